What follows belongs to an exercise in optimizing a design on an open flow for a short achievable clock period and few clock cycles; a production flow would make more cautious choices.
The RTL was checked by simulation tests, not by an equivalence proof against the original design.
Order is by start time. A run may have started before the one above it ended, and the first run may already hold edits.
The series may have gaps, and a smaller design here may also do less where the tests do not look.

$ cat design.v
`timescale 1ns/1ps
`default_nettype none
package core_pkg;
  localparam int XLEN    = 32;
  localparam int IADDR_W = XLEN - 2;
  localparam int REG_W   = 5;
  typedef logic [XLEN-1:0]    xlen_t;
  typedef logic [IADDR_W-1:0] iaddr_t;
  typedef logic [REG_W-1:0]   reg_idx_t;
  typedef logic [3:0]         byte_en_t;
  typedef enum logic [2:0] {
    ALU_ADD,
    ALU_SUB,
    ALU_AND,
    ALU_OR,
    ALU_XOR,
    ALU_PASS_B
  } alu_op_e;
  typedef enum logic [1:0] {
    SIZE_BYTE = 2'b00,
    SIZE_HALF = 2'b01,
    SIZE_WORD = 2'b10
  } mem_size_e;
  localparam logic [6:0] OPC_OP     = 7'b0110011;
  localparam logic [6:0] OPC_OP_IMM = 7'b0010011;
  localparam logic [6:0] OPC_LUI    = 7'b0110111;
  localparam logic [6:0] OPC_LOAD   = 7'b0000011;
  localparam logic [6:0] OPC_STORE  = 7'b0100011;
  localparam logic [2:0] F3_ADD_SUB = 3'b000;
  localparam logic [2:0] F3_XOR     = 3'b100;
  localparam logic [2:0] F3_OR      = 3'b110;
  localparam logic [2:0] F3_AND     = 3'b111;
  localparam logic [2:0] F3_LW      = 3'b010;
  localparam logic [6:0] F7_SUB     = 7'b0100000;
  localparam logic [31:0] NOP_INSTR = {12'h000, 5'd0, F3_ADD_SUB, 5'd0, OPC_OP_IMM};
  typedef struct packed {
    logic      valid;
    alu_op_e   alu_op;
    logic      use_imm;
    xlen_t     imm;
    reg_idx_t  rs1;
    reg_idx_t  rs2;
    reg_idx_t  rd;
    xlen_t     rs1_val;
    xlen_t     rs2_val;
    logic      wr_reg;
    logic      load;
    logic      store;
    mem_size_e size;
  } id_ex_t;
  typedef struct packed {
    logic      valid;
    logic      wr_reg;
    reg_idx_t  rd;
    xlen_t     result;
    logic      load;
    logic      store;
    mem_size_e size;
    xlen_t     store_data;
  } ex_mem_t;
  typedef struct packed {
    logic     en;
    reg_idx_t idx;
    xlen_t    data;
  } wb_write_t;
endpackage
`default_nettype wire
`timescale 1ns/1ps
`default_nettype none
module fetch (
  input  logic             clk,
  input  logic             rst_n,
  input  core_pkg::xlen_t  boot_addr,
  input  logic             load_stall,
  output logic             isram_cs,
  output core_pkg::iaddr_t isram_adr,
  output logic             fetch_valid
);
  core_pkg::iaddr_t pc;
  logic   run;
  assign isram_cs  = run & ~load_stall;
  assign isram_adr = pc;
  always_ff @(posedge clk) begin
    if (!rst_n) begin
      run <= 1'b0;
      pc  <= boot_addr[core_pkg::XLEN-1:2];
    end else begin
      run <= 1'b1;
      if (isram_cs) begin
        pc <= pc + core_pkg::iaddr_t'(1);
      end
    end
  end
  always_ff @(posedge clk) begin
    if (!rst_n) begin
      fetch_valid <= 1'b0;
    end else if (!load_stall) begin
      fetch_valid <= isram_cs;
    end
  end
endmodule
`default_nettype wire
`timescale 1ns/1ps
`default_nettype none
module inst_decode (
  input  logic               clk,
  input  logic               rst_n,
  input  logic               fetch_valid,
  input  core_pkg::xlen_t    instr_fromsram,
  input  core_pkg::xlen_t    rs1_val,
  input  core_pkg::xlen_t    rs2_val,
  output core_pkg::reg_idx_t rs1_addr,
  output core_pkg::reg_idx_t rs2_addr,
  output logic               load_stall,
  output core_pkg::id_ex_t   id_ex
);
  core_pkg::xlen_t      instr;
  logic [6:0] opcode;
  logic [2:0] funct3;
  logic [6:0] funct7;
  core_pkg::xlen_t      imm_i;
  core_pkg::xlen_t      imm_s;
  core_pkg::xlen_t      imm_u;
  logic       legal;
  logic       use_rs1;
  logic       use_rs2;
  logic       hit_rs1;
  logic       hit_rs2;
  core_pkg::id_ex_t     dec;
  assign instr  = fetch_valid ? instr_fromsram : core_pkg::NOP_INSTR;
  assign opcode = instr[6:0];
  assign funct3 = instr[14:12];
  assign funct7 = instr[31:25];
  assign imm_i  = {{20{instr[31]}}, instr[31:20]};
  assign imm_s  = {{20{instr[31]}}, instr[31:25], instr[11:7]};
  assign imm_u  = {instr[31:12], 12'h000};
  assign rs1_addr = instr[19:15];
  assign rs2_addr = instr[24:20];
  always_comb begin
    dec         = '0;
    dec.rs1     = rs1_addr;
    dec.rs2     = rs2_addr;
    dec.rd      = instr[11:7];
    dec.rs1_val = rs1_val;
    dec.rs2_val = rs2_val;
    dec.alu_op  = core_pkg::ALU_ADD;
    dec.size    = core_pkg::SIZE_WORD;
    legal       = 1'b0;
    use_rs1     = 1'b0;
    use_rs2     = 1'b0;
    case (opcode)
      core_pkg::OPC_OP: begin
        use_rs1    = 1'b1;
        use_rs2    = 1'b1;
        dec.wr_reg = 1'b1;
        legal      = (funct7 == 7'b0);
        case (funct3)
          core_pkg::F3_ADD_SUB: begin
            if (funct7 == core_pkg::F7_SUB) begin
              dec.alu_op = core_pkg::ALU_SUB;
              legal      = 1'b1;
            end
          end
          core_pkg::F3_XOR:  dec.alu_op = core_pkg::ALU_XOR;
          core_pkg::F3_OR:   dec.alu_op = core_pkg::ALU_OR;
          core_pkg::F3_AND:  dec.alu_op = core_pkg::ALU_AND;
          default: legal = 1'b0;
        endcase
      end
      core_pkg::OPC_OP_IMM: begin
        use_rs1     = 1'b1;
        dec.use_imm = 1'b1;
        dec.imm     = imm_i;
        dec.wr_reg  = 1'b1;
        legal       = (funct3 == core_pkg::F3_ADD_SUB);
      end
      core_pkg::OPC_LUI: begin
        dec.alu_op  = core_pkg::ALU_PASS_B;
        dec.use_imm = 1'b1;
        dec.imm     = imm_u;
        dec.wr_reg  = 1'b1;
        legal       = 1'b1;
      end
      core_pkg::OPC_LOAD: begin
        use_rs1     = 1'b1;
        dec.use_imm = 1'b1;
        dec.imm     = imm_i;
        dec.wr_reg  = 1'b1;
        dec.load    = 1'b1;
        legal       = (funct3 == core_pkg::F3_LW);
      end
      core_pkg::OPC_STORE: begin
        use_rs1     = 1'b1;
        use_rs2     = 1'b1;
        dec.use_imm = 1'b1;
        dec.imm     = imm_s;
        dec.store   = 1'b1;
        dec.size    = core_pkg::mem_size_e'(funct3[1:0]);
        legal       = ~funct3[2] & (funct3[1:0] != 2'b11);
      end
      default: legal = 1'b0;
    endcase
    dec.valid = legal & fetch_valid;
    if (!dec.valid) begin
      dec.wr_reg = 1'b0;
      dec.load   = 1'b0;
      dec.store  = 1'b0;
    end
  end
  assign hit_rs1 = use_rs1 & (rs1_addr == id_ex.rd);
  assign hit_rs2 = use_rs2 & (rs2_addr == id_ex.rd);
  assign load_stall = dec.valid & id_ex.valid & id_ex.load & (id_ex.rd != '0) &
                      (hit_rs1 | hit_rs2);
  always_ff @(posedge clk) begin
    if (!rst_n) begin
      id_ex.valid  <= 1'b0;
      id_ex.wr_reg <= 1'b0;
      id_ex.load   <= 1'b0;
      id_ex.store  <= 1'b0;
    end else begin
      id_ex <= dec;
      if (load_stall) begin
        id_ex.valid  <= 1'b0;
        id_ex.wr_reg <= 1'b0;
        id_ex.load   <= 1'b0;
        id_ex.store  <= 1'b0;
      end
    end
  end
endmodule
`default_nettype wire
`timescale 1ns/1ps
`default_nettype none
module regfile (
  input  logic                clk,
  input  logic                rst_n,
  input  core_pkg::reg_idx_t  rs1_addr,
  input  core_pkg::reg_idx_t  rs2_addr,
  input  core_pkg::wb_write_t wb,
  output core_pkg::xlen_t     rs1_val,
  output core_pkg::xlen_t     rs2_val
);
  core_pkg::xlen_t regs [1:31];
  function automatic core_pkg::xlen_t read_port(input core_pkg::reg_idx_t idx, input core_pkg::wb_write_t w,
                                      input core_pkg::xlen_t stored);
    if (idx == '0) begin
      read_port = '0;
    end else if (w.en && w.idx == idx) begin
      read_port = w.data;
    end else begin
      read_port = stored;
    end
  endfunction
  assign rs1_val = read_port(rs1_addr, wb, (rs1_addr == '0) ? '0 : regs[rs1_addr]);
  assign rs2_val = read_port(rs2_addr, wb, (rs2_addr == '0) ? '0 : regs[rs2_addr]);
  always_ff @(posedge clk) begin
    if (!rst_n) begin
      for (int i = 1; i < 32; i++) begin
        regs[i] <= '0;
      end
    end else if (wb.en && wb.idx != '0) begin
      regs[wb.idx] <= wb.data;
    end
  end
endmodule
`default_nettype wire
`timescale 1ns/1ps
`default_nettype none
module inst_execute (
  input  logic                clk,
  input  logic                rst_n,
  input  core_pkg::id_ex_t    id_ex,
  input  core_pkg::wb_write_t wb,
  output core_pkg::ex_mem_t   ex_mem
);
  core_pkg::xlen_t op_a;
  core_pkg::xlen_t op_b;
  core_pkg::xlen_t rs2_fwd;
  core_pkg::xlen_t alu_res;
  logic  ex_fwd_ok;
  assign ex_fwd_ok = ex_mem.valid & ex_mem.wr_reg & ~ex_mem.load & (ex_mem.rd != '0);
  function automatic core_pkg::xlen_t pick_operand(
    input core_pkg::reg_idx_t  idx,
    input core_pkg::xlen_t     dec_val,
    input logic      ex_ok,
    input core_pkg::ex_mem_t   em,
    input core_pkg::wb_write_t w
  );
    if (ex_ok && em.rd == idx) begin
      pick_operand = em.result;
    end else if (w.en && w.idx == idx) begin
      pick_operand = w.data;
    end else begin
      pick_operand = dec_val;
    end
  endfunction
  assign op_a    = pick_operand(id_ex.rs1, id_ex.rs1_val, ex_fwd_ok, ex_mem, wb);
  assign rs2_fwd = pick_operand(id_ex.rs2, id_ex.rs2_val, ex_fwd_ok, ex_mem, wb);
  assign op_b    = id_ex.use_imm ? id_ex.imm : rs2_fwd;
  always_comb begin
    case (id_ex.alu_op)
      core_pkg::ALU_ADD:    alu_res = op_a + op_b;
      core_pkg::ALU_SUB:    alu_res = op_a - op_b;
      core_pkg::ALU_AND:    alu_res = op_a & op_b;
      core_pkg::ALU_OR:     alu_res = op_a | op_b;
      core_pkg::ALU_XOR:    alu_res = op_a ^ op_b;
      core_pkg::ALU_PASS_B: alu_res = op_b;
      default:    alu_res = '0;
    endcase
  end
  always_ff @(posedge clk) begin
    if (!rst_n) begin
      ex_mem.valid  <= 1'b0;
      ex_mem.wr_reg <= 1'b0;
      ex_mem.load   <= 1'b0;
      ex_mem.store  <= 1'b0;
    end else begin
      ex_mem.valid      <= id_ex.valid;
      ex_mem.wr_reg     <= id_ex.valid & id_ex.wr_reg;
      ex_mem.load       <= id_ex.valid & id_ex.load;
      ex_mem.store      <= id_ex.valid & id_ex.store;
      ex_mem.rd         <= id_ex.rd;
      ex_mem.result     <= alu_res;
      ex_mem.size       <= id_ex.size;
      ex_mem.store_data <= rs2_fwd;
    end
  end
endmodule
`default_nettype wire
`timescale 1ns/1ps
`default_nettype none
module inst_memacc (
  input  logic                clk,
  input  logic                rst_n,
  input  core_pkg::ex_mem_t   ex_mem,
  input  core_pkg::xlen_t     dsram_rdata,
  output core_pkg::xlen_t     dsram_addr,
  output logic                dsram_cs,
  output logic                dsram_we,
  output core_pkg::byte_en_t  dsram_ben,
  output core_pkg::xlen_t     dsram_wdata,
  output core_pkg::wb_write_t wb
);
  logic     wb_en_q;
  core_pkg::reg_idx_t wb_rd_q;
  logic     wb_load_q;
  core_pkg::xlen_t    wb_result_q;
  assign dsram_cs   = ex_mem.valid & (ex_mem.load | ex_mem.store);
  assign dsram_we   = ex_mem.valid & ex_mem.store;
  assign dsram_addr = {ex_mem.result[core_pkg::XLEN-1:2], 2'b00};
  always_comb begin
    case (ex_mem.size)
      core_pkg::SIZE_BYTE: begin
        dsram_ben   = core_pkg::byte_en_t'(4'b0001 << ex_mem.result[1:0]);
        dsram_wdata = {4{ex_mem.store_data[7:0]}};
      end
      core_pkg::SIZE_HALF: begin
        dsram_ben   = ex_mem.result[1] ? 4'b1100 : 4'b0011;
        dsram_wdata = {2{ex_mem.store_data[15:0]}};
      end
      default: begin
        dsram_ben   = 4'b1111;
        dsram_wdata = ex_mem.store_data;
      end
    endcase
  end
  always_ff @(posedge clk) begin
    if (!rst_n) begin
      wb_en_q <= 1'b0;
    end else begin
      wb_en_q     <= ex_mem.valid & ex_mem.wr_reg & (ex_mem.rd != '0);
      wb_rd_q     <= ex_mem.rd;
      wb_load_q   <= ex_mem.load;
      wb_result_q <= ex_mem.result;
    end
  end
  always_comb begin
    wb.en   = wb_en_q;
    wb.idx  = wb_rd_q;
    wb.data = wb_load_q ? dsram_rdata : wb_result_q;
  end
endmodule
`default_nettype wire
`timescale 1ns/1ps
`default_nettype none
module core (
  input  logic               clk,
  input  logic               rst_n,
  input  core_pkg::xlen_t    boot_addr,
  input  core_pkg::xlen_t    instr_fromsram,
  input  core_pkg::xlen_t    dsram_rdata,
  output logic               isram_cs,
  output core_pkg::iaddr_t   isram_adr,
  output core_pkg::xlen_t    dsram_addr,
  output logic               dsram_cs,
  output logic               dsram_we,
  output core_pkg::byte_en_t dsram_ben,
  output core_pkg::xlen_t    dsram_wdata
);
  logic      fetch_valid;
  logic      load_stall;
  core_pkg::reg_idx_t  rs1_addr;
  core_pkg::reg_idx_t  rs2_addr;
  core_pkg::xlen_t     rs1_val;
  core_pkg::xlen_t     rs2_val;
  core_pkg::id_ex_t    id_ex;
  core_pkg::ex_mem_t   ex_mem;
  core_pkg::wb_write_t wb;
  fetch fetch_u (
    .clk         (clk),
    .rst_n       (rst_n),
    .boot_addr   (boot_addr),
    .load_stall  (load_stall),
    .isram_cs    (isram_cs),
    .isram_adr   (isram_adr),
    .fetch_valid (fetch_valid)
  );
  inst_decode inst_decode_u (
    .clk            (clk),
    .rst_n          (rst_n),
    .fetch_valid    (fetch_valid),
    .instr_fromsram (instr_fromsram),
    .rs1_val        (rs1_val),
    .rs2_val        (rs2_val),
    .rs1_addr       (rs1_addr),
    .rs2_addr       (rs2_addr),
    .load_stall     (load_stall),
    .id_ex          (id_ex)
  );
  regfile regfile_u (
    .clk      (clk),
    .rst_n    (rst_n),
    .rs1_addr (rs1_addr),
    .rs2_addr (rs2_addr),
    .wb       (wb),
    .rs1_val  (rs1_val),
    .rs2_val  (rs2_val)
  );
  inst_execute inst_execute_u (
    .clk    (clk),
    .rst_n  (rst_n),
    .id_ex  (id_ex),
    .wb     (wb),
    .ex_mem (ex_mem)
  );
  inst_memacc inst_memacc_u (
    .clk         (clk),
    .rst_n       (rst_n),
    .ex_mem      (ex_mem),
    .dsram_rdata (dsram_rdata),
    .dsram_addr  (dsram_addr),
    .dsram_cs    (dsram_cs),
    .dsram_we    (dsram_we),
    .dsram_ben   (dsram_ben),
    .dsram_wdata (dsram_wdata),
    .wb          (wb)
  );
endmodule
`default_nettype wire
$ cat run.sh
#!/bin/bash
# synth_recipe.tcl (not shown) runs the flow's synth.tcl, then flattens the netlist and writes it again
# the make line also repeats each setting of config.mk as NAME=value (left out here)
make -C /OpenROAD-flow-scripts/flow DESIGN_CONFIG=/design/flow/config.mk WORK_HOME=/design/flow/orfs CLKGATE_MAP_FILE= SYNTH_SCRIPT=/design/flow/synth_recipe.tcl finish
$ cat constraint.sdc
create_clock -name core_clock -period 6.3 [get_ports {clk}]
set_input_delay 1.2600 -clock core_clock [delete_from_list [all_inputs] [get_ports {clk}]]
set_output_delay 1.2600 -clock core_clock [all_outputs]
set_load 0.01 [all_outputs]
$ cat config.mk
export PLATFORM = sky130hd
export DESIGN_NAME = core
export DESIGN_NICKNAME = core
export VERILOG_FILES = /design/flow/design.v
export SDC_FILE = /design/flow/constraint.sdc
export NUM_CORES = 4
export LEC_CHECK = 0
export CAP_MARGIN = 20
export CORE_MARGIN = 2
export CORE_UTILIZATION = 40
export SLEW_MARGIN = 20
==> out/qor.txt, run 1 <==
Total via count in the routed design: 51.6k
Post-synthesis instance area: 0.0704 mm²
Cell with the largest stage delay on the worst path: sky130_fd_sc_hd__or4_4
Number of instances in the synthesized netlist: 5,961
Worst hold path cell count: 0
Max-cap check violation count: 0
Setup ws final: 0.260 ns
Type of destination of the critical path: flop
Non-filler instance count after layout: 8,562
First-pass GRT wire length: 349,000 µm
Core Region: 0.174 mm²
Highest fanout seen on the critical path: 17
Clock insertion delay at the later pin of the skew report: 0.80 ns
Clock period minus worst slack: 6.04 ns
Maximum number of pins on one net before global-route repair: 107
Final hold vios: 0
Vias in the first global route: 50.3k
Port-buffer cells: 194
Worst-path clk slew: 0.06 ns
Antenna violations before repair: 6
Number of rows created at floorplan: 153
Top achievable clock speed: 0.166 GHz
Number of buffer and inverter stages on the critical path: 4
Worst relative slew slack: 24.4%
Number of synthesis warnings: 5
Most common cell after layout, fill and taps aside: sky130_fd_sc_hd__edfxtp_1
Number of enable flip-flop cells after synthesis: 1,280
Stage delay of the slowest cell on the critical path: 0.56 ns
R2R depth: 27
CP Data Arrival Time: 6.55 ns
CTS Buf Count: 144
H-tree lvl count: 4
Final GP Congestion: 0.958
Total detailed-routing wirelength: 241,000 µm
Remaining DRCs: 0
Kind of critical path: flop to flop
Filler Cells Inserted: 15.7k
Mapped Avg Cell Area: 11.8 µm²
Worst hold-check slack: 0.424 ns
Total global routing track utilization: 26.4%
Sequential share of the synthesized area: 54.9%
Post-synthesis to final-layout area growth: 15.1%
Total congestion overflow after global routing: 0
Class of the most critical hold timing path: flop to flop
Commonest register cell after synthesis: sky130_fd_sc_hd__edfxtp_1
Flop and latch count out of synthesis: 1,291
Leading cell types in the layout, fill and taps excluded: sky130_fd_sc_hd__edfxtp_1, sky130_fd_sc_hd__nor2_1, sky130_fd_sc_hd__nand2_1
Fraction of final layout cells with drive strength greater than 1: 18.7%
Outcome: timing/DRC/antenna clean
Ports: 199
Remaining antenna violation count after routing: 0
Synth async-reset ratio: 0%
Sink Count: 1,291
Initial Util: 40.4%
Count of unique library cells instantiated by Yosys: 81
Crit share post-route: 95.9%
WL/cell: 28.1 µm
Transition time at the pin with the least slew margin: 1.13 ns
Number of detailed-routing iterations run before antenna repair: 10
Required time of the worst setup path: 6.81 ns
Gate family responsible for the most delay along the worst path: compound AO/OA/AOI/OAI gates
Cell type with the highest occurrence count on the critical path: sky130_fd_sc_hd__buf_4
Final nets: 6,319
Setup skew after layout: 0.0310 ns
Clock tree from TritonCTS: built
Clk buf depth: 3
Half-perimeter wire length after placement: 162,000 µm
Die Outline Area: 0.179 mm²
FF-to-FF setup slack: 0.26 ns
Die height: 423 µm
Count of final max-slew check failures: 0
Critical path startpoint category: flop
Clock root cell: sky130_fd_sc_hd__clkbuf_16
Drt first-iter violations: 7,224
Pre-CTS setup slack: -0.584 ns
CP Depth: 27
Number of instances in the placed design: 8,301
Final number of setup-violating endpoints: 0
Routed vias/inst: 6.03
Die width: 423 µm
## path summary, 6_finish.rpt
check / from / endpoint
setup reg to reg: inst_execute_u.ex_mem[68] / inst_execute_u.ex_mem[65]
setup / recovery: inst_execute_u.ex_mem[68] / inst_execute_u.ex_mem[65]
hold / removal: inst_decode_u.id_ex[0] / inst_execute_u.ex_mem[32]
hold reg to reg: inst_decode_u.id_ex[0] / inst_execute_u.ex_mem[32]
## synthesized netlist by cell type (12+ instances only)
library cell | count | area, µm²
sky130_fd_sc_hd__o221ai_1 | 13 | 114
sky130_fd_sc_hd__o22ai_1 | 19 | 119
sky130_fd_sc_hd__mux2i_1 | 122 | 1220
sky130_fd_sc_hd__a21o_1 | 21 | 158
sky130_fd_sc_hd__buf_4 | 40 | 300
sky130_fd_sc_hd__clkbuf_1 | 429 | 1610
sky130_fd_sc_hd__xnor2_1 | 77 | 674
sky130_fd_sc_hd__a22o_1 | 32 | 280
sky130_fd_sc_hd__xor2_1 | 49 | 429
sky130_fd_sc_hd__and3_1 | 45 | 282
sky130_fd_sc_hd__inv_1 | 120 | 450
sky130_fd_sc_hd__nand2b_1 | 27 | 169
sky130_fd_sc_hd__mux2_2 | 84 | 946
sky130_fd_sc_hd__a21oi_1 | 180 | 901
sky130_fd_sc_hd__nand3_1 | 235 | 1180
sky130_fd_sc_hd__mux4_2 | 448 | 10100
sky130_fd_sc_hd__a31oi_1 | 51 | 319
sky130_fd_sc_hd__nor2_1 | 1229 | 4610
sky130_fd_sc_hd__o31ai_1 | 31 | 233
sky130_fd_sc_hd__and2_1 | 12 | 75.1
sky130_fd_sc_hd__buf_1 | 79 | 297
sky130_fd_sc_hd__ha_1 | 98 | 1230
sky130_fd_sc_hd__nand4_1 | 45 | 282
sky130_fd_sc_hd__a22oi_1 | 48 | 360
sky130_fd_sc_hd__o21ai_0 | 178 | 891
sky130_fd_sc_hd__nor3_1 | 34 | 170
sky130_fd_sc_hd__edfxtp_1 | 1280 | 38400
sky130_fd_sc_hd__nand2_1 | 720 | 2700
sky130_fd_sc_hd__a211oi_1 | 72 | 541
## layer usage
metal	vias to the layer above	global-route usage, %	part of all wire (%)
met5	-	0	0.015
li1	22200	-	-
met1	26200	35.2	39
met3	431	5.80	9.8
met2	2788	42.9	47
met4	6	8.83	3.4
## cell families (layout without fill, tap and decap cells)
kind of cell | after synthesis | after routing | share of synthesized area [%]
AND/OR/NAND/NOR | 2393 | 2393 | 14.0
flip-flops | 1291 | 1291 | 54.9
AO/OA/AOI/OAI | 707 | 707 | 6.35
buffers and inverters | 689 | 931 | 3.97
multiplexers | 655 | 655 | 17.4
XOR/XNOR | 126 | 126 | 1.57
adder cells (fa/ha/maj) | 99 | 99 | 1.77
other | 1 | 35 | 0.00533
## sequential cells by signal, indices dropped and copies added (netlist names)
name                       count
inst_memacc_u.wb_rd_q          5
inst_memacc_u.wb_load_q        1
inst_execute_u.ex_mem         75
fetch_u.pc                    30
fetch_u.run                    1
fetch_u.fetch_valid            1
inst_memacc_u.wb_en_q          1
inst_memacc_u.wb_result_q     32
regfile_u.regs              1024
inst_decode_u.id_ex          121
## area by class of cell
| class | instances | area, µm² | area share, % |
|---|---|---|---|
| multi-input combinational | 4014 | 29600 | 36.5 |
| clock buffer | 180 | 3860 | 4.77 |
| timing repair buffer | 543 | 4820 | 5.94 |
| tap | 2325 | 2910 | 3.59 |
| inverter | 128 | 509 | 0.628 |
| clock inverter | 80 | 717 | 0.885 |
| sequential | 1291 | 38700 | 47.7 |
| antenna | 1 | 2.50 | 0.00309 |
## metrics by stage
stage / setup TNS, ns / area, µm² / util (%)
global placement: -2.71 / 76400 / 43.8
CTS: 0 / 81000 / 46.5
detailed placement: -2.52 / 76400 / 43.8
global route: -0.00826 / 81000 / 46.5
finish: 0 / 81000 / 46.5
floorplan: 0 / 70500 / -
## repair_timing
item                       4_1_cts  5_1_grt
hold buffers                     0        0
setup buffers                    0        0
resized for setup                0        3
setup endpoints to repair        0        4
hold endpoints to repair         0        0
Testbench counts, summed over its fixed seeds: cycles 12,654.
Power of run 1 is not shown: the default activity estimate is doubtful for this run.
==> run 2, diff against run 1 <==
==> design.v (replaced) <==
`timescale 1ns/1ps
`default_nettype none
package core_pkg;
  localparam int XLEN    = 32;
  localparam int IADDR_W = XLEN - 2;
  localparam int REG_W   = 5;
  typedef logic [XLEN-1:0]    xlen_t;
  typedef logic [IADDR_W-1:0] iaddr_t;
  typedef logic [REG_W-1:0]   reg_idx_t;
  typedef logic [3:0]         byte_en_t;
  localparam logic [6:0] OPC_OP     = 7'b0110011;
  localparam logic [6:0] OPC_OP_IMM = 7'b0010011;
  localparam logic [6:0] OPC_LUI    = 7'b0110111;
  localparam logic [6:0] OPC_LOAD   = 7'b0000011;
  localparam logic [6:0] OPC_STORE  = 7'b0100011;
  typedef struct packed {
    logic op;      
    logic addi;
    logic lui;
    logic lw;
    logic st;      
    logic sub;
    logic lxor;
    logic lor;
    logic land;
    logic wr;      
    logic uses1;   
    logic uses2;   
  } pdec_t;
  function automatic pdec_t predecode(input logic [31:0] w);
    logic [6:0] opc;
    logic [2:0] f3;
    logic [6:0] f7;
    pdec_t d;
    opc = w[6:0];
    f3  = w[14:12];
    f7  = w[31:25];
    d.op    = (opc == OPC_OP) &
              (((f7 == 7'b0000000) & ((f3 == 3'b000) | (f3 == 3'b100) |
                                      (f3 == 3'b110) | (f3 == 3'b111))) |
               ((f7 == 7'b0100000) & (f3 == 3'b000)));
    d.addi  = (opc == OPC_OP_IMM) & (f3 == 3'b000);
    d.lui   = (opc == OPC_LUI);
    d.lw    = (opc == OPC_LOAD) & (f3 == 3'b010);
    d.st    = (opc == OPC_STORE) & ~f3[2] & (f3[1:0] != 2'b11);
    d.sub   = d.op & f7[5];
    d.lxor  = d.op & (f3 == 3'b100);
    d.lor   = d.op & (f3 == 3'b110);
    d.land  = d.op & (f3 == 3'b111);
    d.wr    = (d.op | d.addi | d.lui | d.lw) & (w[11:7] != 5'd0);
    d.uses1 = d.op | d.addi | d.lw | d.st;
    d.uses2 = d.op | d.st;
    predecode = d;
  endfunction
endpackage
`default_nettype wire
`timescale 1ns/1ps
`default_nettype none
module fetch (
  input  logic             clk,
  input  logic             rst_n,
  input  core_pkg::xlen_t  boot_addr,
  input  core_pkg::xlen_t  instr_fromsram,
  input  logic             advance,
  output logic             isram_cs,
  output core_pkg::iaddr_t isram_adr,
  output core_pkg::xlen_t  ir,
  output core_pkg::pdec_t  ir_pd,
  output logic [31:0]      ir_rs1_oh,
  output logic [31:0]      ir_rs2_oh,
  output logic             ir_valid
);
  core_pkg::iaddr_t pc;        
  core_pkg::iaddr_t adr_q;     
  logic             cs_q;
  logic             cs_d;
  logic             arr_q;
  core_pkg::xlen_t  fq0, fq1, fq2;
  logic [1:0]       head;
  logic [1:0]       tail;
  logic [1:0]       cnt;
  logic             fq_ne;
  logic             push;
  logic             pop;
  core_pkg::xlen_t  nxt;
  assign isram_cs  = cs_q;
  assign isram_adr = adr_q;
  assign cs_d  = ({1'b0, cnt} + {2'b00, ir_valid} + {2'b00, arr_q} + {2'b00, cs_q}) < 3'd4;
  assign fq_ne = (cnt != 2'd0);
  assign pop   = advance & fq_ne;
  assign push  = arr_q & ~(advance & ~fq_ne);
  always_comb begin
    if (!fq_ne) begin
      nxt = instr_fromsram;
    end else if (head == 2'd0) begin
      nxt = fq0;
    end else if (head == 2'd1) begin
      nxt = fq1;
    end else begin
      nxt = fq2;
    end
  end
  function automatic logic [1:0] inc3(input logic [1:0] x);
    inc3 = (x == 2'd2) ? 2'd0 : x + 2'd1;
  endfunction
  always_ff @(posedge clk) begin
    if (!rst_n) begin
      adr_q    <= boot_addr[core_pkg::XLEN-1:2];
      pc       <= boot_addr[core_pkg::XLEN-1:2] + core_pkg::iaddr_t'(1);
      cs_q     <= 1'b1;
      arr_q    <= 1'b0;
      head     <= 2'd0;
      tail     <= 2'd0;
      cnt      <= 2'd0;
      ir_valid <= 1'b0;
    end else begin
      adr_q <= pc;
      if (cs_d) begin
        pc <= pc + core_pkg::iaddr_t'(1);
      end
      arr_q <= cs_q;
      cs_q  <= cs_d;
      if (pop) begin
        head <= inc3(head);
      end
      if (push) begin
        tail <= inc3(tail);
      end
      cnt <= cnt + {1'b0, push} - {1'b0, pop};
      if (advance) begin
        ir_valid <= fq_ne | arr_q;
      end
    end
  end
  always_ff @(posedge clk) begin
    if (advance) begin
      ir        <= nxt;
      ir_pd     <= core_pkg::predecode(nxt);
      ir_rs1_oh <= 32'd1 << nxt[19:15];
      ir_rs2_oh <= 32'd1 << nxt[24:20];
    end
    if (push && tail == 2'd0) begin
      fq0 <= instr_fromsram;
    end
    if (push && tail == 2'd1) begin
      fq1 <= instr_fromsram;
    end
    if (push && tail == 2'd2) begin
      fq2 <= instr_fromsram;
    end
  end
endmodule
`default_nettype wire
`timescale 1ns/1ps
`timescale 1ns/1ps
`default_nettype none
module regfile (
  input  logic                clk,
  input  logic                clr,
  input  logic [31:0]         rs1_oh,
  input  logic [31:0]         rs2_oh,
  input  logic [31:1]         we,
  input  core_pkg::xlen_t     wd,
  output core_pkg::xlen_t     rs1_val,
  output core_pkg::xlen_t     rs2_val
);
  logic [31:1][31:0] regs;
  always_comb begin
    rs1_val = '0;
    rs2_val = '0;
    for (int i = 1; i < 32; i++) begin
      rs1_val = rs1_val | (regs[i] & {32{rs1_oh[i]}});
      rs2_val = rs2_val | (regs[i] & {32{rs2_oh[i]}});
    end
  end
  for (genvar i = 1; i < 32; i++) begin : g_reg
    always_ff @(posedge clk) begin
      if (clr) begin
        regs[i] <= '0;
      end else if (we[i]) begin
        regs[i] <= wd;
      end
    end
  end
endmodule
`default_nettype wire
`timescale 1ns/1ps
`default_nettype none
module adder32 (
  input  core_pkg::xlen_t a,
  input  core_pkg::xlen_t b,
  input  logic            cin,
  output core_pkg::xlen_t sum
);
  logic [31:0] p0;
  logic [31:0] g [6];
  logic [31:0] p [6];
  assign p0   = a ^ b;
  assign g[0] = (a & b) | {31'd0, p0[0] & cin};
  assign p[0] = p0;
  for (genvar l = 0; l < 5; l++) begin : g_lvl
    for (genvar i = 0; i < 32; i++) begin : g_bit
      if (i >= (1 << l)) begin : g_op
        assign g[l+1][i] = g[l][i] | (p[l][i] & g[l][i - (1 << l)]);
        assign p[l+1][i] = p[l][i] & p[l][i - (1 << l)];
      end else begin : g_pass
        assign g[l+1][i] = g[l][i];
        assign p[l+1][i] = p[l][i];
      end
    end
  end
  assign sum = p0 ^ {g[5][30:0], cin};
endmodule
`default_nettype wire
`timescale 1ns/1ps
`timescale 1ns/1ps
`default_nettype none
module core (
  input  logic               clk,
  input  logic               rst_n,
  input  core_pkg::xlen_t    boot_addr,
  input  core_pkg::xlen_t    instr_fromsram,
  input  core_pkg::xlen_t    dsram_rdata,
  output logic               isram_cs,
  output core_pkg::iaddr_t   isram_adr,
  output core_pkg::xlen_t    dsram_addr,
  output logic               dsram_cs,
  output logic               dsram_we,
  output core_pkg::byte_en_t dsram_ben,
  output core_pkg::xlen_t    dsram_wdata
);
  core_pkg::xlen_t ir;
  core_pkg::pdec_t ir_pd;
  logic [31:0]     ir_rs1_oh;
  logic [31:0]     ir_rs2_oh;
  logic            ir_valid;
  logic            stall;
  logic            advance;    
  fetch fetch_u (
    .clk            (clk),
    .rst_n          (rst_n),
    .boot_addr      (boot_addr),
    .instr_fromsram (instr_fromsram),
    .advance        (advance),
    .isram_cs       (isram_cs),
    .isram_adr      (isram_adr),
    .ir             (ir),
    .ir_pd          (ir_pd),
    .ir_rs1_oh      (ir_rs1_oh),
    .ir_rs2_oh      (ir_rs2_oh),
    .ir_valid       (ir_valid)
  );
  logic            d_valid;
  core_pkg::xlen_t d_ir;
  core_pkg::pdec_t pd;
  core_pkg::xlen_t d_rf1;      
  core_pkg::xlen_t d_rf2;
  logic            d_held;     
  core_pkg::xlen_t d_hold1;    
  core_pkg::xlen_t d_hold2;
  logic            q1e, q1m, q1wl, q1wa, q1x, q1y;
  logic            q2e, q2m, q2wl, q2wa, q2x, q2y;
  logic            e_wr;       
  logic            e_load;
  logic            e_store;
  core_pkg::reg_idx_t e_rd;
  logic            e_sub;
  logic            e_arith;    
  logic            e_and;
  logic            e_or;
  logic            e_xor;
  logic [1:0]      e_size;
  core_pkg::xlen_t e_opa;
  core_pkg::xlen_t e_opb;      
  core_pkg::xlen_t e_ops;
  logic            e_aw;
  logic            e_bwp, e_bwn;
  logic            e_sm, e_sw;
  logic            m_wr;
  logic            m_load;
  core_pkg::reg_idx_t m_rd;
  core_pkg::xlen_t m_res;
  core_pkg::xlen_t m_fa;       
  core_pkg::xlen_t m_fb;       
  logic            m_cs;
  logic            m_we;
  logic [3:0]      m_ben;
  logic [29:0]     m_addr;
  core_pkg::xlen_t m_wdata;
  logic            w_wr;
  logic            w_load;
  core_pkg::reg_idx_t w_rd;
  core_pkg::xlen_t w_res;
  core_pkg::xlen_t w_val;
  logic            x_wr;
  core_pkg::reg_idx_t x_rd;
  core_pkg::xlen_t x_val;
  logic [31:1]     x_we;       
  core_pkg::xlen_t y_val;
  logic            rf_clr_n;
  assign dsram_cs    = m_cs;
  assign dsram_we    = m_we;
  assign dsram_addr  = {m_addr, 2'b00};
  assign dsram_ben   = m_ben;
  assign dsram_wdata = m_wdata;
  core_pkg::xlen_t rf1, rf2;
  always_ff @(posedge clk) begin
    rf_clr_n <= rst_n;
  end
  regfile regfile_u (
    .clk     (clk),
    .clr     (~rf_clr_n),
    .rs1_oh  (ir_rs1_oh),
    .rs2_oh  (ir_rs2_oh),
    .we      (x_we),
    .wd      (x_val),
    .rs1_val (rf1),
    .rs2_val (rf2)
  );
  core_pkg::reg_idx_t r_rs1, r_rs2, rd;
  logic            d_wr;
  logic            n1e, n1m, n1wl, n1wa, n1x, n1y;
  logic            n2e, n2m, n2wl, n2wa, n2x, n2y;
  assign r_rs1 = ir[19:15];
  assign r_rs2 = ir[24:20];
  assign rd    = d_ir[11:7];
  assign d_wr  = d_valid & pd.wr;
  assign n1e  = d_wr & (rd == r_rs1);
  assign n1m  = e_wr & (e_rd == r_rs1);
  assign n1wl = m_wr & m_load & (m_rd == r_rs1);
  assign n1wa = m_wr & ~m_load & (m_rd == r_rs1);
  assign n1x  = w_wr & (w_rd == r_rs1);
  assign n1y  = x_wr & (x_rd == r_rs1);
  assign n2e  = d_wr & (rd == r_rs2);
  assign n2m  = e_wr & (e_rd == r_rs2);
  assign n2wl = m_wr & m_load & (m_rd == r_rs2);
  assign n2wa = m_wr & ~m_load & (m_rd == r_rs2);
  assign n2x  = w_wr & (w_rd == r_rs2);
  assign n2y  = x_wr & (x_rd == r_rs2);
  core_pkg::xlen_t v1, v2;
  core_pkg::xlen_t base1, base2;
  core_pkg::xlen_t imm;
  logic stall_q;
  assign stall   = stall_q;
  assign advance = ~stall;
  always_ff @(posedge clk) begin
    if (!rst_n || stall) begin
      stall_q <= 1'b0;
    end else begin
      stall_q <= ir_valid & d_valid & pd.lw & ((ir_pd.uses1 & n1e) | (ir_pd.uses2 & n2e));
    end
  end
  assign base1 = d_held ? d_hold1 : d_rf1;
  assign base2 = d_held ? d_hold2 : d_rf2;
  always_comb begin
    if (q1m) begin
      v1 = m_res;
    end else if (q1wl) begin
      v1 = dsram_rdata;
    end else if (q1wa) begin
      v1 = w_res;
    end else if (q1x) begin
      v1 = x_val;
    end else if (q1y) begin
      v1 = y_val;
    end else begin
      v1 = base1;
    end
    if (q2m) begin
      v2 = m_res;
    end else if (q2wl) begin
      v2 = dsram_rdata;
    end else if (q2wa) begin
      v2 = w_res;
    end else if (q2x) begin
      v2 = x_val;
    end else if (q2y) begin
      v2 = y_val;
    end else begin
      v2 = base2;
    end
  end
  always_comb begin
    if (pd.lui) begin
      imm = {d_ir[31:12], 12'h000};
    end else if (pd.st) begin
      imm = {{20{d_ir[31]}}, d_ir[31:25], d_ir[11:7]};
    end else begin
      imm = {{20{d_ir[31]}}, d_ir[31:20]};
    end
  end
  always_ff @(posedge clk) begin
    if (!rst_n) begin
      d_valid <= 1'b0;
    end else if (advance) begin
      d_valid <= ir_valid;
    end
  end
  always_ff @(posedge clk) begin
    d_rf1   <= rf1;
    d_rf2   <= rf2;
    d_held  <= stall;
    d_hold1 <= v1;
    d_hold2 <= v2;
  end
  always_ff @(posedge clk) begin
    if (advance) begin
      d_ir <= ir;
      pd   <= ir_pd;
      {q1e, q1m, q1wl, q1wa, q1x, q1y} <= {n1e, n1m, n1wl, n1wa, n1x, n1y};
      {q2e, q2m, q2wl, q2wa, q2x, q2y} <= {n2e, n2m, n2wl, n2wa, n2x, n2y};
    end else begin
      {q1e, q1m, q1wl, q1wa, q1x, q1y} <=
        {1'b0, q1e, q1m & m_load, q1m & ~m_load, q1wl | q1wa, q1x};
      {q2e, q2m, q2wl, q2wa, q2x, q2y} <=
        {1'b0, q2e, q2m & m_load, q2m & ~m_load, q2wl | q2wa, q2x};
    end
  end
  logic f1m, f1w, f2m, f2w;    
  assign f1m = q1e;
  assign f1w = ~q1e & q1m & m_load;
  assign f2m = q2e;
  assign f2w = ~q2e & q2m & m_load;
  logic d_go;
  assign d_go = d_valid & ~stall & (pd.op | pd.addi | pd.lui | pd.lw | pd.st);
  always_ff @(posedge clk) begin
    if (!rst_n || !d_go) begin
      e_wr    <= 1'b0;
      e_load  <= 1'b0;
      e_store <= 1'b0;
    end else begin
      e_wr    <= pd.wr;
      e_load  <= pd.lw;
      e_store <= pd.st;
    end
  end
  always_ff @(posedge clk) begin
    e_rd    <= rd;
    e_sub   <= pd.sub;
    e_arith <= ~(pd.land | pd.lor | pd.lxor);
    e_and   <= pd.land;
    e_or    <= pd.lor;
    e_xor   <= pd.lxor;
    e_size  <= d_ir[13:12];
    e_opa   <= (pd.lui | f1m | f1w) ? '0 : v1;
    e_aw    <= ~pd.lui & f1w;
    e_opb   <= pd.op ? ((f2m | f2w) ? '0 : (v2 ^ {32{pd.sub}})) : imm;
    e_bwp   <= pd.op & f2w & ~pd.sub;
    e_bwn   <= pd.op & f2w & pd.sub;
    e_ops   <= (f2m | f2w) ? '0 : v2;
    e_sm    <= f2m;
    e_sw    <= f2w;
  end
  core_pkg::xlen_t a, b, s, sum, res;
  assign a = m_fa | ({32{e_aw}} & dsram_rdata) | e_opa;
  assign b = m_fb | ({32{e_bwp}} & dsram_rdata) | ({32{e_bwn}} & ~dsram_rdata) | e_opb;
  assign s = ({32{e_sm}} & m_res) | ({32{e_sw}} & dsram_rdata) | e_ops;
  adder32 adder_u (
    .a   (a),
    .b   (b),
    .cin (e_sub),
    .sum (sum)
  );
  assign res = ({32{e_arith}} & sum) | ({32{e_and}} & (a & b)) |
               ({32{e_or}} & (a | b)) | ({32{e_xor}} & (a ^ b));
  always_ff @(posedge clk) begin
    if (!rst_n) begin
      m_wr   <= 1'b0;
      m_load <= 1'b0;
      m_cs   <= 1'b0;
      m_we   <= 1'b0;
    end else begin
      m_wr   <= e_wr;
      m_load <= e_load;
      m_cs   <= e_load | e_store;
      m_we   <= e_store;
    end
  end
  always_ff @(posedge clk) begin
    m_rd    <= e_rd;
    m_res   <= res;
    m_fa    <= (d_go & ~pd.lui & f1m) ? res : '0;
    m_fb    <= (d_go & pd.op & f2m) ? (res ^ {32{pd.sub}}) : '0;
    m_addr  <= sum[31:2];
    case (e_size)
      2'b00: begin
        m_ben   <= 4'b0001 << sum[1:0];
        m_wdata <= {4{s[7:0]}};
      end
      2'b01: begin
        m_ben   <= sum[1] ? 4'b1100 : 4'b0011;
        m_wdata <= {2{s[15:0]}};
      end
      default: begin
        m_ben   <= 4'b1111;
        m_wdata <= s;
      end
    endcase
  end
  always_ff @(posedge clk) begin
    if (!rst_n) begin
      w_wr   <= 1'b0;
      w_load <= 1'b0;
    end else begin
      w_wr   <= m_wr;
      w_load <= m_load;
    end
  end
  always_ff @(posedge clk) begin
    w_rd  <= m_rd;
    w_res <= m_res;
  end
  assign w_val = w_load ? dsram_rdata : w_res;
  always_ff @(posedge clk) begin
    if (!rst_n) begin
      x_wr <= 1'b0;
    end else begin
      x_wr <= w_wr;
    end
  end
  always_ff @(posedge clk) begin
    x_rd  <= w_rd;
    x_val <= w_val;
    y_val <= x_val;
    for (int i = 1; i < 32; i++) begin
      x_we[i] <= rst_n & w_wr & (w_rd == 5'(i));
    end
  end
endmodule
`default_nettype wire
==> flow/run.sh (new file) <==
#!/bin/bash
# The standard layout (standard.sh), with one change to synthesis: logic is
# mapped by ABC with a delay-driven script (flow/speed.abc) and without the
# full-adder cells. Registers come out exactly as in the standard synthesis.
set -euo pipefail
W=$(pwd)
{ head -n 1 synth_recipe.tcl; cat flow/abc_override.tcl; tail -n +2 synth_recipe.tcl; } > own_synth.tcl
export OWN_ABC_SCRIPT=$W/flow/speed.abc
bash standard.sh SYNTH_SCRIPT=$W/own_synth.tcl ADDER_MAP_FILE= synth > synth.log 2>&1
bash standard.sh SYNTH_SCRIPT=$W/own_synth.tcl ADDER_MAP_FILE= finish > layout.log 2>&1
==> flow/abc_override.tcl (new file) <==
# Every abc call maps with flow/speed.abc (a delay-driven script) in place of
# the script the flow names. abc sees only the logic between registers.
proc abc {args} {
  set i [lsearch $args -script]
  if {$i >= 0} { lset args [expr {$i + 1}] $::env(OWN_ABC_SCRIPT) }
  yosys abc {*}$args
}
==> flow/speed.abc (new file) <==
strash
dch
map -D 1000
buffer -c
topo
stime -c
upsize -c -D 1000
dnsize -c -D 1000
==> standard.sh (new file) <==
#!/bin/bash
# synth_recipe.tcl (not shown) runs the flow's synth.tcl, then flattens the netlist and writes it again
# the make line also repeats each setting of config.mk as NAME=value (left out here)
make -C /OpenROAD-flow-scripts/flow DESIGN_CONFIG=/design/flow/config.mk WORK_HOME=/design/flow/orfs CLKGATE_MAP_FILE= SYNTH_SCRIPT=/design/flow/synth_recipe.tcl "${@:-finish}"
--- a/config.mk
+++ b/config.mk
@@ -9,3 +9,6 @@
 export CORE_MARGIN = 2
 export CORE_UTILIZATION = 40
+export PLACE_DENSITY = 0.6
+export SETUP_SLACK_MARGIN = 3.8
 export SLEW_MARGIN = 20
+export TNS_END_PERCENT = 100
removed: run.sh
==> out/qor.txt, run 2 <==
Final number of setup-violating endpoints: 0
Critical path startpoint category: flop
Clock insertion delay at the later pin of the skew report: 0.88 ns
Initial Util: 40.3%
Die height: 445 µm
Highest fanout seen on the critical path: 3
Die width: 445 µm
Area of all placed cells without fillers: 0.0970 mm²
Transition time at the pin with the least slew margin: 1.18 ns
Crit share post-route: 54.1%
Final nets: 9,501
Cell types occupying the most area after synthesis: sky130_fd_sc_hd__dfxtp_1, sky130_fd_sc_hd__edfxtp_1, sky130_fd_sc_hd__o21ai_0
Class of the most critical hold timing path: flop to flop
CTS Buf Count: 197
Clock tree from TritonCTS: built
Number of flip-flops under the largest register name: 992
Post-synthesis instance area: 0.0778 mm²
Setup skew after layout: 0.0383 ns
Register ranked first by flip-flop count: regfile_u.regs
Sequential share of the synthesized area: 51.3%
CP Data Arrival Time: 4.08 ns
H-tree lvl count: 4
Remaining antenna violation count after routing: 0
Flop and latch count out of synthesis: 1,862
Mapped Avg Cell Area: 8.48 µm²
Number of rows created at floorplan: 161
Count of unique library cells instantiated by Yosys: 73
Type of destination of the critical path: flop
Number of instances in the placed design: 11.3k
Worst-path clk slew: 0.06 ns
Ports: 199
Required time of the worst setup path: 6.97 ns
Final setup TNS: 0 ns
Clk buf depth: 3
Leading cell types in the layout, fill and taps excluded: sky130_fd_sc_hd__dfxtp_1, sky130_fd_sc_hd__o21ai_0, sky130_fd_sc_hd__a21oi_1
Clock period minus worst slack: 3.41 ns
Post-synthesis to final-layout area growth: 24.7%
Worst relative slew slack: 21.0%
Maximum number of pins on one net before global-route repair: 262
Port-buffer cells: 194
Routed vias/inst: 6.49
Number of enable flip-flop cells after synthesis: 260
Final hold vios: 0
Core Region: 0.193 mm²
Max-cap check violation count: 0
Final GP Congestion: 0.988
Proportion of netlist area held by the largest area contributor: 41.2%
Pre-CTS setup slack: 1.54 ns
Number of detailed-routing iterations run before antenna repair: 9
Synth async-reset ratio: 0%
First-pass GRT wire length: 508,000 µm
Count of final max-slew check failures: 0
Total detailed-routing wirelength: 365,000 µm
RSZ-0062 raised after global routing: yes
Fraction of final layout cells with drive strength greater than 1: 19.7%
Half-perimeter wire length after placement: 223,000 µm
WL/cell: 30.1 µm
Non-filler instance count after layout: 12.1k
Number of instances in the synthesized netlist: 9,176
Vias in the first global route: 71.9k
Most common cell after layout, fill and taps aside: sky130_fd_sc_hd__dfxtp_1
Sink Count: 1,862
Outcome: timing/DRC/antenna clean
Drt first-iter violations: 13.2k
Number of buffers added to fix hold violations after cts: 0
Number of synthesis warnings: 6
Die Outline Area: 0.198 mm²
Antenna violations before repair: 36
Total congestion overflow after global routing: 0
Top achievable clock speed: 0.293 GHz
Total via count in the routed design: 78.6k
Commonest register cell after synthesis: sky130_fd_sc_hd__dfxtp_1
Top cells by instance count after synthesis: sky130_fd_sc_hd__dfxtp_1, sky130_fd_sc_hd__o21ai_0, sky130_fd_sc_hd__a21oi_1
Clock root cell: sky130_fd_sc_hd__clkbuf_16
Kind of critical path: flop to flop
Total global routing track utilization: 34.9%
Setup ws final: 2.89 ns
Total placed instance area: 0.0822 mm²
Remaining DRCs: 0
Most instantiated library cell after synthesis: sky130_fd_sc_hd__dfxtp_1
Most area-hungry cell type in the Yosys netlist: sky130_fd_sc_hd__dfxtp_1
run 2: cell types whose count changed after synthesis, moves of 446 or more:
cell	before	now
sky130_fd_sc_hd__a21oi_1	180	1301
sky130_fd_sc_hd__o21ai_0	178	1302
sky130_fd_sc_hd__mux4_2	448	0
sky130_fd_sc_hd__dfxtp_1	11	1602
sky130_fd_sc_hd__edfxtp_1	1280	260
sky130_fd_sc_hd__nor2_1	1229	492
sky130_fd_sc_hd__a22oi_1	48	494
run 2: what timing repair did:
item                        CTS  global route
gates cloned                 10             4
setup buffers               270           126
pin swaps                   268           271
gates resized for setup    1262           491
setup endpoints to repair   550           339
run 2: cell families after synthesis:
| family | count (synthesis) | synth area share [%] |
|---|---|---|
| other | 1 | 0.00482 |
| and+or+nand+nor | 1976 | 11.1 |
| DFF | 1862 | 51.3 |
| AOI/OAI and AO/OA | 3889 | 29.6 |
| buffers and inverters | 1326 | 6.49 |
| xor gates and xnor gates | 72 | 0.811 |
| muxes | 50 | 0.643 |
run 2: critical path, stage by stage (launching register included):
cell	delay, ns
sky130_fd_sc_hd__edfxtp_1	0.42
sky130_fd_sc_hd__buf_12	0.18
sky130_fd_sc_hd__clkinvlp_4	0.21
sky130_fd_sc_hd__nor2_2	0.06
sky130_fd_sc_hd__a221oi_2	0.19
sky130_fd_sc_hd__o21ai_1	0.11
sky130_fd_sc_hd__a21oi_1	0.13
sky130_fd_sc_hd__o221ai_1	0.14
sky130_fd_sc_hd__a221oi_2	0.20
sky130_fd_sc_hd__nand4_1	0.71
sky130_fd_sc_hd__a221oi_2	0.57
sky130_fd_sc_hd__nand3b_1	0.27
run 2: worst paths after layout:
kind                            slack, ns                 start  cells past startpoint        end
worst max-delay path                 2.89  fetch_u.ir_rs1_oh[1]                     11  d_rf1[19]
worst min-delay path                 0.37                 pd[5]                      0      e_xor
worst min register to register       0.37                 pd[5]                      0      e_xor
worst max register to register       2.89  fetch_u.ir_rs1_oh[1]                     11  d_rf1[19]
run 2: per-stage QoR:
stage | hold slack, ns | util (%)
floorplan | 0.331 | -
global placement | 0.355 | 42.6
detailed placement | 0.360 | 42.6
CTS | 0.372 | 48.6
global route | 0.371 | 50.3
finish | 0.372 | 50.3
run 2: layout make-up:
class / count / area, µm²
timing repair inverter: 2 / 20.0
tap: 2526 / 3160
antenna: 19 / 47.5
sequential: 1862 / 40100
clock buffer: 280 / 5710
clock inverter: 83 / 741
timing repair buffer: 803 / 8000
inverter: 548 / 2280
fill: 17600 / 95800
multi-input combinational: 5989 / 37000
run 2: routing by layer:
| layer | part of all wire (%) | vias to the layer above | wire length (µm) | global-route usage (%) |
|---|---|---|---|---|
| li1 | - | 33600 | - | - |
| met1 | 37 | 37800 | 137000 | 44.6 |
| met2 | 41 | 5652 | 150000 | 50.2 |
| met3 | 14 | 1499 | 50100 | 12.1 |
| met4 | 7.7 | 32 | 28300 | 22.1 |
| met5 | 0.073 | - | 265 | 0 |
Testbench counts for the RTL of run 2, summed over its fixed seeds: cycles 12,662.
Power of run 2 is not shown: the default activity estimate is doubtful for this run.
==> run 3, diff against run 2 <==
--- a/design.v
+++ b/design.v
@@ -162,14 +162,14 @@
   input  logic [31:1]         we,
   input  core_pkg::xlen_t     wd,
-  output core_pkg::xlen_t     rs1_val,
-  output core_pkg::xlen_t     rs2_val
+  output logic [3:0][31:0]    rs1_part,
+  output logic [3:0][31:0]    rs2_part
 );
   logic [31:1][31:0] regs;
   always_comb begin
-    rs1_val = '0;
-    rs2_val = '0;
+    rs1_part = '0;
+    rs2_part = '0;
     for (int i = 1; i < 32; i++) begin
-      rs1_val = rs1_val | (regs[i] & {32{rs1_oh[i]}});
-      rs2_val = rs2_val | (regs[i] & {32{rs2_oh[i]}});
+      rs1_part[i / 8] = rs1_part[i / 8] | (regs[i] & {32{rs1_oh[i]}});
+      rs2_part[i / 8] = rs2_part[i / 8] | (regs[i] & {32{rs2_oh[i]}});
     end
   end
@@ -254,6 +254,6 @@
   core_pkg::xlen_t d_ir;
   core_pkg::pdec_t pd;
-  core_pkg::xlen_t d_rf1;      
-  core_pkg::xlen_t d_rf2;
+  logic [3:0][31:0] d_rf1;     
+  logic [3:0][31:0] d_rf2;
   logic            d_held;     
   core_pkg::xlen_t d_hold1;    
@@ -282,5 +282,6 @@
   core_pkg::xlen_t m_res;
   core_pkg::xlen_t m_fa;       
-  core_pkg::xlen_t m_fb;       
+  core_pkg::xlen_t m_fbp;      
+  core_pkg::xlen_t m_fbn;      
   logic            m_cs;
   logic            m_we;
@@ -304,5 +305,5 @@
   assign dsram_ben   = m_ben;
   assign dsram_wdata = m_wdata;
-  core_pkg::xlen_t rf1, rf2;
+  logic [3:0][31:0] rf1, rf2;
   always_ff @(posedge clk) begin
     rf_clr_n <= rst_n;
@@ -315,6 +316,6 @@
     .we      (x_we),
     .wd      (x_val),
-    .rs1_val (rf1),
-    .rs2_val (rf2)
+    .rs1_part (rf1),
+    .rs2_part (rf2)
   );
   core_pkg::reg_idx_t r_rs1, r_rs2, rd;
@@ -351,6 +352,6 @@
     end
   end
-  assign base1 = d_held ? d_hold1 : d_rf1;
-  assign base2 = d_held ? d_hold2 : d_rf2;
+  assign base1 = d_held ? d_hold1 : (d_rf1[0] | d_rf1[1] | d_rf1[2] | d_rf1[3]);
+  assign base2 = d_held ? d_hold2 : (d_rf2[0] | d_rf2[1] | d_rf2[2] | d_rf2[3]);
   always_comb begin
     if (q1m) begin
@@ -454,5 +455,5 @@
   core_pkg::xlen_t a, b, s, sum, res;
   assign a = m_fa | ({32{e_aw}} & dsram_rdata) | e_opa;
-  assign b = m_fb | ({32{e_bwp}} & dsram_rdata) | ({32{e_bwn}} & ~dsram_rdata) | e_opb;
+  assign b = m_fbp | m_fbn | ({32{e_bwp}} & dsram_rdata) | ({32{e_bwn}} & ~dsram_rdata) | e_opb;
   assign s = ({32{e_sm}} & m_res) | ({32{e_sw}} & dsram_rdata) | e_ops;
   adder32 adder_u (
@@ -481,5 +482,6 @@
     m_res   <= res;
     m_fa    <= (d_go & ~pd.lui & f1m) ? res : '0;
-    m_fb    <= (d_go & pd.op & f2m) ? (res ^ {32{pd.sub}}) : '0;
+    m_fbp   <= (d_go & pd.op & f2m & ~pd.sub) ? res : '0;
+    m_fbn   <= (d_go & pd.op & f2m & pd.sub) ? ~res : '0;
     m_addr  <= sum[31:2];
     case (e_size)
--- a/config.mk
+++ b/config.mk
@@ -9,5 +9,5 @@
 export CORE_MARGIN = 2
 export CORE_UTILIZATION = 40
-export PLACE_DENSITY = 0.6
+export PLACE_DENSITY = 0.55
 export SETUP_SLACK_MARGIN = 3.8
 export SLEW_MARGIN = 20
==> out/qor.txt, run 3 <==
Initial Util: 40.2%
Top cells by instance count after synthesis: sky130_fd_sc_hd__dfxtp_1, sky130_fd_sc_hd__a21oi_1, sky130_fd_sc_hd__o21ai_0
Filler Cells Inserted: 19.3k
Worst-path clk slew: 0.06 ns
Fraction of final layout cells with drive strength greater than 1: 15.9%
Post-synthesis instance area: 0.0821 mm²
Number of detailed-routing iterations run before antenna repair: 7
Kind of critical path: flop to flop
CP cell instances: bufbuf_16, a211o_1, nand2_4, nand4_1, buf_6, buf_4, nor4_4, nand2_2, a21oi_2, o21ai_2, a311oi_1
Gate family responsible for the most delay along the worst path: compound AO/OA/AOI/OAI gates
Die height: 457 µm
Die Outline Area: 0.209 mm²
Count of final max-slew check failures: 0
Mapped Avg Cell Area: 8.76 µm²
Total detailed-routing wirelength: 358,000 µm
Leading cell types in the layout, fill and taps excluded: sky130_fd_sc_hd__dfxtp_1, sky130_fd_sc_hd__a21oi_1, sky130_fd_sc_hd__o21ai_0
Ports: 199
Outcome: timing/DRC/antenna clean
Number of rows created at floorplan: 166
Beginning of the critical path: e_aw
RSZ-0062 raised after global routing: yes
Antenna violations before repair: 27
Cell with the largest stage delay on the worst path: sky130_fd_sc_hd__dfxtp_4
Clock insertion delay at the later pin of the skew report: 0.89 ns
Vias in the first global route: 71.3k
Clock root cell: sky130_fd_sc_hd__clkbuf_16
Final number of setup-violating endpoints: 0
Number of flip-flops under the largest register name: 992
Source of the worst hold timing path: m_res[0]
Sequential share of the synthesized area: 54.1%
Post-synthesis to final-layout area growth: 20.0%
Port-buffer cells: 194
Number of synthesis warnings: 6
Die width: 457 µm
Remaining antenna violation count after routing: 0
First-pass GRT wire length: 504,000 µm
WL/cell: 29.1 µm
R2R depth: 11
Number of instances in the synthesized netlist: 9,368
Total via count in the routed design: 76.9k
Sink Count: 2,086
Stage delay of the slowest cell on the critical path: 0.44 ns
Critical path startpoint category: flop
Half-perimeter wire length after placement: 225,000 µm
End of the worst hold path: w_res[0]
Final GP Congestion: 0.976
Type of destination of the critical path: flop
Remaining DRCs: 0
Cell types occupying the most area after synthesis: sky130_fd_sc_hd__dfxtp_1, sky130_fd_sc_hd__edfxtp_1, sky130_fd_sc_hd__a21oi_1
CTS Buf Count: 220
Endpoint of the lowest-slack register-to-register path: m_fbn[29]
Core Region: 0.204 mm²
Routed vias/inst: 6.25
FF-to-FF setup slack: 3.42 ns
Clock tree from TritonCTS: built
Register ranked first by flip-flop count: regfile_u.regs
Count of unique library cells instantiated by Yosys: 75
Drt first-iter violations: 10.4k
Total global routing track utilization: 32.7%
H-tree lvl count: 4
Final nets: 9,522
Number of enable flip-flop cells after synthesis: 260
Commonest register cell after synthesis: sky130_fd_sc_hd__dfxtp_1
Clk buf depth: 3
Final hold vios: 0
Class of the most critical hold timing path: flop to flop
Number of buffer and inverter stages on the critical path: 3
Top achievable clock speed: 0.348 GHz
Most instantiated library cell after synthesis: sky130_fd_sc_hd__dfxtp_1
Transition time at the pin with the least slew margin: 1.32 ns
Worst relative slew slack: 10.9%
Most area-hungry cell type in the Yosys netlist: sky130_fd_sc_hd__dfxtp_1
Maximum number of pins on one net before global-route repair: 232
Synth async-reset ratio: 0%
Final setup TNS: 0 ns
Most common cell after layout, fill and taps aside: sky130_fd_sc_hd__dfxtp_1
Total congestion overflow after global routing: 0
CP Data Arrival Time: 3.66 ns
Required time of the worst setup path: 7.09 ns
Max-cap check violation count: 0
Setup skew after layout: 0.0320 ns
Number of buffers added to fix hold violations after cts: 0
Highest fanout seen on the critical path: 7
Crit share post-route: 45.6%
Proportion of netlist area held by the largest area contributor: 44.5%
R2r startpoint: e_aw
Clock period minus worst slack: 2.88 ns
Top flop regs: regfile_u.regs (992), d_rf1 (128), d_rf2 (128)
Worst hold path cell count: 0
Flop and latch count out of synthesis: 2,086
==> run 3: cell types whose count changed in the layout (fill, tap and decap cells not counted), sizes merged, moves of 45 or more <==
cell / change
a22o: -45
o22ai: +74
nand2: -234
o211ai: +54
o21ai: -69
clkbuf: +59
buf: -203
a221oi: -51
inv: +92
dfxtp: +224
mux2i: -49
a22oi: +108
==> run 3: worst register-to-register path, cell delays in order (launching register included) <==
cell and delay (ns):
sky130_fd_sc_hd__dfxtp_4 0.44, sky130_fd_sc_hd__bufbuf_16 0.35, sky130_fd_sc_hd__a211o_1 0.31, sky130_fd_sc_hd__nand2_4 0.14, sky130_fd_sc_hd__nand4_1 0.19, sky130_fd_sc_hd__buf_6 0.18, sky130_fd_sc_hd__buf_4 0.14, sky130_fd_sc_hd__nor4_4 0.35
sky130_fd_sc_hd__nand2_2 0.13, sky130_fd_sc_hd__a21oi_2 0.21, sky130_fd_sc_hd__o21ai_2 0.10, sky130_fd_sc_hd__a311oi_1 0.25
==> run 3: worst max path at each step <==
stage	slack (ns)	end	depth (start not counted)
after floorplan	3.40	m_fbn[17]	12
final	3.42	m_fbn[29]	11
after CTS	3.52	m_fbn[31]	11
after global routing	3.37	m_fa[20]	15
after global placement	1.66	m_fbp[31]	12
after detailed placement	1.67	m_fbp[31]	12
==> run 3: layout make-up <==
type | instances | area (µm²) | area share, %
flip-flops and latches | 2086 | 44500 | 45.2
multi-input cells | 5886 | 35100 | 35.7
clock buffers | 335 | 6610 | 6.71
repair buffers | 609 | 5580 | 5.66
well taps | 2688 | 3360 | 3.42
inverters | 620 | 2390 | 2.43
clock inverters | 73 | 877 | 0.891
repair inverters | 1 | 7.51 | 0.00762
diodes | 3 | 7.51 | 0.00762
==> run 3: layer usage <==
layer  part of all wire (%)  GRT usage (%)  vias up
li1                       -              -    34000
met1                     40           43.5    37400
met2                     42           47.9     4526
met3                     11           8.66      953
met4                    6.2           18.4       32
met5                  0.061              0        -
==> run 3: kinds of logic after synthesis <==
logic type	share of synthesized area, %
compound gates	28.7
xor+xnor	0.553
buf+inv	6.48
mux	0.0122
simple gates	10.2
other cells	0.00457
flops	54.1
==> run 3: per-stage QoR <==
stage	setup WS (ns)	utilization [%]	hold slack, ns	instances	instance area, µm²
global route	3.37	48.2	0.368	12300	98500
floorplan	3.40	-	0.329	9369	82700
CTS	3.52	47.4	0.357	12200	96900
global placement	1.66	42.3	0.336	11700	86400
detailed placement	1.67	42.3	0.346	11700	86400
finish	3.42	48.2	0.356	12300	98500
==> run 3: repair_timing <==
item                                    4_1_cts  5_1_grt
gates resized for setup                     981      236
cloned                                       10        5
pin swaps                                   116       85
endpoints found under the setup margin      584      433
setup buffers                               137       70
Testbench counts for the RTL of run 3, summed over its fixed seeds: cycles 12,662.
Power of run 3 is not shown: the default activity estimate is doubtful for this run.
==> run 4, diff against run 3 <==
--- a/design.v
+++ b/design.v
@@ -256,9 +256,8 @@
   logic [3:0][31:0] d_rf1;     
   logic [3:0][31:0] d_rf2;
-  logic            d_held;     
   core_pkg::xlen_t d_hold1;    
   core_pkg::xlen_t d_hold2;
-  logic            q1e, q1m, q1wl, q1wa, q1x, q1y;
-  logic            q2e, q2m, q2wl, q2wa, q2x, q2y;
+  logic            q1e, q1m, q1wl, q1wa, q1x, q1y, q1h, q1r;
+  logic            q2e, q2m, q2wl, q2wa, q2x, q2y, q2h, q2r;
   logic            e_wr;       
   logic            e_load;
@@ -274,7 +273,5 @@
   core_pkg::xlen_t e_opb;      
   core_pkg::xlen_t e_ops;
-  logic            e_aw;
-  logic            e_bwp, e_bwn;
-  logic            e_sm, e_sw;
+  logic            e_sm;
   logic            m_wr;
   logic            m_load;
@@ -323,4 +320,15 @@
   logic            n1e, n1m, n1wl, n1wa, n1x, n1y;
   logic            n2e, n2m, n2wl, n2wa, n2x, n2y;
+  logic [7:0]      o1, o2;    
+  function automatic logic [7:0] youngest(input logic e, m, wl, wa, x, y);
+    youngest[7] = e;
+    youngest[6] = ~e & m;
+    youngest[5] = ~e & ~m & wl;
+    youngest[4] = ~e & ~m & wa;
+    youngest[3] = ~e & ~m & ~wl & ~wa & x;
+    youngest[2] = ~e & ~m & ~wl & ~wa & ~x & y;
+    youngest[1] = 1'b0;
+    youngest[0] = ~(e | m | wl | wa | x | y);
+  endfunction
   assign r_rs1 = ir[19:15];
   assign r_rs2 = ir[24:20];
@@ -339,47 +347,29 @@
   assign n2x  = w_wr & (w_rd == r_rs2);
   assign n2y  = x_wr & (x_rd == r_rs2);
+  assign o1   = youngest(n1e, n1m, n1wl, n1wa, n1x, n1y);
+  assign o2   = youngest(n2e, n2m, n2wl, n2wa, n2x, n2y);
   core_pkg::xlen_t v1, v2;
-  core_pkg::xlen_t base1, base2;
   core_pkg::xlen_t imm;
-  logic stall_q;
-  assign stall   = stall_q;
+  logic [1:0] stall_cnt;
+  logic       ld_near, ld_far;
+  assign ld_near = ir_valid & d_valid & pd.lw & ((ir_pd.uses1 & n1e) | (ir_pd.uses2 & n2e));
+  assign ld_far  = ir_valid & e_load & ((ir_pd.uses1 & n1m) | (ir_pd.uses2 & n2m));
+  assign stall   = (stall_cnt != 2'd0);
   assign advance = ~stall;
   always_ff @(posedge clk) begin
-    if (!rst_n || stall) begin
-      stall_q <= 1'b0;
-    end else begin
-      stall_q <= ir_valid & d_valid & pd.lw & ((ir_pd.uses1 & n1e) | (ir_pd.uses2 & n2e));
-    end
-  end
-  assign base1 = d_held ? d_hold1 : (d_rf1[0] | d_rf1[1] | d_rf1[2] | d_rf1[3]);
-  assign base2 = d_held ? d_hold2 : (d_rf2[0] | d_rf2[1] | d_rf2[2] | d_rf2[3]);
-  always_comb begin
-    if (q1m) begin
-      v1 = m_res;
-    end else if (q1wl) begin
-      v1 = dsram_rdata;
-    end else if (q1wa) begin
-      v1 = w_res;
-    end else if (q1x) begin
-      v1 = x_val;
-    end else if (q1y) begin
-      v1 = y_val;
-    end else begin
-      v1 = base1;
-    end
-    if (q2m) begin
-      v2 = m_res;
-    end else if (q2wl) begin
-      v2 = dsram_rdata;
-    end else if (q2wa) begin
-      v2 = w_res;
-    end else if (q2x) begin
-      v2 = x_val;
-    end else if (q2y) begin
-      v2 = y_val;
-    end else begin
-      v2 = base2;
+    if (!rst_n) begin
+      stall_cnt <= 2'd0;
+    end else if (stall) begin
+      stall_cnt <= stall_cnt - 2'd1;
+    end else begin
+      stall_cnt <= ld_near ? 2'd2 : (ld_far ? 2'd1 : 2'd0);
     end
   end
+  assign v1 = ({32{q1m}} & m_res) | ({32{q1wl}} & dsram_rdata) | ({32{q1wa}} & w_res) |
+              ({32{q1x}} & x_val) | ({32{q1y}} & y_val) | ({32{q1h}} & d_hold1) |
+              ({32{q1r}} & (d_rf1[0] | d_rf1[1] | d_rf1[2] | d_rf1[3]));
+  assign v2 = ({32{q2m}} & m_res) | ({32{q2wl}} & dsram_rdata) | ({32{q2wa}} & w_res) |
+              ({32{q2x}} & x_val) | ({32{q2y}} & y_val) | ({32{q2h}} & d_hold2) |
+              ({32{q2r}} & (d_rf2[0] | d_rf2[1] | d_rf2[2] | d_rf2[3]));
   always_comb begin
     if (pd.lui) begin
@@ -401,5 +391,4 @@
     d_rf1   <= rf1;
     d_rf2   <= rf2;
-    d_held  <= stall;
     d_hold1 <= v1;
     d_hold2 <= v2;
@@ -409,18 +398,16 @@
       d_ir <= ir;
       pd   <= ir_pd;
-      {q1e, q1m, q1wl, q1wa, q1x, q1y} <= {n1e, n1m, n1wl, n1wa, n1x, n1y};
-      {q2e, q2m, q2wl, q2wa, q2x, q2y} <= {n2e, n2m, n2wl, n2wa, n2x, n2y};
+      {q1e, q1m, q1wl, q1wa, q1x, q1y, q1h, q1r} <= o1;
+      {q2e, q2m, q2wl, q2wa, q2x, q2y, q2h, q2r} <= o2;
     end else begin
-      {q1e, q1m, q1wl, q1wa, q1x, q1y} <=
-        {1'b0, q1e, q1m & m_load, q1m & ~m_load, q1wl | q1wa, q1x};
-      {q2e, q2m, q2wl, q2wa, q2x, q2y} <=
-        {1'b0, q2e, q2m & m_load, q2m & ~m_load, q2wl | q2wa, q2x};
+      {q1e, q1m, q1wl, q1wa, q1x, q1y, q1h, q1r} <=
+        {1'b0, q1e, q1m & m_load, q1m & ~m_load, q1wl | q1wa, q1x, q1y | q1h | q1r, 1'b0};
+      {q2e, q2m, q2wl, q2wa, q2x, q2y, q2h, q2r} <=
+        {1'b0, q2e, q2m & m_load, q2m & ~m_load, q2wl | q2wa, q2x, q2y | q2h | q2r, 1'b0};
     end
   end
-  logic f1m, f1w, f2m, f2w;    
+  logic f1m, f2m;              
   assign f1m = q1e;
-  assign f1w = ~q1e & q1m & m_load;
   assign f2m = q2e;
-  assign f2w = ~q2e & q2m & m_load;
   logic d_go;
   assign d_go = d_valid & ~stall & (pd.op | pd.addi | pd.lui | pd.lw | pd.st);
@@ -444,17 +431,13 @@
     e_xor   <= pd.lxor;
     e_size  <= d_ir[13:12];
-    e_opa   <= (pd.lui | f1m | f1w) ? '0 : v1;
-    e_aw    <= ~pd.lui & f1w;
-    e_opb   <= pd.op ? ((f2m | f2w) ? '0 : (v2 ^ {32{pd.sub}})) : imm;
-    e_bwp   <= pd.op & f2w & ~pd.sub;
-    e_bwn   <= pd.op & f2w & pd.sub;
-    e_ops   <= (f2m | f2w) ? '0 : v2;
+    e_opa   <= (pd.lui | f1m) ? '0 : v1;
+    e_opb   <= pd.op ? (f2m ? '0 : (v2 ^ {32{pd.sub}})) : imm;
+    e_ops   <= f2m ? '0 : v2;
     e_sm    <= f2m;
-    e_sw    <= f2w;
   end
   core_pkg::xlen_t a, b, s, sum, res;
-  assign a = m_fa | ({32{e_aw}} & dsram_rdata) | e_opa;
-  assign b = m_fbp | m_fbn | ({32{e_bwp}} & dsram_rdata) | ({32{e_bwn}} & ~dsram_rdata) | e_opb;
-  assign s = ({32{e_sm}} & m_res) | ({32{e_sw}} & dsram_rdata) | e_ops;
+  assign a = m_fa | e_opa;
+  assign b = m_fbp | m_fbn | e_opb;
+  assign s = ({32{e_sm}} & m_res) | e_ops;
   adder32 adder_u (
     .a   (a),
--- a/config.mk
+++ b/config.mk
@@ -9,4 +9,6 @@
 export CORE_MARGIN = 2
 export CORE_UTILIZATION = 40
+export CTS_CLUSTER_DIAMETER = 100
+export CTS_CLUSTER_SIZE = 30
 export PLACE_DENSITY = 0.55
 export SETUP_SLACK_MARGIN = 3.8
==> out/qor.txt, run 4 <==
Outcome: timing/DRC/antenna clean
Most congested layer reported by global routing: met2
Count of final max-slew check failures: 0
Clock insertion delay at the later pin of the skew report: 0.78 ns
Utilization of the core after routing: 43.8%
Total global routing track utilization: 30.0%
Number of synthesis warnings: 6
Die height: 454 µm
Clk buf depth: 3
Core Region: 0.202 mm²
Endpoint of the lowest-slack register-to-register path: m_fbn[26]
FF-to-FF setup slack: 3.77 ns
Worst-path clk slew: 0.11 ns
Number of instances in the synthesized netlist: 9,139
Required time of the worst setup path: 6.97 ns
CP Data Arrival Time: 3.20 ns
Half-perimeter wire length after placement: 203,000 µm
Kind of critical path: flop to flop
Commonest register cell after synthesis: sky130_fd_sc_hd__dfxtp_1
Routed vias/inst: 6.16
Clock root cell: sky130_fd_sc_hd__clkbuf_16
Total detailed-routing wirelength: 323,000 µm
Top cells by instance count after synthesis: sky130_fd_sc_hd__dfxtp_1, sky130_fd_sc_hd__a21oi_1, sky130_fd_sc_hd__o21ai_0
Remaining DRCs: 0
Clock tree from TritonCTS: built
Ports: 199
Stage delay of the slowest cell on the critical path: 0.39 ns
Sequential share of the synthesized area: 54.8%
Gate family responsible for the most delay along the worst path: simple AND/OR/NAND/NOR gates
Number of rows created at floorplan: 165
Register ranked first by flip-flop count: regfile_u.regs
Die width: 454 µm
Final number of setup-violating endpoints: 0
Cell with the largest stage delay on the worst path: sky130_fd_sc_hd__o21ai_1
R2R depth: 9
Global routing met2 resource utilization: 44.4%
Number of buffer and inverter stages on the critical path: 0
Final hold vios: 0
Non-filler instance count after layout: 11.6k
End of the worst hold path: y_val[15]
Number of instances in the placed design: 11.4k
Most area-hungry cell type in the Yosys netlist: sky130_fd_sc_hd__dfxtp_1
WL/cell: 27.8 µm
Crit share post-route: 40.2%
Sink Count: 2,086
Top achievable clock speed: 0.395 GHz
Highest fanout seen on the critical path: 5
Synth async-reset ratio: 0%
Final GP Congestion: 0.970
Drt first-iter violations: 9,827
Max-cap check violation count: 0
Number of flip-flops under the largest register name: 992
Number of enable flip-flop cells after synthesis: 260
Initial Util: 40.2%
H-tree lvl count: 3
Worst relative slew slack: 14.3%
Worst hold path cell count: 0
Die Outline Area: 0.206 mm²
Final nets: 8,983
Transition time at the pin with the least slew margin: 1.29 ns
CP cell instances: or2_0, nand2_1, nand4_1, o21ai_1, a21oi_2, o21ai_1, nand3b_1, nand3_1, and3_1
CP Depth: 9
Antenna violations before repair: 26
Cell types occupying the most area after synthesis: sky130_fd_sc_hd__dfxtp_1, sky130_fd_sc_hd__edfxtp_1, sky130_fd_sc_hd__a21oi_1
Total congestion overflow after global routing: 0
Fraction of final layout cells with drive strength greater than 1: 8.75%
Register area: 0.0445 mm²
Source of the worst hold timing path: x_val[15]
Clock period minus worst slack: 2.53 ns
Top flop regs: regfile_u.regs (992), d_rf1 (128), d_rf2 (128)
Number of buffers added to fix hold violations after cts: 0
First-pass GRT wire length: 456,000 µm
R2r startpoint: e_opa[12]
M3 GR Usage: 8.02%
Count of unique library cells instantiated by Yosys: 81
Remaining antenna violation count after routing: 0
Worst hold-check slack: 0.377 ns
Flop and latch count out of synthesis: 2,086
Port-buffer cells: 194
Leading cell types in the layout, fill and taps excluded: sky130_fd_sc_hd__dfxtp_1, sky130_fd_sc_hd__a21oi_1, sky130_fd_sc_hd__o21ai_0
Total area of multi-input combinational cells: 0.0319 mm²
Met1 layer usage reported by global route: 40.2%
Maximum number of pins on one net before global-route repair: 257
Critical path startpoint category: flop
Vias in the first global route: 66.0k
Post-synthesis to final-layout area growth: 9.18%
Total via count in the routed design: 71.4k
CTS Buf Count: 83
Most instantiated library cell after synthesis: sky130_fd_sc_hd__dfxtp_1
RSZ-0062 raised after global routing: yes
Proportion of netlist area held by the largest area contributor: 45.1%
Number of detailed-routing iterations run before antenna repair: 8
Final setup TNS: 0 ns
Class of the most critical hold timing path: flop to flop
Cell type with the highest occurrence count on the critical path: sky130_fd_sc_hd__o21ai_1
Mapped Avg Cell Area: 8.86 µm²
Filler Cells Inserted: 19.5k
Most common cell after layout, fill and taps aside: sky130_fd_sc_hd__dfxtp_1
Setup skew after layout: 0.0460 ns
Post-synthesis instance area: 0.0810 mm²
Type of destination of the critical path: flop
[run 4: kinds of logic after synthesis]
logic type	share of synthesized area, %
AO/OA/AOI/OAI	28.1
XOR/XNOR	0.484
buffers and inverters	6.66
flip-flops	54.8
other	0.00463
AND/OR/NAND/NOR	10.0
[run 4: worst register-to-register path: stages, from the launching register on]
cell and delay (ns):
sky130_fd_sc_hd__dfxtp_1 0.38, sky130_fd_sc_hd__or2_0 0.24, sky130_fd_sc_hd__nand2_1 0.19, sky130_fd_sc_hd__nand4_1 0.25
sky130_fd_sc_hd__o21ai_1 0.39, sky130_fd_sc_hd__a21oi_2 0.17, sky130_fd_sc_hd__o21ai_1 0.22, sky130_fd_sc_hd__nand3b_1 0.15
sky130_fd_sc_hd__nand3_1 0.19, sky130_fd_sc_hd__and3_1 0.25
[run 4: how the worst max path moves through the flow]
stage	endpoint	startpoint
5_1_grt	m_fbn[26]	e_opa[4]
3_3_place_gp	fetch_u.pc[28]	rst_n
2_1_floorplan	fetch_u.pc[24]	rst_n
4_1_cts	isram_cs	fetch_u.cs_q
3_5_place_dp	fetch_u.pc[28]	rst_n
6_report	m_fbn[26]	e_opa[12]
[run 4: through the flow]
step	cell area [µm²]	setup WS, ns
after floorplan	81200	3.66
final	88400	3.77
after global routing	88400	3.69
after detailed placement	85000	2.39
after CTS	87700	3.71
after global placement	85000	2.38
[run 4: what timing repair did]
item,4_1_cts,5_1_grt
gates cloned,4,2
pin swaps,8,31
setup endpoints to repair,430,547
setup buffers,20,22
resized for setup,542,125
[run 4: area by class of cell]
class	count	area share, %
sequential	2086	50.3
multi-input combinational	5634	36.1
timing repair buffer	414	4.10
tap	2672	3.78
inverter	663	2.85
clock buffer	105	2.55
clock inverter	18	0.231
timing repair inverter	3	0.0241
antenna	2	0.00566
[run 4: metal layers]
metal	wire length (µm)	share of wire (%)
met1	131000	41
met2	138000	43
met3	36000	11
met4	18100	5.6
met5	170	0.053
Testbench counts for the RTL of run 4, summed over its fixed seeds: cycles 13,341.
Power of run 4 is not shown: the default activity estimate is doubtful for this run.
==> run 5, diff against run 4 <==
--- a/design.v
+++ b/design.v
@@ -258,9 +258,10 @@
   core_pkg::xlen_t d_hold1;    
   core_pkg::xlen_t d_hold2;
-  logic            q1e, q1m, q1wl, q1wa, q1x, q1y, q1h, q1r;
-  logic            q2e, q2m, q2wl, q2wa, q2x, q2y, q2h, q2r;
+  logic            q1e, q1m, q1wl, q1wa, q1wt, q1x, q1y, q1h, q1r;
+  logic            q2e, q2m, q2wl, q2wa, q2wt, q2x, q2y, q2h, q2r;
   logic            e_wr;       
   logic            e_load;
   logic            e_store;
+  logic            e_late;     
   core_pkg::reg_idx_t e_rd;
   logic            e_sub;
@@ -270,10 +271,14 @@
   logic            e_xor;
   logic [1:0]      e_size;
+  logic [1:0]      e_src1;     
+  logic [1:0]      e_src2;
   core_pkg::xlen_t e_opa;
   core_pkg::xlen_t e_opb;      
   core_pkg::xlen_t e_ops;
   logic            e_sm;
+  logic            e_sx;
   logic            m_wr;
   logic            m_load;
+  logic            m_late;
   core_pkg::reg_idx_t m_rd;
   core_pkg::xlen_t m_res;
@@ -286,13 +291,25 @@
   logic [29:0]     m_addr;
   core_pkg::xlen_t m_wdata;
+  logic            m_sub, m_arith, m_and, m_or, m_xor;
+  logic [1:0]      m_src1, m_src2;
+  core_pkg::xlen_t m_la, m_lb;
   logic            w_wr;
   logic            w_load;
+  logic            w_late;
   core_pkg::reg_idx_t w_rd;
   core_pkg::xlen_t w_res;
-  core_pkg::xlen_t w_val;
+  logic            w_sub, w_arith, w_and, w_or, w_xor;
+  core_pkg::xlen_t w_la, w_lb;  
+  core_pkg::xlen_t l_res;      
+  core_pkg::xlen_t l_xta, l_xoa, l_ya, l_xtbp, l_xtbn, l_xob, l_yb;
   logic            x_wr;
   core_pkg::reg_idx_t x_rd;
-  core_pkg::xlen_t x_val;
+  core_pkg::xlen_t x_val;      
+  core_pkg::xlen_t x_vt;       
+  core_pkg::xlen_t x_vo;       
   logic [31:1]     x_we;       
+  core_pkg::xlen_t x_fa;       
+  core_pkg::xlen_t x_fbp;
+  core_pkg::xlen_t x_fbn;
   core_pkg::xlen_t y_val;
   logic            rf_clr_n;
@@ -318,16 +335,20 @@
   core_pkg::reg_idx_t r_rs1, r_rs2, rd;
   logic            d_wr;
-  logic            n1e, n1m, n1wl, n1wa, n1x, n1y;
-  logic            n2e, n2m, n2wl, n2wa, n2x, n2y;
-  logic [7:0]      o1, o2;    
-  function automatic logic [7:0] youngest(input logic e, m, wl, wa, x, y);
-    youngest[7] = e;
-    youngest[6] = ~e & m;
-    youngest[5] = ~e & ~m & wl;
-    youngest[4] = ~e & ~m & wa;
-    youngest[3] = ~e & ~m & ~wl & ~wa & x;
-    youngest[2] = ~e & ~m & ~wl & ~wa & ~x & y;
+  logic            d_late;     
+  logic            n1e, n1m, n1wl, n1wa, n1wt, n1x, n1y;
+  logic            n2e, n2m, n2wl, n2wa, n2wt, n2x, n2y;
+  logic [8:0]      o1, o2;    
+  function automatic logic [8:0] youngest(input logic e, m, wl, wa, wt, x, y);
+    logic w;
+    w = wl | wa | wt;
+    youngest[8] = e;
+    youngest[7] = ~e & m;
+    youngest[6] = ~e & ~m & wl;
+    youngest[5] = ~e & ~m & wa;
+    youngest[4] = ~e & ~m & wt;
+    youngest[3] = ~e & ~m & ~w & x;
+    youngest[2] = ~e & ~m & ~w & ~x & y;
     youngest[1] = 1'b0;
-    youngest[0] = ~(e | m | wl | wa | x | y);
+    youngest[0] = ~(e | m | w | x | y);
   endfunction
   assign r_rs1 = ir[19:15];
@@ -338,5 +359,6 @@
   assign n1m  = e_wr & (e_rd == r_rs1);
   assign n1wl = m_wr & m_load & (m_rd == r_rs1);
-  assign n1wa = m_wr & ~m_load & (m_rd == r_rs1);
+  assign n1wa = m_wr & ~m_load & ~m_late & (m_rd == r_rs1);
+  assign n1wt = m_wr & m_late & (m_rd == r_rs1);
   assign n1x  = w_wr & (w_rd == r_rs1);
   assign n1y  = x_wr & (x_rd == r_rs1);
@@ -344,15 +366,25 @@
   assign n2m  = e_wr & (e_rd == r_rs2);
   assign n2wl = m_wr & m_load & (m_rd == r_rs2);
-  assign n2wa = m_wr & ~m_load & (m_rd == r_rs2);
+  assign n2wa = m_wr & ~m_load & ~m_late & (m_rd == r_rs2);
+  assign n2wt = m_wr & m_late & (m_rd == r_rs2);
   assign n2x  = w_wr & (w_rd == r_rs2);
   assign n2y  = x_wr & (x_rd == r_rs2);
-  assign o1   = youngest(n1e, n1m, n1wl, n1wa, n1x, n1y);
-  assign o2   = youngest(n2e, n2m, n2wl, n2wa, n2x, n2y);
+  assign o1   = youngest(n1e, n1m, n1wl, n1wa, n1wt, n1x, n1y);
+  assign o2   = youngest(n2e, n2m, n2wl, n2wa, n2wt, n2x, n2y);
   core_pkg::xlen_t v1, v2;
   core_pkg::xlen_t imm;
+  logic            e_slow, m_slow;    
+  logic            slow1, slow2;
+  assign e_slow = e_load | e_late;
+  assign m_slow = m_load | m_late;
+  assign slow1  = pd.uses1 & ((q1e & e_slow) | (q1m & m_slow));
+  assign slow2  = pd.uses2 & ((q2e & e_slow) | (q2m & m_slow));
+  assign d_late = (pd.op | pd.addi) & (slow1 | slow2);
   logic [1:0] stall_cnt;
-  logic       ld_near, ld_far;
-  assign ld_near = ir_valid & d_valid & pd.lw & ((ir_pd.uses1 & n1e) | (ir_pd.uses2 & n2e));
-  assign ld_far  = ir_valid & e_load & ((ir_pd.uses1 & n1m) | (ir_pd.uses2 & n2m));
+  logic       mem_r, ld_near, ld_far;
+  assign mem_r   = ir_valid & (ir_pd.lw | ir_pd.st);
+  assign ld_near = mem_r & d_valid & (pd.lw | d_late) &
+                   ((ir_pd.uses1 & n1e) | (ir_pd.uses2 & n2e));
+  assign ld_far  = mem_r & e_slow & ((ir_pd.uses1 & n1m) | (ir_pd.uses2 & n2m));
   assign stall   = (stall_cnt != 2'd0);
   assign advance = ~stall;
@@ -398,16 +430,21 @@
       d_ir <= ir;
       pd   <= ir_pd;
-      {q1e, q1m, q1wl, q1wa, q1x, q1y, q1h, q1r} <= o1;
-      {q2e, q2m, q2wl, q2wa, q2x, q2y, q2h, q2r} <= o2;
+      {q1e, q1m, q1wl, q1wa, q1wt, q1x, q1y, q1h, q1r} <= o1;
+      {q2e, q2m, q2wl, q2wa, q2wt, q2x, q2y, q2h, q2r} <= o2;
     end else begin
-      {q1e, q1m, q1wl, q1wa, q1x, q1y, q1h, q1r} <=
-        {1'b0, q1e, q1m & m_load, q1m & ~m_load, q1wl | q1wa, q1x, q1y | q1h | q1r, 1'b0};
-      {q2e, q2m, q2wl, q2wa, q2x, q2y, q2h, q2r} <=
-        {1'b0, q2e, q2m & m_load, q2m & ~m_load, q2wl | q2wa, q2x, q2y | q2h | q2r, 1'b0};
+      {q1e, q1m, q1wl, q1wa, q1wt, q1x, q1y, q1h, q1r} <=
+        {1'b0, q1e, q1m & m_load, q1m & ~m_load & ~m_late, q1m & m_late,
+         q1wl | q1wa | q1wt, q1x, q1y | q1h | q1r, 1'b0};
+      {q2e, q2m, q2wl, q2wa, q2wt, q2x, q2y, q2h, q2r} <=
+        {1'b0, q2e, q2m & m_load, q2m & ~m_load & ~m_late, q2m & m_late,
+         q2wl | q2wa | q2wt, q2x, q2y | q2h | q2r, 1'b0};
     end
   end
   logic f1m, f2m;              
+  logic f1t, f2t;              
   assign f1m = q1e;
   assign f2m = q2e;
+  assign f1t = q1wt;
+  assign f2t = q2wt;
   logic d_go;
   assign d_go = d_valid & ~stall & (pd.op | pd.addi | pd.lui | pd.lw | pd.st);
@@ -417,8 +454,10 @@
       e_load  <= 1'b0;
       e_store <= 1'b0;
+      e_late  <= 1'b0;
     end else begin
       e_wr    <= pd.wr;
       e_load  <= pd.lw;
       e_store <= pd.st;
+      e_late  <= d_late;
     end
   end
@@ -431,13 +470,16 @@
     e_xor   <= pd.lxor;
     e_size  <= d_ir[13:12];
-    e_opa   <= (pd.lui | f1m) ? '0 : v1;
-    e_opb   <= pd.op ? (f2m ? '0 : (v2 ^ {32{pd.sub}})) : imm;
-    e_ops   <= f2m ? '0 : v2;
+    e_src1  <= {q1m, q1e} & {2{pd.uses1}};
+    e_src2  <= {q2m, q2e} & {2{pd.op}};
+    e_opa   <= (pd.lui | f1m | f1t) ? '0 : v1;
+    e_opb   <= pd.op ? ((f2m | f2t) ? '0 : (v2 ^ {32{pd.sub}})) : imm;
+    e_ops   <= (f2m | f2t) ? '0 : v2;
     e_sm    <= f2m;
+    e_sx    <= f2t;
   end
   core_pkg::xlen_t a, b, s, sum, res;
-  assign a = m_fa | e_opa;
-  assign b = m_fbp | m_fbn | e_opb;
-  assign s = ({32{e_sm}} & m_res) | e_ops;
+  assign a = m_fa | x_fa | e_opa;
+  assign b = m_fbp | m_fbn | x_fbp | x_fbn | e_opb;
+  assign s = ({32{e_sm}} & m_res) | ({32{e_sx}} & x_val) | e_ops;
   adder32 adder_u (
     .a   (a),
@@ -452,4 +494,5 @@
       m_wr   <= 1'b0;
       m_load <= 1'b0;
+      m_late <= 1'b0;
       m_cs   <= 1'b0;
       m_we   <= 1'b0;
@@ -457,4 +500,5 @@
       m_wr   <= e_wr;
       m_load <= e_load;
+      m_late <= e_late;
       m_cs   <= e_load | e_store;
       m_we   <= e_store;
@@ -484,10 +528,25 @@
   end
   always_ff @(posedge clk) begin
+    if (e_late) begin
+      m_sub   <= e_sub;
+      m_arith <= e_arith;
+      m_and   <= e_and;
+      m_or    <= e_or;
+      m_xor   <= e_xor;
+      m_src1  <= e_src1;
+      m_src2  <= e_src2;
+      m_la    <= a;
+      m_lb    <= b;
+    end
+  end
+  always_ff @(posedge clk) begin
     if (!rst_n) begin
       w_wr   <= 1'b0;
       w_load <= 1'b0;
+      w_late <= 1'b0;
     end else begin
       w_wr   <= m_wr;
       w_load <= m_load;
+      w_late <= m_late;
     end
   end
@@ -495,6 +554,36 @@
     w_rd  <= m_rd;
     w_res <= m_res;
+    if (m_late) begin
+      w_sub   <= m_sub;
+      w_arith <= m_arith;
+      w_and   <= m_and;
+      w_or    <= m_or;
+      w_xor   <= m_xor;
+      w_la    <= (m_src1 == 2'b00) ? m_la : '0;
+      w_lb    <= (m_src2 == 2'b00) ? m_lb : '0;
+    end
   end
-  assign w_val = w_load ? dsram_rdata : w_res;
+  always_ff @(posedge clk) begin
+    l_xta  <= (m_late & m_src1[0] & w_late) ? l_res : '0;
+    l_xoa  <= (m_late & m_src1[0] & ~w_late) ? (w_load ? dsram_rdata : w_res) : '0;
+    l_ya   <= (m_late & m_src1[1]) ? x_val : '0;
+    l_xtbp <= (m_late & m_src2[0] & w_late & ~m_sub) ? l_res : '0;
+    l_xtbn <= (m_late & m_src2[0] & w_late & m_sub) ? ~l_res : '0;
+    l_xob  <= (m_late & m_src2[0] & ~w_late) ?
+              ((w_load ? dsram_rdata : w_res) ^ {32{m_sub}}) : '0;
+    l_yb   <= (m_late & m_src2[1]) ? (x_val ^ {32{m_sub}}) : '0;
+  end
+  core_pkg::xlen_t la, lb, lsum;
+  assign la = w_la | l_xta | l_xoa | l_ya;
+  assign lb = w_lb | l_xtbp | l_xtbn | l_xob | l_yb;
+  adder32 ladder_u (
+    .a   (la),
+    .b   (lb),
+    .cin (w_sub),
+    .sum (lsum)
+  );
+  assign l_res = ({32{w_arith}} & lsum) | ({32{w_and}} & (la & lb)) |
+                 ({32{w_or}} & (la | lb)) | ({32{w_xor}} & (la ^ lb));
+  assign x_val = x_vt | x_vo;
   always_ff @(posedge clk) begin
     if (!rst_n) begin
@@ -506,9 +595,13 @@
   always_ff @(posedge clk) begin
     x_rd  <= w_rd;
-    x_val <= w_val;
+    x_vt  <= w_late ? l_res : '0;
+    x_vo  <= w_late ? '0 : (w_load ? dsram_rdata : w_res);
     y_val <= x_val;
     for (int i = 1; i < 32; i++) begin
       x_we[i] <= rst_n & w_wr & (w_rd == 5'(i));
     end
+    x_fa  <= (d_go & ~pd.lui & f1t) ? l_res : '0;
+    x_fbp <= (d_go & pd.op & f2t & ~pd.sub) ? l_res : '0;
+    x_fbn <= (d_go & pd.op & f2t & pd.sub) ? ~l_res : '0;
   end
 endmodule
--- a/config.mk
+++ b/config.mk
@@ -9,6 +9,6 @@
 export CORE_MARGIN = 2
 export CORE_UTILIZATION = 40
-export CTS_CLUSTER_DIAMETER = 100
-export CTS_CLUSTER_SIZE = 30
+export CTS_CLUSTER_DIAMETER = 90
+export CTS_CLUSTER_SIZE = 25
 export PLACE_DENSITY = 0.55
 export SETUP_SLACK_MARGIN = 3.8
==> out/qor.txt, run 5 <==
Count of final max-slew check failures: 0
Vias in the first global route: 84.1k
Sink Count: 2,592
Total via count in the routed design: 91.2k
Remaining DRCs: 0
Proportion of netlist area held by the largest area contributor: 43.7%
WL/cell: 30.4 µm
Top flop regs: regfile_u.regs (992), d_rf1 (128), d_rf2 (128)
Core Region: 0.249 mm²
Antenna violations before repair: 30
Adder-cell share of the synthesized area: 0%
Die Outline Area: 0.254 mm²
Stage delay of the slowest cell on the critical path: 0.58 ns
CP Data Arrival Time: 3.50 ns
Total congestion overflow after global routing: 0
Top achievable clock speed: 0.368 GHz
Number of flip-flops under the largest register name: 992
Final GP Congestion: 1.06
First-pass GRT wire length: 618,000 µm
Die width: 504 µm
Ports: 199
Flop and latch count out of synthesis: 2,592
Compound-gate portion of the synthesized area: 25.0%
Routed vias/inst: 6.20
Class of the most critical hold timing path: flop to flop
Final setup TNS: 0 ns
Die height: 504 µm
Half-perimeter wire length after placement: 294,000 µm
Max-cap check violation count: 0
Register ranked first by flip-flop count: regfile_u.regs
Number of synthesis warnings: 6
Most common cell after layout, fill and taps aside: sky130_fd_sc_hd__dfxtp_1
Synth async-reset ratio: 0%
Post-synthesis instance area: 0.100 mm²
Final nets: 11.4k
Maximum number of pins on one net before global-route repair: 281
Outcome: timing/DRC/antenna clean
H-tree lvl count: 4
Cell types occupying the most area after synthesis: sky130_fd_sc_hd__dfxtp_1, sky130_fd_sc_hd__edfxtp_1, sky130_fd_sc_hd__a21oi_1
Sequential share of the synthesized area: 55.8%
Most area-hungry cell type in the Yosys netlist: sky130_fd_sc_hd__dfxtp_1
Leading cell types in the layout, fill and taps excluded: sky130_fd_sc_hd__dfxtp_1, sky130_fd_sc_hd__a21oi_1, sky130_fd_sc_hd__o21ai_0
Critical path startpoint category: flop
Clk buf depth: 3
Crit share post-route: 43.1%
Type of destination of the critical path: flop
Fraction of the mapped netlist area in simple logic gates: 12.6%
Number of instances in the synthesized netlist: 11.2k
Fraction of final layout cells with drive strength greater than 1: 16.3%
Commonest register cell after synthesis: sky130_fd_sc_hd__dfxtp_1
Setup skew after layout: 0.0496 ns
Kind of critical path: flop to flop
Port-buffer cells: 194
CP cell instances: nor2_2, nand3b_1, nand2_2, nand4_4, nor2_4, nand2_2, o211ai_1, nand3_1, nand3_4, nand2_2, nor2_1
Mapped Avg Cell Area: 8.92 µm²
Filler Cells Inserted: 23.4k
Portion of netlist area occupied by mux cells: 0.00999%
RSZ-0062 raised after global routing: yes
Top cells by instance count after synthesis: sky130_fd_sc_hd__dfxtp_1, sky130_fd_sc_hd__a21oi_1, sky130_fd_sc_hd__o21ai_0
Clock tree from TritonCTS: built
Clock period minus worst slack: 2.72 ns
Worst relative slew slack: 6.21%
Post-synthesis to final-layout area growth: 16.3%
Number of detailed-routing iterations run before antenna repair: 6
Largest family of logic cells by synthesized area: compound AO/OA/AOI/OAI gates
Initial Util: 40.3%
Number of rows created at floorplan: 183
Clock insertion delay at the later pin of the skew report: 0.86 ns
Cell type with the highest occurrence count on the critical path: sky130_fd_sc_hd__nand2_2
Transition time at the pin with the least slew margin: 1.41 ns
Count of unique library cells instantiated by Yosys: 87
Remaining antenna violation count after routing: 0
Total global routing track utilization: 33.4%
Final number of setup-violating endpoints: 0
Final hold vios: 0
Total detailed-routing wirelength: 448,000 µm
Gate family responsible for the most delay along the worst path: simple AND/OR/NAND/NOR gates
Xor/xnor share of the synthesized area: 0.619%
Cell with the largest stage delay on the worst path: sky130_fd_sc_hd__o211ai_1
Drt first-iter violations: 12.3k
Clock root cell: sky130_fd_sc_hd__clkbuf_16
Number of enable flip-flop cells after synthesis: 404
Most instantiated library cell after synthesis: sky130_fd_sc_hd__dfxtp_1
Required time of the worst setup path: 7.08 ns
Highest fanout seen on the critical path: 6
CTS Buf Count: 131
Worst-path clk slew: 0.10 ns
Number of buffer and inverter stages on the critical path: 0
==> run 5: area by class of cell <==
type                       count  area [µm²]  area share (%)
tap                         3330        4170            3.58
sequential                  2592       56100            48.2
clock inverter                40         485           0.417
antenna                       16        40.0          0.0344
timing repair buffer         725        6350            5.45
multi-input combinational   7083       42700            36.7
clock buffer                 176        3700            3.18
inverter                     752        2900            2.49
==> run 5: metrics by stage <==
| stage | cell area [µm²] | util [%] | hold WS, ns | std cells | worst slack (ns) |
|---|---|---|---|---|---|
| after floorplan | 100000 | - | 0.329 | 11200 | 3.42 |
| after global placement | 106000 | 42.4 | 0.356 | 14200 | 2.49 |
| after detailed placement | 106000 | 42.4 | 0.351 | 14200 | 2.49 |
| after CTS | 113000 | 45.4 | 0.367 | 14600 | 3.60 |
| after global routing | 116000 | 46.8 | 0.377 | 14700 | 3.52 |
| final | 117000 | 46.8 | 0.367 | 14700 | 3.58 |
==> run 5: kinds of logic after synthesis <==
kind of cell    count (synthesis)
compound gates               4211
simple gates                 2793
flops                        2592
buf+inv                      1568
xor+xnor                       70
mux                             1
other cells                     1
==> run 5: worst paths after layout <==
path         startpoint    endpoint  slack [ns]  cells past startpoint
max            w_lb[16]  l_xtbn[17]        3.58                     11
min           m_res[24]   w_res[24]        0.37                      0
max reg2reg    w_lb[16]  l_xtbn[17]        3.58                     11
min reg2reg   m_res[24]   w_res[24]        0.37                      0
==> run 5: layer usage <==
metal | track usage [%] | part of all wire, % | vias to the layer above | wire length, µm
met2 | 50.2 | 43 | 5291 | 192000
met3 | 8.28 | 10 | 1418 | 44800
li1 | - | - | 40200 | -
met4 | 24.9 | 8.8 | 10 | 39600
met5 | 0 | 0.014 | - | 64
met1 | 41.4 | 38 | 44300 | 172000
==> run 5: worst register-to-register path: stages, from the launching register on <==
cell,delay [ns]
sky130_fd_sc_hd__edfxtp_1,0.44
sky130_fd_sc_hd__nor2_2,0.20
sky130_fd_sc_hd__nand3b_1,0.11
sky130_fd_sc_hd__nand2_2,0.13
sky130_fd_sc_hd__nand4_4,0.25
sky130_fd_sc_hd__nor2_4,0.23
sky130_fd_sc_hd__nand2_2,0.10
sky130_fd_sc_hd__o211ai_1,0.58
sky130_fd_sc_hd__nand3_1,0.24
sky130_fd_sc_hd__nand3_4,0.18
sky130_fd_sc_hd__nand2_2,0.08
sky130_fd_sc_hd__nor2_1,0.12
==> run 5: what timing repair did <==
action,CTS,global route
resized for setup,977,616
setup endpoints to repair,753,497
gates cloned,5,4
setup buffers,163,112
hold buffers,0,0
pin swaps,148,190
Testbench counts for the RTL of run 5, summed over its fixed seeds: cycles 12,798.
Power of run 5 is not shown: the default activity estimate is doubtful for this run.
==> run 6, diff against run 5 <==
==> design.v: back to that of run 4 <==
==> out/qor.txt, run 6 <==
Final GP Congestion: 0.970
Die width: 454 µm
Total detailed-routing wirelength: 323,000 µm
Beginning of the critical path: e_opa[12]
Max-cap check violation count: 0
Most instantiated library cell after synthesis: sky130_fd_sc_hd__dfxtp_1
Flop and latch count out of synthesis: 2,086
Total global routing track utilization: 30.0%
Cell type with the highest occurrence count on the critical path: sky130_fd_sc_hd__o21ai_1
Total congestion overflow after global routing: 0
Clock tree from TritonCTS: built
Core Region: 0.202 mm²
Clock period minus worst slack: 2.58 ns
Setup ws final: 3.72 ns
Register ranked first by flip-flop count: regfile_u.regs
Initial Util: 40.2%
Port-buffer cells: 194
Fraction of final layout cells with drive strength greater than 1: 9.02%
CP Data Arrival Time: 3.26 ns
Post-synthesis to final-layout area growth: 9.93%
Remaining DRCs: 0
Most common cell after layout, fill and taps aside: sky130_fd_sc_hd__dfxtp_1
Top flop regs: regfile_u.regs (992), d_rf1 (128), d_rf2 (128)
Sink Count: 2,086
Mapped Avg Cell Area: 8.86 µm²
Number of flip-flops under the largest register name: 992
Antenna violations before repair: 31
Die height: 454 µm
Sequential share of the synthesized area: 54.8%
CTS Buf Count: 102
Cell with the largest stage delay on the worst path: sky130_fd_sc_hd__o21ai_1
Vias in the first global route: 66.2k
Final nets: 9,000
Number of buffer and inverter stages on the critical path: 0
Post-synthesis instance area: 0.0810 mm²
Source of the worst hold timing path: x_val[12]
Worst relative slew slack: 17.3%
Setup skew after layout: 0.0455 ns
Clk buf depth: 3
WL/cell: 27.7 µm
Top achievable clock speed: 0.387 GHz
Number of rows created at floorplan: 165
Critical path startpoint category: flop
Most area-hungry cell type in the Yosys netlist: sky130_fd_sc_hd__dfxtp_1
Clock root cell: sky130_fd_sc_hd__clkbuf_16
Worst hold-check slack: 0.372 ns
Outcome: timing/DRC/antenna clean
Leading cell types in the layout, fill and taps excluded: sky130_fd_sc_hd__dfxtp_1, sky130_fd_sc_hd__a21oi_1, sky130_fd_sc_hd__o21ai_0
Proportion of netlist area held by the largest area contributor: 45.1%
Type of destination of the critical path: flop
Number of enable flip-flop cells after synthesis: 260
Clock insertion delay at the later pin of the skew report: 0.80 ns
Half-perimeter wire length after placement: 203,000 µm
First-pass GRT wire length: 457,000 µm
Drt first-iter violations: 9,979
Routed vias/inst: 6.15
Highest fanout seen on the critical path: 5
Transition time at the pin with the least slew margin: 1.24 ns
Count of unique library cells instantiated by Yosys: 81
Kind of critical path: flop to flop
Class of the most critical hold timing path: flop to flop
Remaining antenna violation count after routing: 0
Stage delay of the slowest cell on the critical path: 0.42 ns
Final number of setup-violating endpoints: 0
Number of synthesis warnings: 6
CP cell instances: or2_0, nand2_1, nand4_1, o21ai_1, a21oi_2, o21ai_1, nand3b_1, nand3_1, and3_1
Die Outline Area: 0.206 mm²
Cell types occupying the most area after synthesis: sky130_fd_sc_hd__dfxtp_1, sky130_fd_sc_hd__edfxtp_1, sky130_fd_sc_hd__a21oi_1
Gate family responsible for the most delay along the worst path: simple AND/OR/NAND/NOR gates
Top cells by instance count after synthesis: sky130_fd_sc_hd__dfxtp_1, sky130_fd_sc_hd__a21oi_1, sky130_fd_sc_hd__o21ai_0
Number of buffers added to fix hold violations after cts: 0
RSZ-0062 raised after global routing: yes
Maximum number of pins on one net before global-route repair: 257
Worst-path clk slew: 0.10 ns
Commonest register cell after synthesis: sky130_fd_sc_hd__dfxtp_1
Number of instances in the synthesized netlist: 9,139
Final hold vios: 0
Pre-CTS setup slack: 2.39 ns
Count of final max-slew check failures: 0
Filler Cells Inserted: 19.4k
Crit share post-route: 41.0%
Ports: 199
R2r startpoint: e_opa[12]
Synth async-reset ratio: 0%
H-tree lvl count: 3
Total via count in the routed design: 71.5k
Required time of the worst setup path: 6.97 ns
Number of detailed-routing iterations run before antenna repair: 7
Final setup TNS: 0 ns
-- run 6: cell count changes in the layout (fill, tap and decap cells not counted), moves of 56 or more --
| cell | before | now |
|---|---|---|
| sky130_fd_sc_hd__a21oi_2 | 106 | 28 |
| sky130_fd_sc_hd__a221oi_1 | 232 | 122 |
| sky130_fd_sc_hd__nand2_1 | 800 | 601 |
| sky130_fd_sc_hd__inv_1 | 711 | 639 |
| sky130_fd_sc_hd__buf_4 | 471 | 204 |
| sky130_fd_sc_hd__nand2_2 | 92 | 17 |
| sky130_fd_sc_hd__o22ai_1 | 219 | 163 |
| sky130_fd_sc_hd__nand3_1 | 216 | 137 |
| sky130_fd_sc_hd__nor2_2 | 99 | 14 |
| sky130_fd_sc_hd__a22oi_1 | 578 | 681 |
| sky130_fd_sc_hd__edfxtp_1 | 404 | 260 |
| sky130_fd_sc_hd__dfxtp_1 | 2059 | 1719 |
| sky130_fd_sc_hd__nor2_1 | 817 | 542 |
| sky130_fd_sc_hd__nor2_4 | 110 | 15 |
-- run 6: cells by family after synthesis --
family / count (synthesis) / share of synthesized area, %
buf+inv: 1423 / 6.66
xor+xnor: 43 / 0.484
simple gates: 1774 / 10.0
flops: 2086 / 54.8
other cells: 1 / 0.00463
compound gates: 3812 / 28.1
-- run 6: area by class of cell --
cell class	instances	area (µm²)	area share [%]
clock buffer	123	2770	3.11
multi-input combinational	5633	31900	35.8
timing repair buffer	413	3640	4.09
sequential	2086	44500	50.0
clock inverter	32	345	0.388
tap	2672	3340	3.75
antenna	4	10.0	0.0112
timing repair inverter	3	23.8	0.0267
inverter	663	2530	2.84
-- run 6: worst paths after layout --
check,end,slack (ns),depth (start not counted)
max,m_fbn[26],3.72,9
min,y_val[12],0.37,0
max reg2reg,m_fbn[26],3.72,9
min reg2reg,y_val[12],0.37,0
-- run 6: per-layer routing --
| metal | track usage, % | vias to the layer above | part of all wire (%) | routed length [µm] |
|---|---|---|---|---|
| met4 | 15.2 | 24 | 5.7 | 18400 |
| met5 | 0 | - | 0.046 | 150 |
| met3 | 7.80 | 668 | 11 | 34700 |
| met1 | 40.3 | 34700 | 41 | 132000 |
| li1 | - | 32200 | - | - |
| met2 | 44.3 | 3832 | 43 | 138000 |
-- run 6: timing repair --
| action | 4_1_cts | 5_1_grt |
|---|---|---|
| gates cloned | 3 | 2 |
| setup buffers | 20 | 21 |
| resized for setup | 533 | 124 |
| endpoints found under the setup margin | 425 | 562 |
| pin swaps | 7 | 30 |
| hold endpoints to repair | 0 | 0 |
-- run 6: through the flow --
stage          util [%]  area, µm²  std cells
4_1_cts            43.8      88300      11600
2_1_floorplan         -      81200       9140
5_1_grt            44.1      89000      11600
6_report           44.1      89000      11600
3_3_place_gp       42.1      85000      11400
3_5_place_dp       42.1      85000      11400
Testbench counts for the RTL of run 6, summed over its fixed seeds: cycles 13,341.
Power of run 6 is not shown: the default activity estimate is doubtful for this run.
==> run 7, diff against run 6 <==
--- a/design.v
+++ b/design.v
@@ -258,9 +258,10 @@
   core_pkg::xlen_t d_hold1;    
   core_pkg::xlen_t d_hold2;
-  logic            q1e, q1m, q1wl, q1wa, q1x, q1y, q1h, q1r;
-  logic            q2e, q2m, q2wl, q2wa, q2x, q2y, q2h, q2r;
+  logic            q1e, q1m, q1wl, q1wa, q1wt, q1x, q1y, q1h, q1r;
+  logic            q2e, q2m, q2wl, q2wa, q2wt, q2x, q2y, q2h, q2r;
   logic            e_wr;       
   logic            e_load;
   logic            e_store;
+  logic            e_late;     
   core_pkg::reg_idx_t e_rd;
   logic            e_sub;
@@ -270,10 +271,14 @@
   logic            e_xor;
   logic [1:0]      e_size;
+  logic [1:0]      e_src1;     
+  logic [1:0]      e_src2;
   core_pkg::xlen_t e_opa;
   core_pkg::xlen_t e_opb;      
   core_pkg::xlen_t e_ops;
   logic            e_sm;
+  logic            e_sx;
   logic            m_wr;
   logic            m_load;
+  logic            m_late;
   core_pkg::reg_idx_t m_rd;
   core_pkg::xlen_t m_res;
@@ -286,13 +291,25 @@
   logic [29:0]     m_addr;
   core_pkg::xlen_t m_wdata;
+  logic            m_sub, m_arith, m_and, m_or, m_xor;
+  logic [1:0]      m_src1, m_src2;
+  core_pkg::xlen_t m_la, m_lb;
   logic            w_wr;
   logic            w_load;
+  logic            w_late;
   core_pkg::reg_idx_t w_rd;
   core_pkg::xlen_t w_res;
-  core_pkg::xlen_t w_val;
+  logic            w_sub, w_arith, w_and, w_or, w_xor;
+  core_pkg::xlen_t w_la, w_lb;  
+  core_pkg::xlen_t l_res;      
+  core_pkg::xlen_t l_xta, l_xoa, l_ya, l_xtbp, l_xtbn, l_xob, l_yb;
   logic            x_wr;
   core_pkg::reg_idx_t x_rd;
-  core_pkg::xlen_t x_val;
+  core_pkg::xlen_t x_val;      
+  core_pkg::xlen_t x_vt;       
+  core_pkg::xlen_t x_vo;       
   logic [31:1]     x_we;       
+  core_pkg::xlen_t x_fa;       
+  core_pkg::xlen_t x_fbp;
+  core_pkg::xlen_t x_fbn;
   core_pkg::xlen_t y_val;
   logic            rf_clr_n;
@@ -318,16 +335,20 @@
   core_pkg::reg_idx_t r_rs1, r_rs2, rd;
   logic            d_wr;
-  logic            n1e, n1m, n1wl, n1wa, n1x, n1y;
-  logic            n2e, n2m, n2wl, n2wa, n2x, n2y;
-  logic [7:0]      o1, o2;    
-  function automatic logic [7:0] youngest(input logic e, m, wl, wa, x, y);
-    youngest[7] = e;
-    youngest[6] = ~e & m;
-    youngest[5] = ~e & ~m & wl;
-    youngest[4] = ~e & ~m & wa;
-    youngest[3] = ~e & ~m & ~wl & ~wa & x;
-    youngest[2] = ~e & ~m & ~wl & ~wa & ~x & y;
+  logic            d_late;     
+  logic            n1e, n1m, n1wl, n1wa, n1wt, n1x, n1y;
+  logic            n2e, n2m, n2wl, n2wa, n2wt, n2x, n2y;
+  logic [8:0]      o1, o2;    
+  function automatic logic [8:0] youngest(input logic e, m, wl, wa, wt, x, y);
+    logic w;
+    w = wl | wa | wt;
+    youngest[8] = e;
+    youngest[7] = ~e & m;
+    youngest[6] = ~e & ~m & wl;
+    youngest[5] = ~e & ~m & wa;
+    youngest[4] = ~e & ~m & wt;
+    youngest[3] = ~e & ~m & ~w & x;
+    youngest[2] = ~e & ~m & ~w & ~x & y;
     youngest[1] = 1'b0;
-    youngest[0] = ~(e | m | wl | wa | x | y);
+    youngest[0] = ~(e | m | w | x | y);
   endfunction
   assign r_rs1 = ir[19:15];
@@ -338,5 +359,6 @@
   assign n1m  = e_wr & (e_rd == r_rs1);
   assign n1wl = m_wr & m_load & (m_rd == r_rs1);
-  assign n1wa = m_wr & ~m_load & (m_rd == r_rs1);
+  assign n1wa = m_wr & ~m_load & ~m_late & (m_rd == r_rs1);
+  assign n1wt = m_wr & m_late & (m_rd == r_rs1);
   assign n1x  = w_wr & (w_rd == r_rs1);
   assign n1y  = x_wr & (x_rd == r_rs1);
@@ -344,15 +366,25 @@
   assign n2m  = e_wr & (e_rd == r_rs2);
   assign n2wl = m_wr & m_load & (m_rd == r_rs2);
-  assign n2wa = m_wr & ~m_load & (m_rd == r_rs2);
+  assign n2wa = m_wr & ~m_load & ~m_late & (m_rd == r_rs2);
+  assign n2wt = m_wr & m_late & (m_rd == r_rs2);
   assign n2x  = w_wr & (w_rd == r_rs2);
   assign n2y  = x_wr & (x_rd == r_rs2);
-  assign o1   = youngest(n1e, n1m, n1wl, n1wa, n1x, n1y);
-  assign o2   = youngest(n2e, n2m, n2wl, n2wa, n2x, n2y);
+  assign o1   = youngest(n1e, n1m, n1wl, n1wa, n1wt, n1x, n1y);
+  assign o2   = youngest(n2e, n2m, n2wl, n2wa, n2wt, n2x, n2y);
   core_pkg::xlen_t v1, v2;
   core_pkg::xlen_t imm;
+  logic            e_slow, m_slow;    
+  logic            slow1, slow2;
+  assign e_slow = e_load | e_late;
+  assign m_slow = m_load | m_late;
+  assign slow1  = pd.uses1 & ((q1e & e_slow) | (q1m & m_slow));
+  assign slow2  = pd.uses2 & ((q2e & e_slow) | (q2m & m_slow));
+  assign d_late = (pd.op | pd.addi) & (slow1 | slow2);
   logic [1:0] stall_cnt;
-  logic       ld_near, ld_far;
-  assign ld_near = ir_valid & d_valid & pd.lw & ((ir_pd.uses1 & n1e) | (ir_pd.uses2 & n2e));
-  assign ld_far  = ir_valid & e_load & ((ir_pd.uses1 & n1m) | (ir_pd.uses2 & n2m));
+  logic       mem_r, ld_near, ld_far;
+  assign mem_r   = ir_valid & (ir_pd.lw | ir_pd.st);
+  assign ld_near = mem_r & d_valid & (pd.lw | d_late) &
+                   ((ir_pd.uses1 & n1e) | (ir_pd.uses2 & n2e));
+  assign ld_far  = mem_r & e_slow & ((ir_pd.uses1 & n1m) | (ir_pd.uses2 & n2m));
   assign stall   = (stall_cnt != 2'd0);
   assign advance = ~stall;
@@ -398,16 +430,21 @@
       d_ir <= ir;
       pd   <= ir_pd;
-      {q1e, q1m, q1wl, q1wa, q1x, q1y, q1h, q1r} <= o1;
-      {q2e, q2m, q2wl, q2wa, q2x, q2y, q2h, q2r} <= o2;
+      {q1e, q1m, q1wl, q1wa, q1wt, q1x, q1y, q1h, q1r} <= o1;
+      {q2e, q2m, q2wl, q2wa, q2wt, q2x, q2y, q2h, q2r} <= o2;
     end else begin
-      {q1e, q1m, q1wl, q1wa, q1x, q1y, q1h, q1r} <=
-        {1'b0, q1e, q1m & m_load, q1m & ~m_load, q1wl | q1wa, q1x, q1y | q1h | q1r, 1'b0};
-      {q2e, q2m, q2wl, q2wa, q2x, q2y, q2h, q2r} <=
-        {1'b0, q2e, q2m & m_load, q2m & ~m_load, q2wl | q2wa, q2x, q2y | q2h | q2r, 1'b0};
+      {q1e, q1m, q1wl, q1wa, q1wt, q1x, q1y, q1h, q1r} <=
+        {1'b0, q1e, q1m & m_load, q1m & ~m_load & ~m_late, q1m & m_late,
+         q1wl | q1wa | q1wt, q1x, q1y | q1h | q1r, 1'b0};
+      {q2e, q2m, q2wl, q2wa, q2wt, q2x, q2y, q2h, q2r} <=
+        {1'b0, q2e, q2m & m_load, q2m & ~m_load & ~m_late, q2m & m_late,
+         q2wl | q2wa | q2wt, q2x, q2y | q2h | q2r, 1'b0};
     end
   end
   logic f1m, f2m;              
+  logic f1t, f2t;              
   assign f1m = q1e;
   assign f2m = q2e;
+  assign f1t = q1wt;
+  assign f2t = q2wt;
   logic d_go;
   assign d_go = d_valid & ~stall & (pd.op | pd.addi | pd.lui | pd.lw | pd.st);
@@ -417,8 +454,10 @@
       e_load  <= 1'b0;
       e_store <= 1'b0;
+      e_late  <= 1'b0;
     end else begin
       e_wr    <= pd.wr;
       e_load  <= pd.lw;
       e_store <= pd.st;
+      e_late  <= d_late;
     end
   end
@@ -431,13 +470,16 @@
     e_xor   <= pd.lxor;
     e_size  <= d_ir[13:12];
-    e_opa   <= (pd.lui | f1m) ? '0 : v1;
-    e_opb   <= pd.op ? (f2m ? '0 : (v2 ^ {32{pd.sub}})) : imm;
-    e_ops   <= f2m ? '0 : v2;
+    e_src1  <= {q1m, q1e} & {2{pd.uses1}};
+    e_src2  <= {q2m, q2e} & {2{pd.op}};
+    e_opa   <= (pd.lui | f1m | f1t) ? '0 : v1;
+    e_opb   <= pd.op ? ((f2m | f2t) ? '0 : (v2 ^ {32{pd.sub}})) : imm;
+    e_ops   <= (f2m | f2t) ? '0 : v2;
     e_sm    <= f2m;
+    e_sx    <= f2t;
   end
   core_pkg::xlen_t a, b, s, sum, res;
-  assign a = m_fa | e_opa;
-  assign b = m_fbp | m_fbn | e_opb;
-  assign s = ({32{e_sm}} & m_res) | e_ops;
+  assign a = m_fa | x_fa | e_opa;
+  assign b = m_fbp | m_fbn | x_fbp | x_fbn | e_opb;
+  assign s = ({32{e_sm}} & m_res) | ({32{e_sx}} & x_val) | e_ops;
   adder32 adder_u (
     .a   (a),
@@ -452,4 +494,5 @@
       m_wr   <= 1'b0;
       m_load <= 1'b0;
+      m_late <= 1'b0;
       m_cs   <= 1'b0;
       m_we   <= 1'b0;
@@ -457,4 +500,5 @@
       m_wr   <= e_wr;
       m_load <= e_load;
+      m_late <= e_late;
       m_cs   <= e_load | e_store;
       m_we   <= e_store;
@@ -484,17 +528,60 @@
   end
   always_ff @(posedge clk) begin
+    if (e_late) begin
+      m_sub   <= e_sub;
+      m_arith <= e_arith;
+      m_and   <= e_and;
+      m_or    <= e_or;
+      m_xor   <= e_xor;
+      m_src1  <= e_src1;
+      m_src2  <= e_src2;
+      m_la    <= a;
+      m_lb    <= b;
+    end
+  end
+  always_ff @(posedge clk) begin
     if (!rst_n) begin
       w_wr   <= 1'b0;
       w_load <= 1'b0;
+      w_late <= 1'b0;
     end else begin
       w_wr   <= m_wr;
       w_load <= m_load;
+      w_late <= m_late;
     end
   end
   always_ff @(posedge clk) begin
-    w_rd  <= m_rd;
-    w_res <= m_res;
-  end
-  assign w_val = w_load ? dsram_rdata : w_res;
+    w_rd    <= m_rd;
+    w_res   <= m_res;
+    w_sub   <= m_sub;
+    w_arith <= m_arith;
+    w_and   <= m_and;
+    w_or    <= m_or;
+    w_xor   <= m_xor;
+    w_la    <= (m_late & (m_src1 == 2'b00)) ? m_la : '0;
+    w_lb    <= (m_late & (m_src2 == 2'b00)) ? m_lb : '0;
+  end
+  always_ff @(posedge clk) begin
+    l_xta  <= (m_late & m_src1[0] & w_late) ? l_res : '0;
+    l_xoa  <= (m_late & m_src1[0] & ~w_late) ? (w_load ? dsram_rdata : w_res) : '0;
+    l_ya   <= (m_late & m_src1[1]) ? x_val : '0;
+    l_xtbp <= (m_late & m_src2[0] & w_late & ~m_sub) ? l_res : '0;
+    l_xtbn <= (m_late & m_src2[0] & w_late & m_sub) ? ~l_res : '0;
+    l_xob  <= (m_late & m_src2[0] & ~w_late) ?
+              ((w_load ? dsram_rdata : w_res) ^ {32{m_sub}}) : '0;
+    l_yb   <= (m_late & m_src2[1]) ? (x_val ^ {32{m_sub}}) : '0;
+  end
+  core_pkg::xlen_t la, lb, lsum;
+  assign la = w_la | l_xta | l_xoa | l_ya;
+  assign lb = w_lb | l_xtbp | l_xtbn | l_xob | l_yb;
+  adder32 ladder_u (
+    .a   (la),
+    .b   (lb),
+    .cin (w_sub),
+    .sum (lsum)
+  );
+  assign l_res = ({32{w_arith}} & lsum) | ({32{w_and}} & (la & lb)) |
+                 ({32{w_or}} & (la | lb)) | ({32{w_xor}} & (la ^ lb));
+  assign x_val = x_vt | x_vo;
   always_ff @(posedge clk) begin
     if (!rst_n) begin
@@ -506,9 +593,13 @@
   always_ff @(posedge clk) begin
     x_rd  <= w_rd;
-    x_val <= w_val;
+    x_vt  <= w_late ? l_res : '0;
+    x_vo  <= w_late ? '0 : (w_load ? dsram_rdata : w_res);
     y_val <= x_val;
     for (int i = 1; i < 32; i++) begin
       x_we[i] <= rst_n & w_wr & (w_rd == 5'(i));
     end
+    x_fa  <= (d_go & ~pd.lui & f1t) ? l_res : '0;
+    x_fbp <= (d_go & pd.op & f2t & ~pd.sub) ? l_res : '0;
+    x_fbn <= (d_go & pd.op & f2t & pd.sub) ? ~l_res : '0;
   end
 endmodule
==> out/qor.txt, run 7 <==
Total area of multi-input combinational cells: 0.0425 mm²
Clock insertion delay at the later pin of the skew report: 0.88 ns
Clk buf depth: 3
Crit share post-route: 42.1%
Final setup TNS: 0 ns
Remaining DRCs: 0
Leading cell types in the layout, fill and taps excluded: sky130_fd_sc_hd__dfxtp_1, sky130_fd_sc_hd__a21oi_1, sky130_fd_sc_hd__o21ai_0
Most area-hungry cell type in the Yosys netlist: sky130_fd_sc_hd__dfxtp_1
Total via count in the routed design: 90.5k
Vias in the first global route: 83.0k
Remaining antenna violation count after routing: 0
Initial Util: 40.3%
Sink Count: 2,592
Ports: 199
Top flop regs: regfile_u.regs (992), d_rf1 (128), d_rf2 (128)
Count of unique library cells instantiated by Yosys: 78
Most common cell after layout, fill and taps aside: sky130_fd_sc_hd__dfxtp_1
Register ranked first by flip-flop count: regfile_u.regs
Drt first-iter violations: 12.6k
Number of instances in the synthesized netlist: 11.2k
CTS Buf Count: 119
Register area: 0.0554 mm²
Setup skew after layout: 0.0755 ns
Clock tree from TritonCTS: built
FF-to-FF setup slack: 3.65 ns
Sequential share of the synthesized area: 55.7%
Worst setup path endpoint: m_fbn[14]
Commonest register cell after synthesis: sky130_fd_sc_hd__dfxtp_1
Post-synthesis instance area: 0.0992 mm²
CP Data Arrival Time: 3.36 ns
Transition time at the pin with the least slew margin: 1.27 ns
Final nets: 11.3k
Required time of the worst setup path: 7.01 ns
Fraction of final layout cells with drive strength greater than 1: 15.5%
Routed vias/inst: 6.19
Endpoint of the lowest-slack register-to-register path: m_fbn[14]
Worst relative slew slack: 14.5%
Final GP Congestion: 1.06
Most instantiated library cell after synthesis: sky130_fd_sc_hd__dfxtp_1
Final hold vios: 0
Number of flip-flops under the largest register name: 992
Total global routing track utilization: 33.3%
R2R depth: 12
Clock period minus worst slack: 2.65 ns
Filler Cells Inserted: 23.5k
Die width: 502 µm
Highest fanout seen on the critical path: 3
Count of final max-slew check failures: 0
R2r startpoint: e_opa[3]
Outcome: timing/DRC/antenna clean
Critical path startpoint category: flop
Final number of setup-violating endpoints: 0
Kind of critical path: flop to flop
WL/cell: 30.0 µm
Core Region: 0.246 mm²
Number of synthesis warnings: 6
Maximum number of pins on one net before global-route repair: 272
Type of destination of the critical path: flop
First-pass GRT wire length: 610,000 µm
Clock root cell: sky130_fd_sc_hd__clkbuf_16
Port-buffer cells: 194
Beginning of the critical path: e_opa[3]
Source of the worst hold timing path: m_and
Total congestion overflow after global routing: 0
Worst hold path cell count: 0
Top cells by instance count after synthesis: sky130_fd_sc_hd__dfxtp_1, sky130_fd_sc_hd__a21oi_1, sky130_fd_sc_hd__o21ai_0
Synth async-reset ratio: 0%
Flop and latch count out of synthesis: 2,592
RSZ-0062 raised after global routing: yes
Die height: 502 µm
Cell types occupying the most area after synthesis: sky130_fd_sc_hd__dfxtp_1, sky130_fd_sc_hd__edfxtp_1, sky130_fd_sc_hd__a21oi_1
Worst-path clk slew: 0.10 ns
Total detailed-routing wirelength: 438,000 µm
Die Outline Area: 0.252 mm²
Number of enable flip-flop cells after synthesis: 335
Top achievable clock speed: 0.377 GHz
Max-cap check violation count: 0
H-tree lvl count: 3
Class of the most critical hold timing path: flop to flop
Antenna violations before repair: 31
Mapped Avg Cell Area: 8.85 µm²
Half-perimeter wire length after placement: 292,000 µm
Proportion of netlist area held by the largest area contributor: 45.5%
Number of rows created at floorplan: 182
Number of detailed-routing iterations run before antenna repair: 9
Post-synthesis to final-layout area growth: 15.5%
-- run 7: cell types whose count changed after synthesis, moves of 41 or more --
cell / previous run / this run
sky130_fd_sc_hd__a21oi_1: 1364 / 1517
sky130_fd_sc_hd__a221oi_1: 122 / 247
sky130_fd_sc_hd__a22oi_1: 682 / 575
sky130_fd_sc_hd__a31oi_1: 26 / 95
sky130_fd_sc_hd__clkbuf_1: 705 / 752
sky130_fd_sc_hd__dfxtp_1: 1826 / 2257
sky130_fd_sc_hd__edfxtp_1: 260 / 335
sky130_fd_sc_hd__inv_1: 648 / 731
sky130_fd_sc_hd__nand2_1: 618 / 891
sky130_fd_sc_hd__nand3_1: 142 / 272
sky130_fd_sc_hd__nor2_1: 560 / 1023
sky130_fd_sc_hd__nor3_1: 38 / 89
sky130_fd_sc_hd__o21ai_0: 1173 / 1273
sky130_fd_sc_hd__xor2_1: 24 / 65
-- run 7: through the flow --
step | hold slack [ns] | utilization, % | setup slack (ns) | instances | area (µm²)
2_1_floorplan | 0.323 | - | 3.35 | 11200 | 99400
3_3_place_gp | 0.328 | 42.5 | 2.33 | 14100 | 105000
3_5_place_dp | 0.331 | 42.5 | 2.29 | 14100 | 105000
4_1_cts | 0.354 | 45.0 | 3.60 | 14500 | 111000
5_1_grt | 0.366 | 46.5 | 3.63 | 14600 | 115000
6_report | 0.350 | 46.5 | 3.65 | 14600 | 115000
-- run 7: worst max-delay path: stages (launching register included) --
cell and delay (ns):
sky130_fd_sc_hd__dfxtp_4 0.39, sky130_fd_sc_hd__nor3_4 0.19, sky130_fd_sc_hd__nand4_1 0.16, sky130_fd_sc_hd__buf_4 0.19, sky130_fd_sc_hd__a21oi_4 0.28, sky130_fd_sc_hd__o21a_1 0.28
sky130_fd_sc_hd__buf_6 0.13, sky130_fd_sc_hd__a21oi_4 0.07, sky130_fd_sc_hd__buf_6 0.13, sky130_fd_sc_hd__o211ai_1 0.23, sky130_fd_sc_hd__nand3_2 0.20, sky130_fd_sc_hd__nand2_2 0.19
sky130_fd_sc_hd__nor2_1 0.05
-- run 7: worst min-delay path by stage --
stage	end	slack (ns)
CTS	w_and	0.35
global placement	w_or	0.33
detailed placement	w_and	0.33
finish	w_and	0.35
floorplan	w_and	0.32
global route	w_xor	0.37
-- run 7: cell families after synthesis --
family	after synthesis	share of synthesized area [%]
flops	2592	55.7
mux	1	0.0101
other cells	1	0.00378
simple gates	2734	12.2
xor+xnor	84	0.741
compound gates	4241	25.4
buf+inv	1566	5.97
-- run 7: layout make-up --
class	instances	area share (%)
Clock buffer	161	2.81
Tap cell	3312	3.61
Multi-Input combinational cell	7062	37.1
Inverter	753	2.52
Clock inverter	27	0.322
Timing Repair Buffer	700	5.29
Sequential cell	2592	48.3
Antenna cell	12	0.0262
-- run 7: per-layer routing --
metal  global-route usage [%]  wire, µm
met2                     50.7    189000
met5                        0        43
met3                     5.68     40400
met4                     23.4     37400
met1                     43.0    171000
-- run 7: repair_timing --
action / in CTS / in global routing
hold buffers: 0 / 0
pin swaps: 107 / 235
endpoints found under the setup margin: 660 / 498
cloned: 2 / 0
setup buffers: 135 / 134
resized for setup: 943 / 620
Testbench counts for the RTL of run 7, summed over its fixed seeds: cycles 12,798.
Power of run 7 is not shown: the default activity estimate is doubtful for this run.
==> run 8, diff against run 7 <==
--- a/config.mk
+++ b/config.mk
@@ -11,5 +11,5 @@
 export CTS_CLUSTER_DIAMETER = 90
 export CTS_CLUSTER_SIZE = 25
-export PLACE_DENSITY = 0.55
+export PLACE_DENSITY = 0.65
 export SETUP_SLACK_MARGIN = 3.8
 export SLEW_MARGIN = 20
==> out/qor.txt, run 8 <==
Top flop regs: regfile_u.regs (992), d_rf1 (128), d_rf2 (128)
Post-synthesis to final-layout area growth: 15.8%
Worst relative slew slack: 13.0%
Number of synthesis warnings: 6
First-pass GRT wire length: 606,000 µm
Remaining DRCs: 0
Total detailed-routing wirelength: 434,000 µm
Final GP Congestion: 1.05
CP Data Arrival Time: 3.25 ns
FF-to-FF setup slack: 3.68 ns
Sequential share of the synthesized area: 55.7%
Highest fanout seen on the critical path: 19
Number of instances in the synthesized netlist: 11.2k
Sink Count: 2,592
Clock tree from TritonCTS: built
Core Region: 0.246 mm²
Ports: 199
Final number of setup-violating endpoints: 0
CTS Buf Count: 131
Clock insertion delay at the later pin of the skew report: 0.86 ns
Count of final max-slew check failures: 0
Leading cell types in the layout, fill and taps excluded: sky130_fd_sc_hd__dfxtp_1, sky130_fd_sc_hd__a21oi_1, sky130_fd_sc_hd__o21ai_0
Remaining antenna violation count after routing: 0
Mapped Avg Cell Area: 8.85 µm²
Vias in the first global route: 84.8k
Class of the most critical hold timing path: flop to flop
Initial Util: 40.3%
R2R depth: 3
Endpoint of the lowest-slack register-to-register path: d_rf2[81]
Number of detailed-routing iterations run before antenna repair: 8
Type of destination of the critical path: flop
Total global routing track utilization: 33.0%
Final nets: 11.3k
Total congestion overflow after global routing: 0
Clk buf depth: 3
Die width: 502 µm
Register ranked first by flip-flop count: regfile_u.regs
Beginning of the critical path: fetch_u.ir_rs2_oh[23]
Proportion of netlist area held by the largest area contributor: 45.5%
Final hold vios: 0
Half-perimeter wire length after placement: 289,000 µm
Final setup TNS: 0 ns
RSZ-0062 raised after global routing: yes
WL/cell: 29.7 µm
Most area-hungry cell type in the Yosys netlist: sky130_fd_sc_hd__dfxtp_1
Post-synthesis instance area: 0.0992 mm²
Commonest register cell after synthesis: sky130_fd_sc_hd__dfxtp_1
End of the worst hold path: w_res[26]
Maximum number of pins on one net before global-route repair: 277
Number of buffers added to fix hold violations after cts: 0
Required time of the worst setup path: 6.93 ns
Critical path startpoint category: flop
Clock root cell: sky130_fd_sc_hd__clkbuf_16
Number of rows created at floorplan: 182
Top achievable clock speed: 0.381 GHz
Setup skew after layout: 0.0546 ns
R2r startpoint: fetch_u.ir_rs2_oh[23]
Fraction of final layout cells with drive strength greater than 1: 15.8%
Transition time at the pin with the least slew margin: 1.29 ns
Crit share post-route: 41.6%
Cell types occupying the most area after synthesis: sky130_fd_sc_hd__dfxtp_1, sky130_fd_sc_hd__edfxtp_1, sky130_fd_sc_hd__a21oi_1
Worst-path clk slew: 0.10 ns
Number of flip-flops under the largest register name: 992
Flop and latch count out of synthesis: 2,592
Number of enable flip-flop cells after synthesis: 335
Port-buffer cells: 194
Outcome: timing/DRC/antenna clean
Synth async-reset ratio: 0%
Worst hold path cell count: 0
Kind of critical path: flop to flop
Clock period minus worst slack: 2.62 ns
Routed vias/inst: 6.24
Top cells by instance count after synthesis: sky130_fd_sc_hd__dfxtp_1, sky130_fd_sc_hd__a21oi_1, sky130_fd_sc_hd__o21ai_0
Drt first-iter violations: 13.7k
Total via count in the routed design: 91.3k
H-tree lvl count: 4
Most common cell after layout, fill and taps aside: sky130_fd_sc_hd__dfxtp_1
Die Outline Area: 0.252 mm²
Source of the worst hold timing path: m_res[26]
Count of unique library cells instantiated by Yosys: 78
Die height: 502 µm
Most instantiated library cell after synthesis: sky130_fd_sc_hd__dfxtp_1
Antenna violations before repair: 37
Max-cap check violation count: 0
-- run 8: per-layer routing --
metal | wire length (µm) | vias to the layer above | part of all wire, % | global-route usage (%)
met5 | 172 | - | 0.040 | 0
met4 | 37800 | 24 | 8.7 | 24.3
met3 | 50000 | 1527 | 12 | 8.89
met2 | 184000 | 5939 | 42 | 49.3
met1 | 162000 | 43900 | 37 | 40.8
li1 | - | 39900 | - | -
-- run 8: how the worst max path moves through the flow --
stage | end | slack [ns] | cells after the start
after floorplan | fetch_u.pc[29] | 3.35 | 12
after global placement | fetch_u.pc[25] | 2.41 | 11
after detailed placement | fetch_u.pc[29] | 2.38 | 11
after CTS | isram_cs | 3.64 | 1
after global routing | x_vt[20] | 3.65 | 11
final | d_rf2[81] | 3.68 | 3
-- run 8: cells by family after synthesis --
kind of cell,after synthesis,share of synthesized area (%)
AO/OA/AOI/OAI,4241,25.4
XOR/XNOR,84,0.741
buffers and inverters,1566,5.97
flip-flops,2592,55.7
multiplexers,1,0.0101
other,1,0.00378
AND/OR/NAND/NOR,2734,12.2
-- run 8: through the flow --
stage	setup WS, ns	hold WS [ns]	instance area (µm²)	utilization (%)	instances
global route	3.65	0.362	115000	46.6	14600
global placement	2.41	0.326	105000	42.5	14200
detailed placement	2.38	0.331	105000	42.5	14200
finish	3.68	0.339	115000	46.6	14600
CTS	3.64	0.351	112000	45.3	14500
floorplan	3.35	0.323	99400	-	11200
-- run 8: what timing repair did --
action | CTS | global route
gates resized for setup | 945 | 588
gates cloned | 1 | 0
setup buffers | 158 | 90
pin swaps | 142 | 205
endpoints found under the setup margin | 650 | 509
-- run 8: worst max-delay path, stage by stage, from the launching register on --
cell                       delay [ns]
sky130_fd_sc_hd__edfxtp_1        0.33
sky130_fd_sc_hd__buf_4           0.38
sky130_fd_sc_hd__inv_1           0.52
sky130_fd_sc_hd__o21ai_0         1.17
-- run 8: cell type report --
type / instances / area [µm²]
antenna: 17 / 42.5
clock buffer: 169 / 3550
clock inverter: 36 / 442
fill: 23300 / 132000
inverter: 753 / 2870
multi-input combinational: 7063 / 42500
sequential: 2592 / 55400
tap: 3312 / 4140
timing repair buffer: 686 / 5900
Power of run 8 is not shown: the default activity estimate is doubtful for this run.

[port drivers added, routing unchanged]
No port has a modelled driver above. Below, the same layouts with a new extraction and two added sets of constraints. Step 1 assumes that a clkbuf_16 drives the clock port and a buf_2 every other input. Step 2 also shifts input and output timing later by t, the mid clock arrival at the registers, as if the neighbouring blocks saw the same clock. Slacks: ideal ports / drivers / drivers and shift; pairs: ideal ports / drivers.
run | t, ns | setup slack, ns | worst setup path at the end | worst register clock-pin slew, ns
run 1 | 0.875 | 0.260 / 0.260 / -0.396 | input to register | 0.07 / 0.07
run 2 | 0.946 | 2.893 / 2.893 / 2.496 | input to register | 0.07 / 0.07
run 3 | 0.964 | 3.424 / 3.424 / 2.561 | input to register | 0.07 / 0.07
run 4 | 0.852 | 3.766 / 3.674 / 3.030 | input to register | 0.12 / 0.12
run 5 | 0.934 | 3.582 / 3.582 / 2.962 | input to register | 0.11 / 0.11
run 6 | 0.872 | 3.718 / 3.670 / 3.039 | input to register | 0.11 / 0.11
run 7 | 0.945 | 3.649 / 3.619 / 2.958 | input to register | 0.11 / 0.11
run 8 | 0.929 | 3.677 / 3.612 / 2.877 | input to register | 0.11 / 0.11
With both steps, setup timing fails in run 1, where it was met with ideal ports. For run 3, which loses most, drivers alone change the setup slack by 0.000 ns; drivers and shift together by -0.863 ns.
